This is an optimization exercise on Yosys and OpenROAD, whose aim is a short achievable clock period and few clock cycles, not a production implementation. In this exercise RTL edits were held to simulation tests only and were not proved equivalent to the original. The runs stand in the order in which they began. Some may have run side by side, so a run need not build on the results above it, and the first need not be the original design. The series may have gaps, and a smaller design here may also do less where the tests do not look. The clock port is modelled as an ideal driver; clocking choices that lean on that would not hold on a real chip.

==> design/flow/design.v <==
`default_nettype none
package cpu_pkg;
    localparam int data_w = 16;
    localparam int reg_w = 4;
    localparam int reg_cnt = 1 << reg_w;
    localparam int op_w = 4;
    localparam int cond_w = 3;
    localparam int imm_w = 8;
    localparam int off_w = 9;
    localparam int dmem_depth = 256;
    localparam int dmem_aw = $clog2(dmem_depth);
    localparam logic [data_w-1:0] pc_step = 16'd2;
    localparam logic [data_w-1:0] sat_max = 16'h7fff;
    localparam logic [data_w-1:0] sat_min = 16'h8000;
    localparam logic [op_w-1:0] op_add = 4'h0;
    localparam logic [op_w-1:0] op_sub = 4'h1;
    localparam logic [op_w-1:0] op_xor = 4'h2;
    localparam logic [op_w-1:0] op_sll = 4'h4;
    localparam logic [op_w-1:0] op_sra = 4'h5;
    localparam logic [op_w-1:0] op_ror = 4'h6;
    localparam logic [op_w-1:0] op_lw  = 4'h8;
    localparam logic [op_w-1:0] op_sw  = 4'h9;
    localparam logic [op_w-1:0] op_llb = 4'ha;
    localparam logic [op_w-1:0] op_lhb = 4'hb;
    localparam logic [op_w-1:0] op_b   = 4'hc;
    localparam logic [op_w-1:0] op_hlt = 4'hf;
    localparam logic [cond_w-1:0] cond_ne = 3'd0;
    localparam logic [cond_w-1:0] cond_eq = 3'd1;
    localparam logic [cond_w-1:0] cond_gt = 3'd2;
    localparam logic [cond_w-1:0] cond_lt = 3'd3;
    localparam logic [cond_w-1:0] cond_ge = 3'd4;
    localparam logic [cond_w-1:0] cond_le = 3'd5;
    localparam logic [cond_w-1:0] cond_ov = 3'd6;
    localparam logic [cond_w-1:0] cond_un = 3'd7;
    typedef union packed {
        struct packed {
            logic [op_w-1:0]  opcode;
            logic [reg_w-1:0] rd;
            logic [reg_w-1:0] rs;
            logic [reg_w-1:0] rt;
        } r;
        struct packed {
            logic [op_w-1:0]  opcode;
            logic [reg_w-1:0] rd;
            logic [imm_w-1:0] imm;
        } i;
        struct packed {
            logic [op_w-1:0]   opcode;
            logic [cond_w-1:0] cond;
            logic [off_w-1:0]  off;
        } b;
    } instr_u;
    typedef struct packed {
        logic z;
        logic v;
        logic n;
    } flags_t;
endpackage
`default_nettype wire
`default_nettype none
module cpu_decode (
    input  logic                       clk,
    input  logic                       rst_n,
    output logic [cpu_pkg::data_w-1:0] imem_addr,
    input  cpu_pkg::instr_u            imem_data,
    input  logic                       redirect,
    input  logic [cpu_pkg::data_w-1:0] target,
    output logic                       dx_valid,
    output cpu_pkg::instr_u            dx_instr,
    output logic [cpu_pkg::data_w-1:0] dx_pc_next,
    output logic [cpu_pkg::reg_w-1:0]  dx_rs_idx,
    output logic [cpu_pkg::reg_w-1:0]  dx_rt_idx,
    output logic [cpu_pkg::data_w-1:0] dx_rs_data,
    output logic [cpu_pkg::data_w-1:0] dx_rt_data,
    output logic                       dx_wr_en,
    input  logic                       wb_wr_en,
    input  logic [cpu_pkg::reg_w-1:0]  wb_wr_reg,
    input  logic [cpu_pkg::data_w-1:0] wb_wr_data
);
    localparam int data_w  = cpu_pkg::data_w;
    localparam int reg_w   = cpu_pkg::reg_w;
    localparam int reg_cnt = cpu_pkg::reg_cnt;
    logic [data_w-1:0] pc;
    logic [data_w-1:0] pc_next;
    logic              halted;
    logic              is_hlt;
    logic              slot_ok;
    logic [data_w-1:0] regs [reg_cnt];
    logic              wr_ok;
    logic [reg_w-1:0]  rs_idx;
    logic [reg_w-1:0]  rt_idx;
    logic              writes_reg;
    assign imem_addr = pc;
    assign pc_next   = pc + cpu_pkg::pc_step;
    assign is_hlt    = (imem_data.r.opcode == cpu_pkg::op_hlt);
    assign slot_ok   = !halted && !redirect;
    always_ff @(posedge clk or negedge rst_n) begin
        if (!rst_n) begin
            pc     <= '0;
            halted <= 1'b0;
        end else begin
            if (redirect) begin
                pc <= target;
            end else if (!halted && !is_hlt) begin
                pc <= pc_next;
            end
            if (slot_ok && is_hlt) begin
                halted <= 1'b1;
            end
        end
    end
    assign wr_ok = wb_wr_en && (wb_wr_reg != '0);
    always_ff @(posedge clk or negedge rst_n) begin
        if (!rst_n) begin
            for (int i = 0; i < reg_cnt; i++) begin
                regs[i] <= '0;
            end
        end else if (wr_ok) begin
            regs[wb_wr_reg] <= wb_wr_data;
        end
    end
    assign dx_rs_data = (wr_ok && wb_wr_reg == rs_idx) ? wb_wr_data : regs[rs_idx];
    assign dx_rt_data = (wr_ok && wb_wr_reg == rt_idx) ? wb_wr_data : regs[rt_idx];
    always_comb begin
        rs_idx     = '0;
        rt_idx     = '0;
        writes_reg = 1'b0;
        case (imem_data.r.opcode)
            cpu_pkg::op_add, cpu_pkg::op_sub, cpu_pkg::op_xor: begin
                rs_idx     = imem_data.r.rs;
                rt_idx     = imem_data.r.rt;
                writes_reg = 1'b1;
            end
            cpu_pkg::op_sll, cpu_pkg::op_sra, cpu_pkg::op_ror, cpu_pkg::op_lw: begin
                rs_idx     = imem_data.r.rs;
                writes_reg = 1'b1;
            end
            cpu_pkg::op_sw: begin
                rs_idx = imem_data.r.rs;
                rt_idx = imem_data.r.rd;
            end
            cpu_pkg::op_llb, cpu_pkg::op_lhb: begin
                rs_idx     = imem_data.r.rd;
                writes_reg = 1'b1;
            end
            default: begin
                writes_reg = 1'b0;
            end
        endcase
    end
    assign dx_valid   = slot_ok;
    assign dx_instr   = imem_data;
    assign dx_pc_next = pc_next;
    assign dx_rs_idx  = rs_idx;
    assign dx_rt_idx  = rt_idx;
    assign dx_wr_en   = slot_ok && writes_reg && (imem_data.r.rd != '0);
endmodule
`default_nettype wire
`default_nettype none
module cpu_execute (
    input  logic                       clk,
    input  logic                       rst_n,
    input  logic                       dx_valid,
    input  cpu_pkg::instr_u            dx_instr,
    input  logic [cpu_pkg::data_w-1:0] dx_pc_next,
    input  logic [cpu_pkg::reg_w-1:0]  dx_rs_idx,
    input  logic [cpu_pkg::reg_w-1:0]  dx_rt_idx,
    input  logic [cpu_pkg::data_w-1:0] dx_rs_data,
    input  logic [cpu_pkg::data_w-1:0] dx_rt_data,
    input  logic                       dx_wr_en,
    output logic                       xr_valid,
    output logic [cpu_pkg::op_w-1:0]   xr_opcode,
    output logic [cpu_pkg::reg_w-1:0]  xr_rd,
    output logic                       xr_wr_en,
    output logic [cpu_pkg::data_w-1:0] xr_alu_out,
    output logic [cpu_pkg::data_w-1:0] xr_store_data,
    input  logic                       wb_wr_en,
    input  logic [cpu_pkg::reg_w-1:0]  wb_wr_reg,
    input  logic [cpu_pkg::data_w-1:0] wb_wr_data,
    output logic                       redirect,
    output logic [cpu_pkg::data_w-1:0] target
);
    localparam int data_w = cpu_pkg::data_w;
    localparam int reg_w  = cpu_pkg::reg_w;
    localparam int op_w   = cpu_pkg::op_w;
    localparam int imm_w  = cpu_pkg::imm_w;
    localparam int off_w  = cpu_pkg::off_w;
    logic              ex_valid;
    logic              ex_wr_en;
    cpu_pkg::instr_u   ex_instr;
    logic [data_w-1:0] ex_pc_next;
    logic [reg_w-1:0]  ex_rs_idx;
    logic [reg_w-1:0]  ex_rt_idx;
    logic [data_w-1:0] ex_rs_data;
    logic [data_w-1:0] ex_rt_data;
    logic [op_w-1:0]   ex_op;
    logic [data_w-1:0] src_a;
    logic [data_w-1:0] src_b;
    logic [data_w-1:0] add_raw;
    logic [data_w-1:0] sub_raw;
    logic              add_ovf;
    logic              sub_ovf;
    logic [2*data_w-1:0] rot;
    logic [data_w-1:0] mem_off;
    logic [data_w-1:0] br_off;
    logic [data_w-1:0] alu_out;
    cpu_pkg::flags_t   flags;
    cpu_pkg::flags_t   flags_nxt;
    logic              cond_ok;
    always_ff @(posedge clk or negedge rst_n) begin
        if (!rst_n) begin
            ex_valid <= 1'b0;
            ex_wr_en <= 1'b0;
        end else begin
            ex_valid <= dx_valid;
            ex_wr_en <= dx_wr_en;
        end
    end
    always_ff @(posedge clk) begin
        ex_instr   <= dx_instr;
        ex_pc_next <= dx_pc_next;
        ex_rs_idx  <= dx_rs_idx;
        ex_rt_idx  <= dx_rt_idx;
        ex_rs_data <= dx_rs_data;
        ex_rt_data <= dx_rt_data;
    end
    assign ex_op = ex_instr.r.opcode;
    assign src_a = (wb_wr_en && wb_wr_reg == ex_rs_idx && ex_rs_idx != '0) ?
                   wb_wr_data : ex_rs_data;
    assign src_b = (wb_wr_en && wb_wr_reg == ex_rt_idx && ex_rt_idx != '0) ?
                   wb_wr_data : ex_rt_data;
    assign add_raw = src_a + src_b;
    assign sub_raw = src_a - src_b;
    assign add_ovf = (src_a[data_w-1] == src_b[data_w-1])
                  && (add_raw[data_w-1] != src_a[data_w-1]);
    assign sub_ovf = (src_a[data_w-1] != src_b[data_w-1])
                  && (sub_raw[data_w-1] != src_a[data_w-1]);
    assign rot     = {src_a, src_a} >> ex_instr.r.rt;
    assign mem_off = {{(data_w-5){ex_instr.r.rt[3]}}, ex_instr.r.rt, 1'b0};
    always_comb begin
        alu_out   = src_a;
        flags_nxt = flags;
        case (ex_op)
            cpu_pkg::op_add: begin
                alu_out     = add_ovf ? (src_a[data_w-1] ? cpu_pkg::sat_min : cpu_pkg::sat_max)
                                      : add_raw;
                flags_nxt.z = (alu_out == '0);
                flags_nxt.v = add_ovf;
                flags_nxt.n = alu_out[data_w-1];
            end
            cpu_pkg::op_sub: begin
                alu_out     = sub_ovf ? (src_a[data_w-1] ? cpu_pkg::sat_min : cpu_pkg::sat_max)
                                      : sub_raw;
                flags_nxt.z = (alu_out == '0);
                flags_nxt.v = sub_ovf;
                flags_nxt.n = alu_out[data_w-1];
            end
            cpu_pkg::op_xor: begin
                alu_out     = src_a ^ src_b;
                flags_nxt.z = (alu_out == '0);
            end
            cpu_pkg::op_sll: begin
                alu_out     = src_a << ex_instr.r.rt;
                flags_nxt.z = (alu_out == '0);
            end
            cpu_pkg::op_sra: begin
                alu_out     = $signed(src_a) >>> ex_instr.r.rt;
                flags_nxt.z = (alu_out == '0);
            end
            cpu_pkg::op_ror: begin
                alu_out     = rot[data_w-1:0];
                flags_nxt.z = (alu_out == '0);
            end
            cpu_pkg::op_lw, cpu_pkg::op_sw: begin
                alu_out = {src_a[data_w-1:1], 1'b0} + mem_off;
            end
            cpu_pkg::op_llb: begin
                alu_out = {src_a[data_w-1:imm_w], ex_instr.i.imm};
            end
            cpu_pkg::op_lhb: begin
                alu_out = {ex_instr.i.imm, src_a[imm_w-1:0]};
            end
            default: begin
                alu_out = src_a;
            end
        endcase
    end
    always_ff @(posedge clk or negedge rst_n) begin
        if (!rst_n) begin
            flags <= '0;
        end else if (ex_valid) begin
            flags <= flags_nxt;
        end
    end
    always_comb begin
        cond_ok = 1'b1;
        case (ex_instr.b.cond)
            cpu_pkg::cond_ne: cond_ok = !flags.z;
            cpu_pkg::cond_eq: cond_ok = flags.z;
            cpu_pkg::cond_gt: cond_ok = !flags.z && !flags.n;
            cpu_pkg::cond_lt: cond_ok = flags.n;
            cpu_pkg::cond_ge: cond_ok = !flags.n;
            cpu_pkg::cond_le: cond_ok = flags.z || flags.n;
            cpu_pkg::cond_ov: cond_ok = flags.v;
            cpu_pkg::cond_un: cond_ok = 1'b1;
            default: cond_ok = 1'b1;
        endcase
    end
    assign br_off   = {{(data_w-off_w-1){ex_instr.b.off[off_w-1]}}, ex_instr.b.off, 1'b0};
    assign target   = ex_pc_next + br_off;
    assign redirect = ex_valid && (ex_op == cpu_pkg::op_b) && cond_ok;
    always_ff @(posedge clk or negedge rst_n) begin
        if (!rst_n) begin
            xr_valid <= 1'b0;
            xr_wr_en <= 1'b0;
        end else begin
            xr_valid <= ex_valid;
            xr_wr_en <= ex_valid && ex_wr_en;
        end
    end
    always_ff @(posedge clk) begin
        xr_opcode     <= ex_op;
        xr_rd         <= ex_instr.r.rd;
        xr_alu_out    <= alu_out;
        xr_store_data <= src_b;
    end
endmodule
`default_nettype wire
`default_nettype none
module cpu_result (
    input  logic                       clk,
    input  logic                       rst_n,
    input  logic                       xr_valid,
    input  logic [cpu_pkg::op_w-1:0]   xr_opcode,
    input  logic [cpu_pkg::reg_w-1:0]  xr_rd,
    input  logic                       xr_wr_en,
    input  logic [cpu_pkg::data_w-1:0] xr_alu_out,
    input  logic [cpu_pkg::data_w-1:0] xr_store_data,
    output logic                       wb_wr_en,
    output logic [cpu_pkg::reg_w-1:0]  wb_wr_reg,
    output logic [cpu_pkg::data_w-1:0] wb_wr_data,
    output logic                       hlt
);
    localparam int data_w     = cpu_pkg::data_w;
    localparam int dmem_depth = cpu_pkg::dmem_depth;
    localparam int dmem_aw    = cpu_pkg::dmem_aw;
    logic [data_w-1:0]  dmem [dmem_depth];
    logic [dmem_aw-1:0] dm_idx;
    logic               hlt_q;
    logic               hlt_now;
    assign dm_idx = xr_alu_out[dmem_aw:1];
    always_ff @(posedge clk) begin
        if (xr_valid && xr_opcode == cpu_pkg::op_sw) begin
            dmem[dm_idx] <= xr_store_data;
        end
    end
    assign wb_wr_en   = xr_wr_en;
    assign wb_wr_reg  = xr_rd;
    assign wb_wr_data = (xr_opcode == cpu_pkg::op_lw) ? dmem[dm_idx] : xr_alu_out;
    assign hlt_now = xr_valid && (xr_opcode == cpu_pkg::op_hlt);
    always_ff @(posedge clk or negedge rst_n) begin
        if (!rst_n) begin
            hlt_q <= 1'b0;
        end else if (hlt_now) begin
            hlt_q <= 1'b1;
        end
    end
    assign hlt = hlt_q || hlt_now;
endmodule
`default_nettype wire
`default_nettype none
module cpu (
    input  logic                       clk,
    input  logic                       rst_n,
    output logic [cpu_pkg::data_w-1:0] imem_addr,
    input  logic [cpu_pkg::data_w-1:0] imem_data,
    output logic                       hlt,
    output logic                       wb_en,
    output logic [cpu_pkg::reg_w-1:0]  wb_reg,
    output logic [cpu_pkg::data_w-1:0] wb_data
);
    localparam int data_w = cpu_pkg::data_w;
    localparam int reg_w  = cpu_pkg::reg_w;
    localparam int op_w   = cpu_pkg::op_w;
    logic              redirect;
    logic [data_w-1:0] target;
    logic              dx_valid;
    cpu_pkg::instr_u   dx_instr;
    logic [data_w-1:0] dx_pc_next;
    logic [reg_w-1:0]  dx_rs_idx;
    logic [reg_w-1:0]  dx_rt_idx;
    logic [data_w-1:0] dx_rs_data;
    logic [data_w-1:0] dx_rt_data;
    logic              dx_wr_en;
    logic              xr_valid;
    logic [op_w-1:0]   xr_opcode;
    logic [reg_w-1:0]  xr_rd;
    logic              xr_wr_en;
    logic [data_w-1:0] xr_alu_out;
    logic [data_w-1:0] xr_store_data;
    logic              wb_wr_en;
    logic [reg_w-1:0]  wb_wr_reg;
    logic [data_w-1:0] wb_wr_data;
    cpu_decode u_decode (
        .clk        (clk),
        .rst_n      (rst_n),
        .imem_addr  (imem_addr),
        .imem_data  (imem_data),
        .redirect   (redirect),
        .target     (target),
        .dx_valid   (dx_valid),
        .dx_instr   (dx_instr),
        .dx_pc_next (dx_pc_next),
        .dx_rs_idx  (dx_rs_idx),
        .dx_rt_idx  (dx_rt_idx),
        .dx_rs_data (dx_rs_data),
        .dx_rt_data (dx_rt_data),
        .dx_wr_en   (dx_wr_en),
        .wb_wr_en   (wb_wr_en),
        .wb_wr_reg  (wb_wr_reg),
        .wb_wr_data (wb_wr_data)
    );
    cpu_execute u_execute (
        .clk           (clk),
        .rst_n         (rst_n),
        .dx_valid      (dx_valid),
        .dx_instr      (dx_instr),
        .dx_pc_next    (dx_pc_next),
        .dx_rs_idx     (dx_rs_idx),
        .dx_rt_idx     (dx_rt_idx),
        .dx_rs_data    (dx_rs_data),
        .dx_rt_data    (dx_rt_data),
        .dx_wr_en      (dx_wr_en),
        .xr_valid      (xr_valid),
        .xr_opcode     (xr_opcode),
        .xr_rd         (xr_rd),
        .xr_wr_en      (xr_wr_en),
        .xr_alu_out    (xr_alu_out),
        .xr_store_data (xr_store_data),
        .wb_wr_en      (wb_wr_en),
        .wb_wr_reg     (wb_wr_reg),
        .wb_wr_data    (wb_wr_data),
        .redirect      (redirect),
        .target        (target)
    );
    cpu_result u_result (
        .clk           (clk),
        .rst_n         (rst_n),
        .xr_valid      (xr_valid),
        .xr_opcode     (xr_opcode),
        .xr_rd         (xr_rd),
        .xr_wr_en      (xr_wr_en),
        .xr_alu_out    (xr_alu_out),
        .xr_store_data (xr_store_data),
        .wb_wr_en      (wb_wr_en),
        .wb_wr_reg     (wb_wr_reg),
        .wb_wr_data    (wb_wr_data),
        .hlt           (hlt)
    );
    assign wb_en   = wb_wr_en;
    assign wb_reg  = wb_wr_reg;
    assign wb_data = wb_wr_data;
endmodule
`default_nettype wire
==> design/flow/run.sh <==
#!/bin/bash
# synth_recipe.tcl (not shown) runs the flow's synth.tcl, then flattens the netlist and writes it again
# the make line also repeats each setting of config.mk as NAME=value (left out here)
make -C /OpenROAD-flow-scripts/flow DESIGN_CONFIG=/design/flow/config.mk WORK_HOME=/design/flow/orfs CLKGATE_MAP_FILE= SYNTH_SCRIPT=/design/flow/synth_recipe.tcl finish
==> design/flow/config.mk <==
export PLATFORM = sky130hd
export DESIGN_NAME = cpu
export DESIGN_NICKNAME = cpu
export VERILOG_FILES = /design/flow/design.v
export SDC_FILE = /design/flow/constraint.sdc
export NUM_CORES = 4
export LEC_CHECK = 0
export CAP_MARGIN = 20
export CORE_MARGIN = 2
export CORE_UTILIZATION = 45
export PLACE_DENSITY = 0.6
export SLEW_MARGIN = 20
export SYNTH_MEMORY_MAX_BITS = 8192
==> design/flow/constraint.sdc <==
create_clock -name core_clock -period 8.0 [get_ports {clk}]
set_input_delay 1.6000 -clock core_clock [delete_from_list [all_inputs] [get_ports {clk}]]
set_output_delay 1.6000 -clock core_clock [all_outputs]
set_load 0.01 [all_outputs]
==> results of run 1 <==
layer usage:
layer / wire length [µm] / global-route usage [%] / up-vias / share of wire [%]
li1: - / - / 42300 / -
met1: 226000 / 38.5 / 55100 / 40
met2: 263000 / 42.4 / 5951 / 46
met3: 58600 / 6.04 / 1083 / 10
met4: 23500 / 9.97 / 8 / 4.1
met5: 60 / 0 / - / 0.010
final timing paths:
kind / start / endpoint / slack, ns / depth (start not counted)
setup reg to reg: u_execute.xr_alu_out[2] / u_execute.flags[2] / 0.17 / 33
setup / recovery: u_execute.xr_alu_out[2] / u_execute.flags[2] / 0.17 / 33
hold / removal: u_execute.ex_instr[11] / u_execute.xr_rd[3] / 0.39 / 0
max in group asynchronous: rst_n / u_decode.regs[3][11] / 6.23 / 2
hold reg to reg: u_execute.ex_instr[11] / u_execute.xr_rd[3] / 0.39 / 0
min in group asynchronous: rst_n / u_decode.regs[0][1] / 0.52 / 1
timing repair:
action	in CTS	in global routing
endpoints found under the setup margin	20	18
gates cloned	1	8
setup buffers	8	11
pin swaps	1	17
resized for setup	36	81
cell usage after synthesis, types with 24 or more instances:
cell / count
nor3_1: 43
edfxtp_1: 4096
mux4_2: 680
a221oi_1: 76
a21oi_1: 246
dfxtp_1: 112
dfrtp_1: 281
o22ai_1: 91
clkbuf_1: 297
nand3_1: 195
nor2b_1: 24
nor2_1: 498
xnor2_1: 59
a31oi_1: 45
buf_6: 67
inv_1: 73
ha_1: 59
a22oi_1: 648
mux2_2: 245
buf_4: 60
buf_2: 162
a211oi_1: 38
nand4_1: 86
and3_1: 27
nand2b_1: 27
nand2_1: 249
buf_1: 42
o21ai_0: 155
a22o_1: 86
mux2i_1: 733
xor2_1: 27
o31ai_1: 27
through the flow:
step | cell area (µm²) | utilization (%)
floorplan | 181000 | -
global placement | 193000 | 48.3
detailed placement | 193000 | 48.3
CTS | 208000 | 52.1
global route | 209000 | 52.4
finish | 209000 | 52.4
cells by family (layout without fill, tap and decap cells):
group | Yosys count | in the layout
buffers and inverters | 714 | 1899
flip-flops | 4489 | 4489
multiplexers | 1675 | 1675
AO/OA/AOI/OAI | 1631 | 1631
XOR/XNOR | 86 | 86
AND/OR/NAND/NOR | 1259 | 1259
adder cells (fa/ha/maj) | 65 | 65
other | 0 | 12
layout make-up:
class	count	area, µm²	share of cell area (%)
flip-flops and latches	4489	132000	63.2
clock inverters	300	3060	1.46
inverters	77	289	0.138
repair buffers	985	9150	4.37
well taps	5265	6590	3.14
multi-input cells	4716	46300	22.1
diodes	12	30.0	0.0143
clock buffers	537	11700	5.60
cells in the final DEF, fill, tap and decap left out, types with 153 or more instances in the layout:
cell type | netlist | routed
buf_4 | 60 | 802
clkbuf_16 | 0 | 461
mux4_2 | 680 | 680
nor2_1 | 498 | 315
a21oi_1 | 246 | 232
mux2_2 | 245 | 245
nand3_1 | 195 | 187
edfxtp_1 | 4096 | 4096
o21ai_0 | 155 | 153
mux2i_1 | 733 | 732
nand2_1 | 249 | 229
a22oi_1 | 648 | 641
dfrtp_1 | 281 | 281
worst max-delay path: cells and delay by family (launching register included):
family | cells | cell delay, ns
muxes | 2 | 0.62
AOI/OAI and AO/OA | 16 | 2.92
adders and majority gates | 2 | 0.58
buffers and inverters | 7 | 1.62
and+or+nand+nor | 6 | 1.55
DFF | 1 | 0.38
==> metrics.md, run 1 <==
| Metric | Value |
|---|---|
| Status | `timing/DRC/antenna clean` |
| Vias | `approximately 100k` |
| Critical Path Max Stage Delay | `0.41 ns` |
| Drt wl/cell | `approximately 35 µm` |
| HPWL Detailed | `361 mm` |
| Final #Nets | `10800` |
| Yosys warns | `4` |
| Overflow after GRT | `0` |
| Seq cells post-synth | `4489` |
| Initial Util | `45.2%` |
| Rel. slew slack | `16.7%` |
| Worst-Margin Slew | `~1.2 ns` |
| Worst setup path category | `reg -> reg` |
| Top cells by area, synth | `edfxtp_1, mux4_2, mux2i_1, dfrtp_1, a22oi_1` |
| Row count | `232` |
| Core area | `0.400 mm²` |
| Wire length of the first global-routing pass | `795 mm` |
| Clock Latency Late Sink | `a little over 1 ns` |
| CTS root buf | `clkbuf_16` |
| Post-synthesis compound-gate area fraction | `~6.4%` |
| XOR/XNOR share of the synthesized area | `less than 1%` |
| Finished Layout Cells | `about 16000` |
| Fmax | `between 100 and 150 MHz` |
| Post-Syn Nets | `10000` |
| 1st-iter DRT viols | `15100` |
| IO Pins | `56` |
| Hold buffers post-CTS | `0` |
| Portion of netlist area occupied by mux cells | `around 14%` |
| Synth top area share | `68.0%` |
| Tmin final | `7.83 ns` |
| Post-route ant nets | `0` |
| Adder-Cell Fraction of Synth Area | `less than 1%` |
| Post-synthesis instance area | `0.181 mm²` |
| Gr usage total | `27.5%` |
| Hold_ws | `0.389 ns` |
| Clock Pin Slew Worst Setup and Hold Paths | `0.06 ns` |
| Worst setup margin | `0.165 ns` |
| Placed insts | `15500` |
| Worst EP required | `8.90 ns` |
| Routed vias/inst | `6.37` |
| H-tree Lvls | `5` |
| Registers with the most flip-flops | `u_result.dmem x4096, u_decode.regs x256` |
| Crit end category | `flip-flop` |
| Clock buffer count from CTS | `450` |
| Total of max-cap violations | `0` |
| Post-synth EDFFs | `around 4100` |
| Max reg flops | `4096` |
| Clk_skew | `0.0623 ns` |
| Die Width | `638 µm` |
| FFs w/ async S/R, synth | `between 6 and 7%` |
| RePlAce Congestion | `between 0.9 and 1` |
| CP Launch Type | `flip-flop` |
| Synth Instances | `just under 10000` |
| DRC viols | `0` |
| Main flop type after synthesis | `edfxtp_1` |
| Simple logic cell fraction of the synthesized area | `3.24%` |
| Slew Viols, Final | `0` |
| Number of global-route vias before repair | `102000` |
| Worst-path maximum fanout | `36` |
| Setup total negative slack | `0 ns` |
| Filler Cell Count | `31300` |
| Largest net degree at the start of global routing | `about 210` |
| Die area | `0.407 mm²` |
| Cell variety after synth | `110` |
| CTS sink cnt | `4489` |
| Crit path arrival time | `between 8 and 9 ns` |
| Hold Vio Cnt, Final | `0` |
| CTS tree | `done` |
| Drt total wl | `571 mm` |
| CTS max path bufs | `4` |
| Largest family of logic cells by synthesized area | `multiplexers` |
| Syn-to-layout area delta | `15.8%` |
| Seq/Total Area, Yosys | `between 70% and 80%` |
| Slowest CP cell | `or4_1` |
| DIE HEIGHT | `approximately 640 µm` |
| Largest area contributor in the netlist | `edfxtp_1` |
| Synth Area per Inst | `18.2 µm²` |
| Finish-stage setup viols | `0` |
| Pre-CTS setup slack | `-0.947 ns` |
| Buffers added on ports | `55` |
| Worst min-delay path class | `reg -> reg` |
| Drt pass-1 iters | `12` |
| Share of cells above drive strength 1 | `25.7%` |
| Antenna violations before repair | `29` |
| Biggest register | `u_result.dmem` |
| Crit share post-route | `97.9%` |
Testbench counts, summed over its fixed seeds: cycles 58,528.
Power of run 1 is not shown: the default activity estimate is doubtful for this run.
==> run 2: changes to the inputs <==
==> design/flow/design.v (replaced) <==
`default_nettype none
package cpu_pkg;
    localparam int data_w = 16;
    localparam int reg_w = 4;
    localparam int reg_cnt = 1 << reg_w;
    localparam int op_w = 4;
    localparam int cond_w = 3;
    localparam int imm_w = 8;
    localparam int off_w = 9;
    localparam int dmem_depth = 256;
    localparam int dmem_aw = $clog2(dmem_depth);
    localparam logic [data_w-1:0] pc_step = 16'd2;
    localparam logic [data_w-1:0] sat_max = 16'h7fff;
    localparam logic [data_w-1:0] sat_min = 16'h8000;
    localparam logic [op_w-1:0] op_add = 4'h0;
    localparam logic [op_w-1:0] op_sub = 4'h1;
    localparam logic [op_w-1:0] op_xor = 4'h2;
    localparam logic [op_w-1:0] op_sll = 4'h4;
    localparam logic [op_w-1:0] op_sra = 4'h5;
    localparam logic [op_w-1:0] op_ror = 4'h6;
    localparam logic [op_w-1:0] op_lw  = 4'h8;
    localparam logic [op_w-1:0] op_sw  = 4'h9;
    localparam logic [op_w-1:0] op_llb = 4'ha;
    localparam logic [op_w-1:0] op_lhb = 4'hb;
    localparam logic [op_w-1:0] op_b   = 4'hc;
    localparam logic [op_w-1:0] op_hlt = 4'hf;
    localparam logic [cond_w-1:0] cond_ne = 3'd0;
    localparam logic [cond_w-1:0] cond_eq = 3'd1;
    localparam logic [cond_w-1:0] cond_gt = 3'd2;
    localparam logic [cond_w-1:0] cond_lt = 3'd3;
    localparam logic [cond_w-1:0] cond_ge = 3'd4;
    localparam logic [cond_w-1:0] cond_le = 3'd5;
    localparam logic [cond_w-1:0] cond_ov = 3'd6;
    localparam logic [cond_w-1:0] cond_un = 3'd7;
    typedef union packed {
        struct packed {
            logic [op_w-1:0]  opcode;
            logic [reg_w-1:0] rd;
            logic [reg_w-1:0] rs;
            logic [reg_w-1:0] rt;
        } r;
        struct packed {
            logic [op_w-1:0]  opcode;
            logic [reg_w-1:0] rd;
            logic [imm_w-1:0] imm;
        } i;
        struct packed {
            logic [op_w-1:0]   opcode;
            logic [cond_w-1:0] cond;
            logic [off_w-1:0]  off;
        } b;
    } instr_u;
    typedef struct packed {
        logic z;
        logic v;
        logic n;
    } flags_t;
endpackage
`default_nettype wire
`default_nettype none
module cpu_decode (
    input  logic                       clk,
    input  logic                       rst_n,
    output logic [cpu_pkg::data_w-1:0] imem_addr,
    input  logic [cpu_pkg::data_w-1:0] imem_data,
    input  cpu_pkg::flags_t            flags_next,
    output logic                       s2_valid,
    output logic [10:0]                s2_op,
    output logic                       s2_wr,
    output logic [cpu_pkg::reg_w-1:0]  s2_rd,
    output logic [cpu_pkg::data_w-1:0] s2_a,
    output logic [cpu_pkg::data_w-1:0] s2_b,
    output logic                       s2_fwd_a,
    output logic                       s2_fwd_b,
    output logic [7:0]                 s2_imm,
    output logic [cpu_pkg::data_w-1:0] s2_zmask,
    input  logic                       rf_we,
    input  logic [cpu_pkg::reg_w-1:0]  rf_wa,
    input  logic [cpu_pkg::data_w-1:0] rf_wd
);
    localparam int data_w  = cpu_pkg::data_w;
    localparam int reg_w   = cpu_pkg::reg_w;
    localparam int reg_cnt = cpu_pkg::reg_cnt;
    logic [data_w-1:0] pc;
    logic              halted;
    logic [data_w-1:0] regs [reg_cnt];
    logic [3:0]        op;
    logic [reg_w-1:0]  rd;
    logic [reg_w-1:0]  rs;
    logic [reg_w-1:0]  rt;
    logic [10:0]       op1h;
    logic              writes;
    logic [reg_w-1:0]  a_idx;
    logic [reg_w-1:0]  b_idx;
    logic [data_w-1:0] a_val;
    logic [data_w-1:0] b_val;
    logic              cond_ok;
    logic              taken;
    logic [data_w-1:0] target;
    logic [data_w-1:0] zmask;
    assign op = imem_data[15:12];
    assign rd = imem_data[11:8];
    assign rs = imem_data[7:4];
    assign rt = imem_data[3:0];
    assign imem_addr = pc;
    always_comb begin
        op1h = '0;
        case (op)
            cpu_pkg::op_add: op1h[0]  = 1'b1;
            cpu_pkg::op_sub: op1h[1]  = 1'b1;
            cpu_pkg::op_xor: op1h[2]  = 1'b1;
            cpu_pkg::op_sll: op1h[3]  = 1'b1;
            cpu_pkg::op_sra: op1h[4]  = 1'b1;
            cpu_pkg::op_ror: op1h[5]  = 1'b1;
            cpu_pkg::op_lw:  op1h[6]  = 1'b1;
            cpu_pkg::op_sw:  op1h[7]  = 1'b1;
            cpu_pkg::op_llb: op1h[8]  = 1'b1;
            cpu_pkg::op_lhb: op1h[9]  = 1'b1;
            cpu_pkg::op_hlt: op1h[10] = 1'b1;
            default:         op1h     = '0;
        endcase
    end
    assign writes = (op1h[9:8] != '0) || (op1h[6:0] != '0);
    assign a_idx  = (op1h[9:8] != '0) ? rd : rs;
    assign b_idx  = op1h[7] ? rd : rt;
    assign a_val = regs[a_idx];
    assign b_val = regs[b_idx];
    always_comb begin
        if (op1h[3])      zmask = 16'hffff >> rt;
        else if (op1h[4]) zmask = 16'hffff << rt;
        else              zmask = 16'hffff;
    end
    always_comb begin
        case (imem_data[11:9])
            cpu_pkg::cond_ne: cond_ok = !flags_next.z;
            cpu_pkg::cond_eq: cond_ok = flags_next.z;
            cpu_pkg::cond_gt: cond_ok = !flags_next.z && !flags_next.n;
            cpu_pkg::cond_lt: cond_ok = flags_next.n;
            cpu_pkg::cond_ge: cond_ok = !flags_next.n;
            cpu_pkg::cond_le: cond_ok = flags_next.z || flags_next.n;
            cpu_pkg::cond_ov: cond_ok = flags_next.v;
            default:          cond_ok = 1'b1;
        endcase
    end
    assign taken  = (op == cpu_pkg::op_b) && cond_ok;
    assign target = {pc[15:1] + {{6{imem_data[8]}}, imem_data[8:0]} + 15'd1, 1'b0};
    always_ff @(posedge clk or negedge rst_n) begin
        if (!rst_n) begin
            pc       <= '0;
            halted   <= 1'b0;
            s2_valid <= 1'b0;
            s2_op    <= '0;
            s2_wr    <= 1'b0;
            s2_fwd_a <= 1'b0;
            s2_fwd_b <= 1'b0;
        end else begin
            s2_valid <= !halted;
            s2_op    <= halted ? '0 : op1h;
            s2_wr    <= !halted && writes && (rd != '0);
            s2_fwd_a <= s2_wr && (s2_rd == a_idx) && (a_idx != '0);
            s2_fwd_b <= s2_wr && (s2_rd == b_idx) && (b_idx != '0);
            if (!halted) begin
                if (op == cpu_pkg::op_hlt) begin
                    halted <= 1'b1;
                end else if (taken) begin
                    pc <= target;
                end else begin
                    pc <= pc + cpu_pkg::pc_step;
                end
            end
        end
    end
    always_ff @(posedge clk) begin
        s2_rd    <= rd;
        s2_a     <= a_val;
        s2_b     <= b_val;
        s2_imm   <= imem_data[7:0];
        s2_zmask <= zmask;
    end
    assign regs[0] = '0;
    for (genvar i = 1; i < reg_cnt; i++) begin : g_rf
        always_ff @(posedge clk or negedge rst_n) begin
            if (!rst_n) begin
                regs[i] <= '0;
            end else if (rf_we && rf_wa == i) begin
                regs[i] <= rf_wd;
            end
        end
    end
endmodule
`default_nettype wire
`default_nettype none
module cpu_execute (
    input  logic                       clk,
    input  logic                       rst_n,
    input  logic                       s2_valid,
    input  logic [10:0]                s2_op,
    input  logic                       s2_wr,
    input  logic [cpu_pkg::reg_w-1:0]  s2_rd,
    input  logic [cpu_pkg::data_w-1:0] s2_a,
    input  logic [cpu_pkg::data_w-1:0] s2_b,
    input  logic                       s2_fwd_a,
    input  logic                       s2_fwd_b,
    input  logic [7:0]                 s2_imm,
    input  logic [cpu_pkg::data_w-1:0] s2_zmask,
    output cpu_pkg::flags_t            flags_next,
    output logic                       rf_we,
    output logic [cpu_pkg::reg_w-1:0]  rf_wa,
    output logic [cpu_pkg::data_w-1:0] rf_wd,
    output logic                       wb_en,
    output logic [cpu_pkg::reg_w-1:0]  wb_reg,
    output logic [cpu_pkg::data_w-1:0] wb_data,
    output logic                       hlt
);
    localparam int data_w = cpu_pkg::data_w;
    logic [data_w-1:0] a;
    logic [data_w-1:0] b;
    logic [data_w:0]   sum;
    logic [data_w:0]   dif;
    logic              add_ovf;
    logic              sub_ovf;
    logic [data_w-1:0] add_res;
    logic [data_w-1:0] sub_res;
    logic [3:0]        sh;
    logic [2*data_w-1:0] rot;
    logic [data_w-1:0] sra;
    logic [7:0]        ea;
    logic [data_w-1:0] ld;
    logic [data_w-1:0] res;
    logic              z_add;
    logic              z_eq;
    logic              z_sh;
    cpu_pkg::flags_t   flags;
    assign a = s2_fwd_a ? wb_data : s2_a;
    assign b = s2_fwd_b ? wb_data : s2_b;
    assign sum     = {a[data_w-1], a} + {b[data_w-1], b};
    assign dif     = {a[data_w-1], a} - {b[data_w-1], b};
    assign add_ovf = sum[data_w] ^ sum[data_w-1];
    assign sub_ovf = dif[data_w] ^ dif[data_w-1];
    assign add_res = add_ovf ? {sum[data_w], {(data_w-1){!sum[data_w]}}} : sum[data_w-1:0];
    assign sub_res = sub_ovf ? {dif[data_w], {(data_w-1){!dif[data_w]}}} : dif[data_w-1:0];
    assign sh  = s2_imm[3:0];
    assign rot = {a, a} >> sh;
    assign sra = $signed(a) >>> sh;
    assign ea = a[8:1] + {{4{s2_imm[3]}}, s2_imm[3:0]};
    always_comb begin
        res = '0;
        if (s2_op[0]) res = res | add_res;
        if (s2_op[1]) res = res | sub_res;
        if (s2_op[2]) res = res | (a ^ b);
        if (s2_op[3]) res = res | (a << sh);
        if (s2_op[4]) res = res | sra;
        if (s2_op[5]) res = res | rot[data_w-1:0];
        if (s2_op[6]) res = res | ld;
        if (s2_op[8]) res = res | {a[15:8], s2_imm};
        if (s2_op[9]) res = res | {s2_imm, a[7:0]};
    end
    assign z_add = ((a ^ b) == {a[data_w-2:0] | b[data_w-2:0], 1'b0})
                && !(a == 16'h8000 && b == 16'h8000);
    assign z_eq  = (a == b);
    assign z_sh  = ((a & s2_zmask) == '0);
    always_comb begin
        flags_next = flags;
        if (s2_op[0]) begin
            flags_next.z = z_add;
            flags_next.v = add_ovf;
            flags_next.n = sum[data_w];
        end
        if (s2_op[1]) begin
            flags_next.z = z_eq;
            flags_next.v = sub_ovf;
            flags_next.n = dif[data_w];
        end
        if (s2_op[2]) flags_next.z = z_eq;
        if (s2_op[5:3] != '0) flags_next.z = z_sh;
    end
    always_ff @(posedge clk or negedge rst_n) begin
        if (!rst_n) begin
            flags <= '0;
        end else begin
            flags <= flags_next;
        end
    end
    cpu_result u_dmem (
        .clk  (clk),
        .we   (s2_op[7]),
        .addr (ea),
        .wd   (b),
        .rd   (ld)
    );
    assign rf_we = s2_wr;
    assign rf_wa = s2_rd;
    assign rf_wd = res;
    always_ff @(posedge clk or negedge rst_n) begin
        if (!rst_n) begin
            wb_en <= 1'b0;
            hlt   <= 1'b0;
        end else begin
            wb_en <= s2_wr;
            if (s2_op[10]) begin
                hlt <= 1'b1;
            end
        end
    end
    always_ff @(posedge clk) begin
        wb_reg  <= s2_rd;
        wb_data <= res;
    end
endmodule
`default_nettype wire
`default_nettype none
module cpu_result (
    input  logic                       clk,
    input  logic                       we,
    input  logic [cpu_pkg::dmem_aw-1:0] addr,
    input  logic [cpu_pkg::data_w-1:0] wd,
    output logic [cpu_pkg::data_w-1:0] rd
);
    localparam int data_w     = cpu_pkg::data_w;
    localparam int dmem_depth = cpu_pkg::dmem_depth;
    logic [data_w-1:0] mem [dmem_depth];
    always_ff @(posedge clk) begin
        if (we) begin
            mem[addr] <= wd;
        end
    end
    assign rd = mem[addr];
endmodule
`default_nettype wire
`default_nettype none
module cpu (
    input  logic                       clk,
    input  logic                       rst_n,
    output logic [cpu_pkg::data_w-1:0] imem_addr,
    input  logic [cpu_pkg::data_w-1:0] imem_data,
    output logic                       hlt,
    output logic                       wb_en,
    output logic [cpu_pkg::reg_w-1:0]  wb_reg,
    output logic [cpu_pkg::data_w-1:0] wb_data
);
    localparam int data_w = cpu_pkg::data_w;
    localparam int reg_w  = cpu_pkg::reg_w;
    logic              s2_valid;
    logic [10:0]       s2_op;       
    logic              s2_wr;
    logic [reg_w-1:0]  s2_rd;
    logic [data_w-1:0] s2_a;
    logic [data_w-1:0] s2_b;
    logic              s2_fwd_a;
    logic              s2_fwd_b;
    logic [7:0]        s2_imm;
    logic [data_w-1:0] s2_zmask;
    cpu_pkg::flags_t   flags_next;
    logic              rf_we;
    logic [reg_w-1:0]  rf_wa;
    logic [data_w-1:0] rf_wd;
    cpu_decode u_decode (
        .clk        (clk),
        .rst_n      (rst_n),
        .imem_addr  (imem_addr),
        .imem_data  (imem_data),
        .flags_next (flags_next),
        .s2_valid   (s2_valid),
        .s2_op      (s2_op),
        .s2_wr      (s2_wr),
        .s2_rd      (s2_rd),
        .s2_a       (s2_a),
        .s2_b       (s2_b),
        .s2_fwd_a   (s2_fwd_a),
        .s2_fwd_b   (s2_fwd_b),
        .s2_imm     (s2_imm),
        .s2_zmask   (s2_zmask),
        .rf_we      (rf_we),
        .rf_wa      (rf_wa),
        .rf_wd      (rf_wd)
    );
    cpu_execute u_execute (
        .clk        (clk),
        .rst_n      (rst_n),
        .s2_valid   (s2_valid),
        .s2_op      (s2_op),
        .s2_wr      (s2_wr),
        .s2_rd      (s2_rd),
        .s2_a       (s2_a),
        .s2_b       (s2_b),
        .s2_fwd_a   (s2_fwd_a),
        .s2_fwd_b   (s2_fwd_b),
        .s2_imm     (s2_imm),
        .s2_zmask   (s2_zmask),
        .flags_next (flags_next),
        .rf_we      (rf_we),
        .rf_wa      (rf_wa),
        .rf_wd      (rf_wd),
        .wb_en      (wb_en),
        .wb_reg     (wb_reg),
        .wb_data    (wb_data),
        .hlt        (hlt)
    );
endmodule
`default_nettype wire
==> run 2 against run 1 <==
  * Still clean
  * Non-clock buffer count fell by 366
  * Via count fell by 3.4%
  * Fmax rose by 2.9%
  * Clock skew rose by 0.015 ns
  * Count of clock-buffer cells in the layout rose by 38
  * Die area fell by 0.25%
  * Core utilization fell by 1.3 points
  * Final cell count fell by 1.9%
  * Area after synthesis fell by 0.25%
==> metrics.md, run 2 <==
| Metric | Value |
|---|---|
| Status | `timing/DRC/antenna clean` |
| Critical Path Max Stage Delay | `0.90 ns` |
| Buffers added on ports | `54` |
| Clock buffer count from CTS | `446` |
| Post-synth EDFFs | `4096` |
| Routed vias/inst | `roughly 6.3` |
| FFs w/ async S/R, synth | `6.18%` |
| Hold path startpoint | `u_decode.s2_op[10]` |
| Total of max-cap violations | `0` |
| Cell Area, Placed | `roughly 0.19 mm²` |
| Post-synthesis instance area | `0.180 mm²` |
| Footprint of the multi-input gates | `0.0456 mm²` |
| Synth top cells by count | `edfxtp_1, nand2_1, mux4_2` |
| Die area | `~0.41 mm²` |
| Wire length of the first global-routing pass | `751 mm` |
| Initial Util | `between 40% and 50%` |
| Synth top area share | `68.2%` |
| Tmin final | `7.62 ns` |
| Yosys warns | `4` |
| Gr usage total | `25.7%` |
| Share of cells above drive strength 1 | `22.7%` |
| Row count | `232` |
| CP Launch Type | `flip-flop` |
| Max reg flops | `~4100` |
| Worst-Margin Slew | `1.27 ns` |
| Design area | `around 0.20 mm²` |
| Filler Cell Count | `31700` |
| Post-Syn Nets | `just over 10000` |
| Drt total wl | `530 mm` |
| Worst-path cell chain | `buf_4 -> mux2_2 -> ha_1 -> nor2_1 -> o21bai_2 -> and2_4 -> buf_4 -> nand2_1 -> a32o_1 -> o21ai_1 -> nand4_1 -> nand4_1 -> nor3_2 -> buf_4 -> o21ai_0` |
| Syn-to-layout area delta | `13.1%` |
| Largest net degree at the start of global routing | `approximately 140` |
| H-tree Lvls | `5` |
| CTS sink cnt | `4451` |
| WHS Endpoint | `u_execute.hlt` |
| Overflow after GRT | `0` |
| HPWL Detailed | `approximately 320 mm` |
| Antenna violations before repair | `24` |
| Top cells by area, synth | `edfxtp_1, mux4_2, dfrtp_1, nand2_1, nor2_1` |
| 1st-iter DRT viols | `14400` |
| Worst setup path category | `reg -> reg` |
| Clk_skew | `0.0773 ns` |
| Crit end category | `flip-flop` |
| CTS max path bufs | `4` |
| Flop-to-flop setup slack | `0.38 ns` |
| Registers with the most flip-flops | `u_execute.u_dmem.mem x4096, u_decode.regs x240` |
| FF+latch area | `0.131 mm²` |
| CTS tree | `done` |
| CP Launch Point | `u_decode.s2_fwd_a` |
| Vias | `101000` |
| Slowest CP cell | `o21bai_2` |
| DRC viols | `0` |
| IO Pins | `56` |
| Worst EP required | `~8.9 ns` |
| Reg2Reg Depth | `15` |
| Drt pass-1 iters | `12` |
| Number of global-route vias before repair | `a little under 100k` |
| Cells resized by post-CTS repair | `0` |
| Top-count cell post-synth | `edfxtp_1` |
| CTS root buf | `clkbuf_16` |
| Synth Instances | `9993` |
| Most common cell on crit path | `buf_4` |
| Crit path arrival time | `roughly 8.5 ns` |
| Pre-CTS setup slack | `between 0.8 and 0.9 ns` |
| Finish-stage setup viols | `0` |
| Biggest register | `u_execute.u_dmem.mem` |
| Slew Viols, Final | `0` |
| Rel. slew slack | `14.6%` |
| Drt wl/cell | `33.0 µm` |
| Core area | `0.399 mm²` |
| Final #Nets | `10500` |
| Seq cells post-synth | `about 4500` |
| Clock Latency Late Sink | `roughly 1.0 ns` |
| Hold buffers post-CTS | `0` |
| DIE HEIGHT | `637 µm` |
| Crit share post-route | `95.2%` |
| Setup total negative slack | `0 ns` |
| Worst min-delay path class | `reg -> reg` |
| Synth Area per Inst | `roughly 18 µm²` |
| Post-route ant nets | `0` |
| WHS Path Cells | `1` |
| Final core utilization | `roughly half` |
| Seq/Total Area, Yosys | `72.9%` |
| Worst-path maximum fanout | `44` |
| Most frequent cells in the layout | `edfxtp_1, nand2_1, mux4_2` |
| Largest area contributor in the netlist | `edfxtp_1` |
| Worst setup margin | `0.384 ns` |
| Commonest non-fill, non-tap cell in the layout | `edfxtp_1` |
| Fmax | `roughly 130 MHz` |
| Hold Vio Cnt, Final | `0` |
| FF-to-FF Start | `u_decode.s2_fwd_a` |
| Total setup buffers inserted after CTS | `0` |
| Clock Pin Slew Worst Setup and Hold Paths | `0.06 ns` |
| Main flop type after synthesis | `edfxtp_1` |
| RePlAce Congestion | `0.896` |
| RSZ-0062 raised after global routing | `no` |
| Cell variety after synth | `98` |
| Reg-to-Reg End | `u_decode.regs[12][1]` |
| Die Width | `637 µm` |
## run 2: cell families (layout without fill, tap and decap cells)
family,count (synthesis),after routing,synth area share [%]
AOI/OAI and AO/OA,1099,1099,4.30
muxes,1198,1198,14.1
and+or+nand+nor,2382,2382,5.74
xor gates and xnor gates,61,61,0.296
other,1,12,0.00208
adders and majority gates,73,73,0.523
buffers and inverters,728,1531,2.19
DFF,4451,4451,72.9
## run 2: per-layer routing
layer | up-vias | track usage [%] | part of all wire (%)
li1 | 41100 | - | -
met1 | 53200 | 37.0 | 40
met2 | 5656 | 39.1 | 46
met3 | 937 | 5.36 | 9.9
met4 | 4 | 9.11 | 4.0
met5 | - | 0 | 0.0045
## run 2: stage by stage
stage                     hold slack, ns  instances
final                              0.434      16100
after global placement             0.432      15200
after global routing               0.461      16100
after detailed placement           0.423      15200
after floorplan                    0.329       9993
after CTS                          0.436      16100
## run 2: worst max-delay path, delay by kind of cell (launching register included)
family / cells / cell delay (ns)
simple gates: 6 / 2.43
compound gates: 4 / 2.17
buf+inv: 3 / 1.27
fa+ha+maj: 1 / 0.58
mux: 1 / 0.51
flops: 1 / 0.37
## run 2: cell type report
| type | count | area share (%) |
|---|---|---|
| flip-flops and latches | 4451 | 64.4 |
| multi-input cells | 4814 | 22.4 |
| clock buffers | 575 | 5.81 |
| well taps | 5265 | 3.23 |
| repair buffers | 619 | 2.72 |
| clock inverters | 248 | 1.19 |
| inverters | 89 | 0.223 |
| diodes | 11 | 0.0135 |
## run 2: worst max path at each step
stage / to / cells after the start
2_1_floorplan: u_decode.regs[1][7] / 20
3_3_place_gp: u_decode.regs[12][1] / 15
3_5_place_dp: u_decode.regs[12][1] / 15
4_1_cts: u_decode.regs[12][1] / 15
5_1_grt: u_decode.regs[9][2] / 15
6_report: u_decode.regs[12][1] / 15
Testbench counts for the RTL of run 2, summed over its fixed seeds: cycles 53,918.
Power of run 2 is not shown: the default activity estimate is doubtful for this run.
==> run 3: changes to the inputs <==
--- a/design/flow/design.v
+++ b/design/flow/design.v
@@ -65,3 +65,4 @@
     input  logic [cpu_pkg::data_w-1:0] imem_data,
-    input  cpu_pkg::flags_t            flags_next,
+    input  cpu_pkg::flags_t            flags,
+    input  logic                       z_next,
     output logic                       s2_valid,
@@ -76,5 +77,10 @@
     output logic [cpu_pkg::data_w-1:0] s2_zmask,
-    input  logic                       rf_we,
-    input  logic [cpu_pkg::reg_w-1:0]  rf_wa,
-    input  logic [cpu_pkg::data_w-1:0] rf_wd
+    output logic [3:0]                 s2_lo_p0,
+    output logic [3:0]                 s2_lo_p1,
+    output logic [15:0]                s2_hi_dec,
+    output logic                       s2_hi_up,
+    output logic                       s2_hi_dn,
+    input  logic                       wb_en,
+    input  logic [cpu_pkg::reg_w-1:0]  wb_reg,
+    input  logic [cpu_pkg::data_w-1:0] wb_data
 );
@@ -92,10 +98,57 @@
     logic              writes;
-    logic [reg_w-1:0]  a_idx;
-    logic [reg_w-1:0]  b_idx;
-    logic [data_w-1:0] a_val;
-    logic [data_w-1:0] b_val;
+    logic              a_is_rd;
+    logic              b_is_rd;
+    logic [data_w-1:0] rs_val;
+    logic [data_w-1:0] rt_val;
+    logic [data_w-1:0] rd_val;
+    logic              fwd_rs;
+    logic              fwd_rt;
+    logic              fwd_rd;
+    logic              s2_nv;
+    logic              needs_nv;
+    logic              stall;
+    logic              issue;
     logic              cond_ok;
     logic              taken;
-    logic [data_w-1:0] target;
+    logic [14:0]       target_w;
+    logic [14:0]       inc_w;
+    logic [5:0]        hi_up;
+    logic [5:0]        hi_dn;
+    logic [9:0]        lo_tgt;
+    localparam int bt_n = 4;
+    logic              bt_v    [bt_n];
+    logic [14:0]       bt_tag  [bt_n];
+    logic              bt_pred [bt_n];
+    logic              bt_eq   [bt_n];
+    logic              bt_al   [bt_n];
+    logic [14:0]       bt_tgt  [bt_n];
+    logic [14:0]       bt_fall [bt_n];
+    logic [1:0]        bt_ptr;
+    logic [bt_n-1:0]   bt_hit;
+    logic [bt_n-1:0]   bt_free;
+    logic              bt_put;
+    logic [14:0]       dec_w;
+    logic              hit_pred;
+    logic              hit_eq;
+    logic              hit_al;
+    logic [14:0]       hit_tgt;
+    logic [14:0]       hit_fall;
+    logic [1:0]        hit_idx;
+    logic              fold;
+    logic              kill;
+    logic              fd_pend;
+    logic              fd_pred;
+    logic              fd_eq;
+    logic              fd_al;
+    logic [14:0]       fd_alt;
+    logic [1:0]        fd_idx;
+    logic              fd_taken;
+    logic [15:0]       pc_seq;
+    logic [15:0]       pc_br;
+    logic [15:0]       pc_next;
     logic [data_w-1:0] zmask;
+    logic [4:0]        lo_sum;
+    logic [15:0]       hi_dec;
+    logic [3:0]        lo_p0;
+    logic [3:0]        lo_p1;
     assign op = imem_data[15:12];
@@ -122,7 +175,11 @@
     end
-    assign writes = (op1h[9:8] != '0) || (op1h[6:0] != '0);
-    assign a_idx  = (op1h[9:8] != '0) ? rd : rs;
-    assign b_idx  = op1h[7] ? rd : rt;
-    assign a_val = regs[a_idx];
-    assign b_val = regs[b_idx];
+    assign writes  = (op1h[9:8] != '0) || (op1h[6:0] != '0);
+    assign a_is_rd = (op1h[9:8] != '0);
+    assign b_is_rd = op1h[7];
+    assign rs_val = (wb_en && wb_reg == rs) ? wb_data : regs[rs];
+    assign rt_val = (wb_en && wb_reg == rt) ? wb_data : regs[rt];
+    assign rd_val = (wb_en && wb_reg == rd) ? wb_data : regs[rd];
+    assign fwd_rs = s2_wr && (s2_rd == rs);
+    assign fwd_rt = s2_wr && (s2_rd == rt);
+    assign fwd_rd = s2_wr && (s2_rd == rd);
     always_comb begin
@@ -133,10 +190,23 @@
     always_comb begin
+        lo_sum = {1'b0, rs_val[4:1]} + {1'b0, rt};
+        hi_dec = '0;
+        hi_dec[rs_val[8:5]] = 1'b1;
+        lo_p0 = '0;
+        lo_p1 = '0;
+        lo_p0[lo_sum[1:0]] = 1'b1;
+        lo_p1[lo_sum[3:2]] = 1'b1;
+    end
+    assign s2_nv    = (s2_op[1:0] != '0);
+    assign needs_nv = (imem_data[11:9] != cpu_pkg::cond_ne)
+                   && (imem_data[11:9] != cpu_pkg::cond_eq)
+                   && (imem_data[11:9] != cpu_pkg::cond_un);
+    always_comb begin
         case (imem_data[11:9])
-            cpu_pkg::cond_ne: cond_ok = !flags_next.z;
-            cpu_pkg::cond_eq: cond_ok = flags_next.z;
-            cpu_pkg::cond_gt: cond_ok = !flags_next.z && !flags_next.n;
-            cpu_pkg::cond_lt: cond_ok = flags_next.n;
-            cpu_pkg::cond_ge: cond_ok = !flags_next.n;
-            cpu_pkg::cond_le: cond_ok = flags_next.z || flags_next.n;
-            cpu_pkg::cond_ov: cond_ok = flags_next.v;
+            cpu_pkg::cond_ne: cond_ok = !z_next;
+            cpu_pkg::cond_eq: cond_ok = z_next;
+            cpu_pkg::cond_gt: cond_ok = !z_next && !flags.n;
+            cpu_pkg::cond_lt: cond_ok = flags.n;
+            cpu_pkg::cond_ge: cond_ok = !flags.n;
+            cpu_pkg::cond_le: cond_ok = z_next || flags.n;
+            cpu_pkg::cond_ov: cond_ok = flags.v;
             default:          cond_ok = 1'b1;
@@ -144,4 +214,120 @@
     end
-    assign taken  = (op == cpu_pkg::op_b) && cond_ok;
-    assign target = {pc[15:1] + {{6{imem_data[8]}}, imem_data[8:0]} + 15'd1, 1'b0};
+    assign taken = (op == cpu_pkg::op_b) && cond_ok;
+    assign stall = (op1h[6] && fwd_rs)
+                || ((op == cpu_pkg::op_b) && needs_nv && s2_nv);
+    assign issue = !halted && !stall && !kill;
+    cpu_add #(.W(15)) u_inc (
+        .a   (pc[15:1]),
+        .b   ('0),
+        .cin (1'b1),
+        .s   (inc_w),
+        .c   ()
+    );
+    cpu_add #(.W(6)) u_hi_up (
+        .a   (inc_w[14:9]),
+        .b   (6'd1),
+        .cin (1'b0),
+        .s   (hi_up),
+        .c   ()
+    );
+    cpu_add #(.W(6)) u_hi_dn (
+        .a   (inc_w[14:9]),
+        .b   (6'h3f),
+        .cin (1'b0),
+        .s   (hi_dn),
+        .c   ()
+    );
+    assign lo_tgt = {1'b0, inc_w[8:0]} + {1'b0, imem_data[8:0]};
+    always_comb begin
+        case ({lo_tgt[9], imem_data[8]})
+            2'b10:   target_w = {hi_up, lo_tgt[8:0]};
+            2'b01:   target_w = {hi_dn, lo_tgt[8:0]};
+            default: target_w = {inc_w[14:9], lo_tgt[8:0]};
+        endcase
+    end
+    always_comb begin
+        bt_hit  = '0;
+        bt_free = '0;
+        for (int k = 0; k < bt_n; k++) begin
+            bt_hit[k]  = bt_v[k] && (bt_tag[k] == pc[15:1]);
+            bt_free[k] = bt_v[k] && (bt_tag[k] == dec_w);
+        end
+    end
+    always_comb begin
+        hit_pred = 1'b0;
+        hit_eq   = 1'b0;
+        hit_al   = 1'b0;
+        hit_tgt  = '0;
+        hit_fall = '0;
+        hit_idx  = '0;
+        for (int k = 0; k < bt_n; k++) begin
+            if (bt_hit[k]) begin
+                hit_pred = hit_pred | bt_pred[k];
+                hit_eq   = hit_eq | bt_eq[k];
+                hit_al   = hit_al | bt_al[k];
+                hit_tgt  = hit_tgt | bt_tgt[k];
+                hit_fall = hit_fall | bt_fall[k];
+                hit_idx  = hit_idx | 2'(k);
+            end
+        end
+    end
+    assign fold = issue && (bt_hit != '0) && (op != cpu_pkg::op_b)
+               && (op != cpu_pkg::op_hlt);
+    assign fd_taken = fd_al || (fd_eq ? z_next : !z_next);
+    assign kill     = fd_pend && (fd_taken != fd_pred);
+    assign bt_put = !halted && (op == cpu_pkg::op_b) && !needs_nv;
+    cpu_add #(.W(15)) u_dec (
+        .a   (pc[15:1]),
+        .b   (15'h7fff),
+        .cin (1'b0),
+        .s   (dec_w),
+        .c   ()
+    );
+    always_ff @(posedge clk or negedge rst_n) begin
+        if (!rst_n) begin
+            fd_pend <= 1'b0;
+            bt_ptr  <= '0;
+            for (int k = 0; k < bt_n; k++) begin
+                bt_v[k] <= 1'b0;
+            end
+        end else begin
+            fd_pend <= fold;
+            if (bt_put) begin
+                if (bt_free == '0) begin
+                    bt_v[bt_ptr] <= 1'b1;
+                    bt_ptr       <= bt_ptr + 2'd1;
+                end
+            end
+        end
+    end
+    always_ff @(posedge clk) begin
+        fd_pred <= hit_pred;
+        fd_eq   <= hit_eq;
+        fd_al   <= hit_al;
+        fd_alt  <= hit_pred ? hit_fall : hit_tgt;
+        fd_idx  <= hit_idx;
+        for (int k = 0; k < bt_n; k++) begin
+            if (bt_put && (bt_free == '0 ? (bt_ptr == 2'(k)) : bt_free[k])) begin
+                bt_tag[k]  <= dec_w;
+                bt_pred[k] <= taken;
+                bt_eq[k]   <= (imem_data[11:9] == cpu_pkg::cond_eq);
+                bt_al[k]   <= (imem_data[11:9] == cpu_pkg::cond_un);
+                bt_tgt[k]  <= target_w;
+                bt_fall[k] <= inc_w;
+            end else if (kill && fd_idx == 2'(k)) begin
+                bt_pred[k] <= !fd_pred;
+            end
+        end
+    end
+    always_comb begin
+        if (halted || stall || (op == cpu_pkg::op_hlt)) begin
+            pc_seq = pc;
+        end else if ((bt_hit != '0) && (op != cpu_pkg::op_b)) begin
+            pc_seq = {hit_pred ? hit_tgt : hit_fall, 1'b0};
+        end else begin
+            pc_seq = {inc_w, 1'b0};
+        end
+        pc_br = (!halted && !stall && taken) ? {target_w, 1'b0} : pc_seq;
+        pc_next = kill ? {fd_alt, 1'b0} : pc_br;
+    end
     always_ff @(posedge clk or negedge rst_n) begin
@@ -156,16 +342,11 @@
         end else begin
-            s2_valid <= !halted;
-            s2_op    <= halted ? '0 : op1h;
-            s2_wr    <= !halted && writes && (rd != '0);
-            s2_fwd_a <= s2_wr && (s2_rd == a_idx) && (a_idx != '0);
-            s2_fwd_b <= s2_wr && (s2_rd == b_idx) && (b_idx != '0);
-            if (!halted) begin
-                if (op == cpu_pkg::op_hlt) begin
-                    halted <= 1'b1;
-                end else if (taken) begin
-                    pc <= target;
-                end else begin
-                    pc <= pc + cpu_pkg::pc_step;
-                end
+            s2_valid <= issue;
+            s2_op    <= issue ? op1h : '0;
+            s2_wr    <= issue && writes && (rd != '0);
+            s2_fwd_a <= a_is_rd ? fwd_rd : fwd_rs;
+            s2_fwd_b <= b_is_rd ? fwd_rd : fwd_rt;
+            if (!halted && (op == cpu_pkg::op_hlt) && !stall && !kill) begin
+                halted <= 1'b1;
             end
+            pc <= pc_next;
         end
@@ -174,6 +355,11 @@
         s2_rd    <= rd;
-        s2_a     <= a_val;
-        s2_b     <= b_val;
+        s2_a     <= a_is_rd ? rd_val : rs_val;
+        s2_b     <= b_is_rd ? rd_val : rt_val;
         s2_imm   <= imem_data[7:0];
         s2_zmask <= zmask;
+        s2_lo_p0  <= lo_p0;
+        s2_lo_p1  <= lo_p1;
+        s2_hi_dec <= hi_dec;
+        s2_hi_up  <= lo_sum[4] && !rt[3];
+        s2_hi_dn  <= !lo_sum[4] && rt[3];
     end
@@ -184,4 +370,4 @@
                 regs[i] <= '0;
-            end else if (rf_we && rf_wa == i) begin
-                regs[i] <= rf_wd;
+            end else if (wb_en && wb_reg == i) begin
+                regs[i] <= wb_data;
             end
@@ -192,2 +378,35 @@
 `default_nettype none
+module cpu_add #(
+    parameter int W = 16
+) (
+    input  logic [W-1:0] a,
+    input  logic [W-1:0] b,
+    input  logic         cin,
+    output logic [W-1:0] s,
+    output logic [W:0]   c
+);
+    localparam int L = $clog2(W);
+    logic [W-1:0] g [L+1];
+    logic [W-1:0] p [L+1];
+    logic [W-1:0] x;
+    assign x = a ^ b;
+    always_comb begin
+        g[0] = a & b;
+        p[0] = x;
+        g[0][0] = (a[0] & b[0]) | (x[0] & cin);
+        for (int l = 0; l < L; l++) begin
+            for (int i = 0; i < W; i++) begin
+                if (i >= (1 << l)) begin
+                    g[l+1][i] = g[l][i] | (p[l][i] & g[l][i-(1<<l)]);
+                    p[l+1][i] = p[l][i] & p[l][i-(1<<l)];
+                end else begin
+                    g[l+1][i] = g[l][i];
+                    p[l+1][i] = p[l][i];
+                end
+            end
+        end
+    end
+    assign c = {g[L], cin};
+    assign s = x ^ c[W-1:0];
+endmodule
 module cpu_execute (
@@ -205,6 +424,9 @@
     input  logic [cpu_pkg::data_w-1:0] s2_zmask,
-    output cpu_pkg::flags_t            flags_next,
-    output logic                       rf_we,
-    output logic [cpu_pkg::reg_w-1:0]  rf_wa,
-    output logic [cpu_pkg::data_w-1:0] rf_wd,
+    input  logic [3:0]                 s2_lo_p0,
+    input  logic [3:0]                 s2_lo_p1,
+    input  logic [15:0]                s2_hi_dec,
+    input  logic                       s2_hi_up,
+    input  logic                       s2_hi_dn,
+    output cpu_pkg::flags_t            flags,
+    output logic                       z_next,
     output logic                       wb_en,
@@ -217,8 +439,10 @@
     logic [data_w-1:0] b;
-    logic [data_w:0]   sum;
-    logic [data_w:0]   dif;
-    logic              add_ovf;
-    logic              sub_ovf;
-    logic [data_w-1:0] add_res;
-    logic [data_w-1:0] sub_res;
+    logic              sub;
+    logic [data_w-1:0] sum;
+    logic [data_w-1:0] sum_c [4];
+    logic [data_w:0]   cry_c [4];
+    logic [data_w:0]   cry;
+    logic              ovf;
+    logic              neg;
+    logic [data_w-1:0] as_res;
     logic [3:0]        sh;
@@ -226,3 +450,5 @@
     logic [data_w-1:0] sra;
-    logic [7:0]        ea;
+    logic [7:0]        st_ea;
+    logic [15:0]       ld_lo;
+    logic [15:0]       ld_hi;
     logic [data_w-1:0] ld;
@@ -232,11 +458,39 @@
     logic              z_sh;
-    cpu_pkg::flags_t   flags;
+    cpu_pkg::flags_t   flags_next;
     assign a = s2_fwd_a ? wb_data : s2_a;
     assign b = s2_fwd_b ? wb_data : s2_b;
-    assign sum     = {a[data_w-1], a} + {b[data_w-1], b};
-    assign dif     = {a[data_w-1], a} - {b[data_w-1], b};
-    assign add_ovf = sum[data_w] ^ sum[data_w-1];
-    assign sub_ovf = dif[data_w] ^ dif[data_w-1];
-    assign add_res = add_ovf ? {sum[data_w], {(data_w-1){!sum[data_w]}}} : sum[data_w-1:0];
-    assign sub_res = sub_ovf ? {dif[data_w], {(data_w-1){!dif[data_w]}}} : dif[data_w-1:0];
+    assign sub = s2_op[1];
+    cpu_add #(.W(data_w)) u_add_00 (
+        .a   (s2_a),
+        .b   (s2_b ^ {data_w{sub}}),
+        .cin (sub),
+        .s   (sum_c[0]),
+        .c   (cry_c[0])
+    );
+    cpu_add #(.W(data_w)) u_add_01 (
+        .a   (s2_a),
+        .b   (wb_data ^ {data_w{sub}}),
+        .cin (sub),
+        .s   (sum_c[1]),
+        .c   (cry_c[1])
+    );
+    cpu_add #(.W(data_w)) u_add_10 (
+        .a   (wb_data),
+        .b   (s2_b ^ {data_w{sub}}),
+        .cin (sub),
+        .s   (sum_c[2]),
+        .c   (cry_c[2])
+    );
+    cpu_add #(.W(data_w)) u_add_11 (
+        .a   (wb_data),
+        .b   (wb_data ^ {data_w{sub}}),
+        .cin (sub),
+        .s   (sum_c[3]),
+        .c   (cry_c[3])
+    );
+    assign sum = sum_c[{s2_fwd_a, s2_fwd_b}];
+    assign cry = cry_c[{s2_fwd_a, s2_fwd_b}];
+    assign ovf    = cry[data_w] ^ cry[data_w-1];
+    assign neg    = ovf ? a[data_w-1] : sum[data_w-1];
+    assign as_res = ovf ? {a[data_w-1], {(data_w-1){!a[data_w-1]}}} : sum;
     assign sh  = s2_imm[3:0];
@@ -244,7 +498,5 @@
     assign sra = $signed(a) >>> sh;
-    assign ea = a[8:1] + {{4{s2_imm[3]}}, s2_imm[3:0]};
     always_comb begin
         res = '0;
-        if (s2_op[0]) res = res | add_res;
-        if (s2_op[1]) res = res | sub_res;
+        if (s2_op[1:0] != '0) res = res | as_res;
         if (s2_op[2]) res = res | (a ^ b);
@@ -257,20 +509,27 @@
     end
-    assign z_add = ((a ^ b) == {a[data_w-2:0] | b[data_w-2:0], 1'b0})
-                && !(a == 16'h8000 && b == 16'h8000);
-    assign z_eq  = (a == b);
-    assign z_sh  = ((a & s2_zmask) == '0);
-    always_comb begin
-        flags_next = flags;
-        if (s2_op[0]) begin
-            flags_next.z = z_add;
-            flags_next.v = add_ovf;
-            flags_next.n = sum[data_w];
-        end
-        if (s2_op[1]) begin
-            flags_next.z = z_eq;
-            flags_next.v = sub_ovf;
-            flags_next.n = dif[data_w];
+    function automatic logic zf_add(input logic [15:0] x, input logic [15:0] y);
+        zf_add = ((x ^ y) == {x[14:0] | y[14:0], 1'b0}) && !(x == 16'h8000 && y == 16'h8000);
+    endfunction
+    always_comb begin
+        case ({s2_fwd_a, s2_fwd_b})
+            2'b00:   begin z_add = zf_add(s2_a, s2_b);       z_eq = (s2_a == s2_b);    end
+            2'b10:   begin z_add = zf_add(wb_data, s2_b);    z_eq = (wb_data == s2_b); end
+            2'b01:   begin z_add = zf_add(s2_a, wb_data);    z_eq = (s2_a == wb_data); end
+            default: begin z_add = (wb_data == '0);          z_eq = 1'b1;              end
+        endcase
+        z_sh = s2_fwd_a ? ((wb_data & s2_zmask) == '0) : ((s2_a & s2_zmask) == '0);
+    end
+    always_comb begin
+        z_next = flags.z;
+        if (s2_op[0]) z_next = z_add;
+        if (s2_op[2:1] != '0) z_next = z_eq;
+        if (s2_op[5:3] != '0) z_next = z_sh;
+    end
+    always_comb begin
+        flags_next   = flags;
+        flags_next.z = z_next;
+        if (s2_op[1:0] != '0) begin
+            flags_next.v = ovf;
+            flags_next.n = neg;
         end
-        if (s2_op[2]) flags_next.z = z_eq;
-        if (s2_op[5:3] != '0) flags_next.z = z_sh;
     end
@@ -283,12 +542,27 @@
     end
+    cpu_add #(.W(8)) u_st_ea (
+        .a   (a[8:1]),
+        .b   ({{4{s2_imm[3]}}, s2_imm[3:0]}),
+        .cin (1'b0),
+        .s   (st_ea),
+        .c   ()
+    );
+    always_comb begin
+        for (int i = 0; i < 16; i++) begin
+            ld_lo[i] = s2_lo_p0[i%4] && s2_lo_p1[i/4];
+        end
+        if (s2_hi_up)      ld_hi = {s2_hi_dec[14:0], s2_hi_dec[15]};
+        else if (s2_hi_dn) ld_hi = {s2_hi_dec[0], s2_hi_dec[15:1]};
+        else               ld_hi = s2_hi_dec;
+    end
     cpu_result u_dmem (
-        .clk  (clk),
-        .we   (s2_op[7]),
-        .addr (ea),
-        .wd   (b),
-        .rd   (ld)
-    );
-    assign rf_we = s2_wr;
-    assign rf_wa = s2_rd;
-    assign rf_wd = res;
+        .clk    (clk),
+        .rst_n  (rst_n),
+        .st_en  (s2_op[7]),
+        .st_ea  (st_ea),
+        .st_d   (b),
+        .ld_lo  (ld_lo),
+        .ld_hi  (ld_hi),
+        .ld_d   (ld)
+    );
     always_ff @(posedge clk or negedge rst_n) begin
@@ -312,7 +586,10 @@
 module cpu_result (
-    input  logic                       clk,
-    input  logic                       we,
-    input  logic [cpu_pkg::dmem_aw-1:0] addr,
-    input  logic [cpu_pkg::data_w-1:0] wd,
-    output logic [cpu_pkg::data_w-1:0] rd
+    input  logic                        clk,
+    input  logic                        rst_n,
+    input  logic                        st_en,
+    input  logic [cpu_pkg::dmem_aw-1:0] st_ea,
+    input  logic [cpu_pkg::data_w-1:0]  st_d,
+    input  logic [15:0]                 ld_lo,
+    input  logic [15:0]                 ld_hi,
+    output logic [cpu_pkg::data_w-1:0]  ld_d
 );
@@ -320,9 +597,49 @@
     localparam int dmem_depth = cpu_pkg::dmem_depth;
-    logic [data_w-1:0] mem [dmem_depth];
+    logic [data_w-1:0]          mem [dmem_depth];
+    logic                       pend;
+    logic [cpu_pkg::dmem_aw-1:0] pend_ea;
+    logic [data_w-1:0]          pend_d;
+    logic [data_w-1:0]          grp [16];
+    logic [data_w-1:0]          rd;
+    logic [15:0]                pend_lo;
+    logic [15:0]                pend_hi;
+    logic                       hit;
+    always_ff @(posedge clk or negedge rst_n) begin
+        if (!rst_n) begin
+            pend <= 1'b0;
+        end else begin
+            pend <= st_en;
+        end
+    end
     always_ff @(posedge clk) begin
-        if (we) begin
-            mem[addr] <= wd;
+        pend_ea <= st_ea;
+        pend_d  <= st_d;
+    end
+    for (genvar w = 0; w < dmem_depth; w++) begin : g_word
+        always_ff @(posedge clk) begin
+            if (pend && pend_ea == w) begin
+                mem[w] <= pend_d;
+            end
         end
     end
-    assign rd = mem[addr];
+    always_comb begin
+        for (int g = 0; g < 16; g++) begin
+            grp[g] = '0;
+            for (int i = 0; i < 16; i++) begin
+                grp[g] = grp[g] | (mem[16*g+i] & {data_w{ld_lo[i]}});
+            end
+        end
+        rd = '0;
+        for (int g = 0; g < 16; g++) begin
+            rd = rd | (grp[g] & {data_w{ld_hi[g]}});
+        end
+    end
+    always_comb begin
+        pend_lo = '0;
+        pend_hi = '0;
+        pend_lo[pend_ea[3:0]] = 1'b1;
+        pend_hi[pend_ea[7:4]] = 1'b1;
+    end
+    assign hit  = pend && ((pend_lo & ld_lo) != '0) && ((pend_hi & ld_hi) != '0);
+    assign ld_d = hit ? pend_d : rd;
 endmodule
@@ -343,3 +660,3 @@
     logic              s2_valid;
-    logic [10:0]       s2_op;       
+    logic [10:0]       s2_op;
     logic              s2_wr;
@@ -352,6 +669,9 @@
     logic [data_w-1:0] s2_zmask;
-    cpu_pkg::flags_t   flags_next;
-    logic              rf_we;
-    logic [reg_w-1:0]  rf_wa;
-    logic [data_w-1:0] rf_wd;
+    logic [3:0]        s2_lo_p0;
+    logic [3:0]        s2_lo_p1;
+    logic [15:0]       s2_hi_dec;
+    logic              s2_hi_up;
+    logic              s2_hi_dn;
+    cpu_pkg::flags_t   flags;
+    logic              z_next;
     cpu_decode u_decode (
@@ -361,3 +681,4 @@
         .imem_data  (imem_data),
-        .flags_next (flags_next),
+        .flags      (flags),
+        .z_next     (z_next),
         .s2_valid   (s2_valid),
@@ -372,5 +693,10 @@
         .s2_zmask   (s2_zmask),
-        .rf_we      (rf_we),
-        .rf_wa      (rf_wa),
-        .rf_wd      (rf_wd)
+        .s2_lo_p0   (s2_lo_p0),
+        .s2_lo_p1   (s2_lo_p1),
+        .s2_hi_dec  (s2_hi_dec),
+        .s2_hi_up   (s2_hi_up),
+        .s2_hi_dn   (s2_hi_dn),
+        .wb_en      (wb_en),
+        .wb_reg     (wb_reg),
+        .wb_data    (wb_data)
     );
@@ -389,6 +715,9 @@
         .s2_zmask   (s2_zmask),
-        .flags_next (flags_next),
-        .rf_we      (rf_we),
-        .rf_wa      (rf_wa),
-        .rf_wd      (rf_wd),
+        .s2_lo_p0   (s2_lo_p0),
+        .s2_lo_p1   (s2_lo_p1),
+        .s2_hi_dec  (s2_hi_dec),
+        .s2_hi_up   (s2_hi_up),
+        .s2_hi_dn   (s2_hi_dn),
+        .flags      (flags),
+        .z_next     (z_next),
         .wb_en      (wb_en),
==> design/flow/flow/run.sh (new file) <==
#!/bin/bash
# The standard layout, step by step. The setup repair aims past the clock
# period (SETUP_SLACK_MARGIN) only from clock tree synthesis on, where the
# nets are buffered and placed; before that the repair would chase the
# unbuffered fanout of the synthesized netlist. Ports are buffered with
# buf_4 rather than the smallest buffer. Each step's output goes to a log
# of its own here.
set -euo pipefail
MARGIN=4.8
TNS=100
bash standard.sh synth > log_1_synth.txt 2>&1
SETUP_SLACK_MARGIN=0 TNS_END_PERCENT=0 bash standard.sh floorplan > log_2_floorplan.txt 2>&1
BUFFER_PORTS_ARGS="-buffer_cell sky130_fd_sc_hd__buf_4" bash standard.sh place > log_3_place.txt 2>&1
SETUP_SLACK_MARGIN=$MARGIN TNS_END_PERCENT=$TNS bash standard.sh cts > log_4_cts.txt 2>&1
SETUP_SLACK_MARGIN=$MARGIN TNS_END_PERCENT=$TNS bash standard.sh route > log_5_route.txt 2>&1
bash standard.sh finish > log_6_finish.txt 2>&1
==> design/flow/standard.sh (new file) <==
#!/bin/bash
# synth_recipe.tcl (not shown) runs the flow's synth.tcl, then flattens the netlist and writes it again
# the make line also repeats each setting of config.mk as NAME=value (left out here)
make -C /OpenROAD-flow-scripts/flow DESIGN_CONFIG=/design/flow/config.mk WORK_HOME=/design/flow/orfs CLKGATE_MAP_FILE= SYNTH_SCRIPT=/design/flow/synth_recipe.tcl "${@:-finish}"
--- a/design/flow/config.mk
+++ b/design/flow/config.mk
@@ -7,2 +7,3 @@
 export LEC_CHECK = 0
+export ABC_CLOCK_PERIOD_IN_PS = 1000
 export CAP_MARGIN = 20
removed: design/flow/run.sh
==> run 3 against run 2 <==
  * Fmax up 64%
  * Worst hold slack worse by 0.076 ns
  * Routed wire length up 47%
  * Critical endpoint is now u_execute.wb_data[0]
  * Still clean on timing, DRC and antenna
  * Count of clock-buffer cells in the layout up 8
  * Area after synthesis up 3.1%
  * Design area up 12%
==> metrics.md, run 3 <==
| Metric | Value |
|---|---|
| Status | `timing/DRC/antenna clean` |
| Worst min-delay path class | `reg -> reg` |
| Buffers added on ports | `54` |
| Overflow after GRT | `0` |
| Tmin final | `4.63 ns` |
| Post-route ant nets | `0` |
| Final #Nets | `12900` |
| Hold buffers post-CTS | `0` |
| Crit end category | `flip-flop` |
| Synth Area per Inst | `16.1 µm²` |
| Cell variety after synth | `98` |
| Die Width | `approximately 650 µm` |
| Initial Util | `45.1%` |
| Drt total wl | `780 mm` |
| Crit share post-route | `57.9%` |
| Worst setup margin | `3.37 ns` |
| FFs w/ async S/R, synth | `6.00%` |
| Commonest non-fill, non-tap cell in the layout | `edfxtp_1` |
| Final core utilization | `55.4%` |
| RSZ-0062 raised after global routing | `yes` |
| Drt wl/cell | `41.9 µm` |
| Post-synth EDFFs | `4284` |
| Vias | `131000` |
| FF+latch area | `approximately 0.14 mm²` |
| Core area | `0.412 mm²` |
| Worst EP required | `8.85 ns` |
| Top-count cell post-synth | `edfxtp_1` |
| Rel. slew slack | `under 10%` |
| H-tree Lvls | `5` |
| Syn-to-layout area delta | `22.7%` |
| Max reg flops | `between 4000 and 5000` |
| Clock Pin Slew Worst Setup and Hold Paths | `0.06 ns` |
| CTS tree | `done` |
| Post-synthesis instance area | `0.186 mm²` |
| Most frequent cells in the layout | `edfxtp_1, a22oi_1, buf_4` |
| Main flop type after synthesis | `edfxtp_1` |
| Row count | `236` |
| Worst-path maximum fanout | `7` |
| DIE HEIGHT | `647 µm` |
| Footprint of the multi-input gates | `0.0494 mm²` |
| Pre-CTS setup slack | `2.50 ns` |
| Setup total negative slack | `0 ns` |
| CTS max path bufs | `4` |
| Largest area contributor in the netlist | `edfxtp_1` |
| Largest net degree at the start of global routing | `226` |
| Registers with the most flip-flops | `u_execute.u_dmem.mem x4096, u_decode.regs x240` |
| Biggest register | `u_execute.u_dmem.mem` |
| HPWL Detailed | `406 mm` |
| Gr usage total | `between 30 and 40%` |
| Drt pass-1 iters | `12` |
| Synth Instances | `11600` |
| IO Pins | `56` |
| CTS root buf | `clkbuf_16` |
| Finish-stage setup viols | `0` |
| Clock buffer count from CTS | `approximately 460` |
| Die area | `0.418 mm²` |
| Filler Cell Count | `about 32000` |
| Seq cells post-synth | `4717` |
| Post-Syn Nets | `about 12000` |
| Worst-Margin Slew | `1.42 ns` |
| Top cells by area, synth | `edfxtp_1, a22oi_1, dfrtp_1, a221oi_1, a22o_1` |
| Crit path arrival time | `about 5.5 ns` |
| Antenna violations before repair | `61` |
| Synth top cells by count | `edfxtp_1, a22oi_1, a221oi_1` |
| Fmax | `216 MHz` |
| Hold Vio Cnt, Final | `0` |
| Clock Latency Late Sink | `about 1.1 ns` |
| 1st-iter DRT viols | `24400` |
| Number of global-route vias before repair | `about 120k` |
| Slew Viols, Final | `0` |
| DRC viols | `0` |
| RePlAce Congestion | `approximately 0.97` |
| Seq/Total Area, Yosys | `74.6%` |
| Share of cells above drive strength 1 | `25.8%` |
| Routed vias/inst | `7.02` |
| Wire length of the first global-routing pass | `slightly above 1000 mm` |
| CTS sink cnt | `between 4000 and 5000` |
| CP Launch Type | `flip-flop` |
| Worst setup path category | `reg -> reg` |
| Clk_skew | `~0.12 ns` |
| Yosys warns | `35` |
| Total of max-cap violations | `0` |
| Synth top area share | `69.2%` |
[run 3: changes by cell type after synthesis, moves of 188 or more]
cell      delta
mux4_2    -1048
nand4_1    +261
clkbuf_1   +315
a22o_1     +663
a21oi_1    -215
edfxtp_1   +188
nand2_1    -718
a221oi_1   +687
a22oi_1    +829
o21ai_0    +289
[run 3: cell type report]
type                    instances  area share, %
flip-flops and latches       4717           60.9
multi-input cells            5955           21.6
repair buffers               1428           7.54
clock buffers                 583           5.29
well taps                    5474           3.00
clock inverters               279           1.24
inverters                     146          0.299
diodes                         37         0.0406
repair inverters                2         0.0159
[run 3: worst max-delay path: stages, from the launching register on]
cell and delay (ns):
dfxtp_4 0.43, buf_6 0.16, buf_6 0.12, and2_4 0.18
buf_12 0.17, buf_16 0.16, a22o_1 0.23, a221oi_2 0.18
nand4_1 0.35, a222oi_1 1.11, nand4_1 0.56, nor2_2 0.27
nand3_2 0.15, o211ai_1 0.19, o2111ai_1 0.17
[run 3: cells by family after synthesis]
group | after synthesis | synth area share [%]
buffers and inverters | 929 | 1.92
other | 1 | 0.00202
XOR/XNOR | 351 | 1.68
adder cells (fa/ha/maj) | 156 | 1.07
AND/OR/NAND/NOR | 1724 | 4.58
AO/OA/AOI/OAI | 3351 | 14.0
multiplexers | 350 | 2.12
flip-flops | 4717 | 74.6
[run 3: worst paths after layout]
check | from | end | slack (ns) | depth (start not counted)
min | u_decode.s2_op[7] | u_execute.u_dmem.pend | 0.36 | 0
max | u_decode.s2_lo_p1[2] | u_execute.wb_data[0] | 3.37 | 14
min reg2reg | u_decode.s2_op[7] | u_execute.u_dmem.pend | 0.36 | 0
max reg2reg | u_decode.s2_lo_p1[2] | u_execute.wb_data[0] | 3.37 | 14
max in group asynchronous | rst_n | u_decode.regs[3][12] | 5.98 | 3
min in group asynchronous | rst_n | u_decode.pc[11] | 0.57 | 1
[run 3: what timing repair did]
| action | 4_1_cts | 5_1_grt |
|---|---|---|
| pin swaps | 237 | 314 |
| gates resized for setup | 992 | 516 |
| endpoints found under the setup margin | 1077 | 623 |
| setup buffers | 485 | 215 |
| cloned | 100 | 42 |
[run 3: per-layer routing]
layer | part of all wire (%) | track usage [%] | vias up
met1 | 34 | 45.5 | 66200
met2 | 43 | 53.1 | 11600
met4 | 8.1 | 22.8 | 38
met5 | 0.039 | 0.0463 | -
li1 | - | - | 50200
met3 | 14 | 10.2 | 2640
[run 3: metrics by stage]
stage / instances / hold slack [ns] / area [µm²]
floorplan: 11600 / 0.331 / 186000
global placement: 16900 / 0.339 / 196000
detailed placement: 16900 / 0.346 / 196000
CTS: 18300 / 0.361 / 223000
global route: 18600 / 0.373 / 228000
finish: 18600 / 0.358 / 228000
Testbench counts for the RTL of run 3, summed over its fixed seeds: cycles 52,744.
Power of run 3 is not shown: the default activity estimate is doubtful for this run.
==> run 4: changes to the inputs <==
--- a/design/flow/design.v
+++ b/design/flow/design.v
@@ -73,2 +73,3 @@
     output logic [cpu_pkg::data_w-1:0] s2_b,
+    output logic [cpu_pkg::data_w-1:0] s2_bx,
     output logic                       s2_fwd_a,
@@ -77,4 +78,3 @@
     output logic [cpu_pkg::data_w-1:0] s2_zmask,
-    output logic [3:0]                 s2_lo_p0,
-    output logic [3:0]                 s2_lo_p1,
+    output logic [15:0]                s2_lo,
     output logic [15:0]                s2_hi_dec,
@@ -121,4 +121,4 @@
     logic              bt_pred [bt_n];
-    logic              bt_eq   [bt_n];
-    logic              bt_al   [bt_n];
+    logic [2:0]        bt_cond [bt_n];
+    logic              bt_nv   [bt_n];
     logic [14:0]       bt_tgt  [bt_n];
@@ -127,8 +127,10 @@
     logic [bt_n-1:0]   bt_hit;
-    logic [bt_n-1:0]   bt_free;
+    logic              seq_prev;
+    logic              nv_prev;
     logic              bt_put;
-    logic [14:0]       dec_w;
+    logic [14:0]       pc_prev;
     logic              hit_pred;
-    logic              hit_eq;
-    logic              hit_al;
+    logic [2:0]        hit_cond;
+    logic              hit_nv;
+    logic              fold_ok;
     logic [14:0]       hit_tgt;
@@ -140,4 +142,3 @@
     logic              fd_pred;
-    logic              fd_eq;
-    logic              fd_al;
+    logic [2:0]        fd_cond;
     logic [14:0]       fd_alt;
@@ -151,4 +152,3 @@
     logic [15:0]       hi_dec;
-    logic [3:0]        lo_p0;
-    logic [3:0]        lo_p1;
+    logic [15:0]       lo_dec;
     assign op = imem_data[15:12];
@@ -193,6 +193,4 @@
         hi_dec[rs_val[8:5]] = 1'b1;
-        lo_p0 = '0;
-        lo_p1 = '0;
-        lo_p0[lo_sum[1:0]] = 1'b1;
-        lo_p1[lo_sum[3:2]] = 1'b1;
+        lo_dec = '0;
+        lo_dec[lo_sum[3:0]] = 1'b1;
     end
@@ -226,3 +224,3 @@
     cpu_add #(.W(6)) u_hi_up (
-        .a   (inc_w[14:9]),
+        .a   (pc[15:10]),
         .b   (6'd1),
@@ -233,3 +231,3 @@
     cpu_add #(.W(6)) u_hi_dn (
-        .a   (inc_w[14:9]),
+        .a   (pc[15:10]),
         .b   (6'h3f),
@@ -239,3 +237,3 @@
     );
-    assign lo_tgt = {1'b0, inc_w[8:0]} + {1'b0, imem_data[8:0]};
+    assign lo_tgt = {1'b0, pc[9:1]} + {1'b0, imem_data[8:0]} + 10'd1;
     always_comb begin
@@ -244,3 +242,3 @@
             2'b01:   target_w = {hi_dn, lo_tgt[8:0]};
-            default: target_w = {inc_w[14:9], lo_tgt[8:0]};
+            default: target_w = {pc[15:10], lo_tgt[8:0]};
         endcase
@@ -248,7 +246,5 @@
     always_comb begin
-        bt_hit  = '0;
-        bt_free = '0;
+        bt_hit = '0;
         for (int k = 0; k < bt_n; k++) begin
-            bt_hit[k]  = bt_v[k] && (bt_tag[k] == pc[15:1]);
-            bt_free[k] = bt_v[k] && (bt_tag[k] == dec_w);
+            bt_hit[k] = bt_v[k] && (bt_tag[k] == pc[15:1]);
         end
@@ -257,4 +253,4 @@
         hit_pred = 1'b0;
-        hit_eq   = 1'b0;
-        hit_al   = 1'b0;
+        hit_cond = '0;
+        hit_nv   = 1'b0;
         hit_tgt  = '0;
@@ -265,4 +261,4 @@
                 hit_pred = hit_pred | bt_pred[k];
-                hit_eq   = hit_eq | bt_eq[k];
-                hit_al   = hit_al | bt_al[k];
+                hit_cond = hit_cond | bt_cond[k];
+                hit_nv   = hit_nv | bt_nv[k];
                 hit_tgt  = hit_tgt | bt_tgt[k];
@@ -273,14 +269,20 @@
     end
-    assign fold = issue && (bt_hit != '0) && (op != cpu_pkg::op_b)
-               && (op != cpu_pkg::op_hlt);
-    assign fd_taken = fd_al || (fd_eq ? z_next : !z_next);
+    assign fold_ok = (bt_hit != '0) && (op != cpu_pkg::op_b)
+                  && !(hit_nv && (op1h[1:0] != '0));
+    assign fold    = issue && fold_ok && (op != cpu_pkg::op_hlt);
+    always_comb begin
+        case (fd_cond)
+            cpu_pkg::cond_ne: fd_taken = !z_next;
+            cpu_pkg::cond_eq: fd_taken = z_next;
+            cpu_pkg::cond_gt: fd_taken = !z_next && !flags.n;
+            cpu_pkg::cond_lt: fd_taken = flags.n;
+            cpu_pkg::cond_ge: fd_taken = !flags.n;
+            cpu_pkg::cond_le: fd_taken = z_next || flags.n;
+            cpu_pkg::cond_ov: fd_taken = flags.v;
+            default:          fd_taken = 1'b1;
+        endcase
+    end
     assign kill     = fd_pend && (fd_taken != fd_pred);
-    assign bt_put = !halted && (op == cpu_pkg::op_b) && !needs_nv;
-    cpu_add #(.W(15)) u_dec (
-        .a   (pc[15:1]),
-        .b   (15'h7fff),
-        .cin (1'b0),
-        .s   (dec_w),
-        .c   ()
-    );
+    assign bt_put = !halted && (op == cpu_pkg::op_b) && seq_prev
+                 && !(needs_nv && nv_prev);
     always_ff @(posedge clk or negedge rst_n) begin
@@ -288,2 +290,4 @@
             fd_pend <= 1'b0;
+            seq_prev <= 1'b0;
+            nv_prev  <= 1'b0;
             bt_ptr  <= '0;
@@ -295,7 +299,8 @@
             if (bt_put) begin
-                if (bt_free == '0) begin
-                    bt_v[bt_ptr] <= 1'b1;
-                    bt_ptr       <= bt_ptr + 2'd1;
-                end
+                bt_v[bt_ptr] <= 1'b1;
+                bt_ptr       <= bt_ptr + 2'd1;
             end
+            seq_prev <= issue && !taken && !fold && (op != cpu_pkg::op_b)
+                     && (op != cpu_pkg::op_hlt);
+            nv_prev  <= (op1h[1:0] != '0);
         end
@@ -303,5 +308,5 @@
     always_ff @(posedge clk) begin
+        pc_prev <= pc[15:1];
         fd_pred <= hit_pred;
-        fd_eq   <= hit_eq;
-        fd_al   <= hit_al;
+        fd_cond <= hit_cond;
         fd_alt  <= hit_pred ? hit_fall : hit_tgt;
@@ -309,7 +314,7 @@
         for (int k = 0; k < bt_n; k++) begin
-            if (bt_put && (bt_free == '0 ? (bt_ptr == 2'(k)) : bt_free[k])) begin
-                bt_tag[k]  <= dec_w;
+            if (bt_put && bt_ptr == 2'(k)) begin
+                bt_tag[k]  <= pc_prev;
                 bt_pred[k] <= taken;
-                bt_eq[k]   <= (imem_data[11:9] == cpu_pkg::cond_eq);
-                bt_al[k]   <= (imem_data[11:9] == cpu_pkg::cond_un);
+                bt_cond[k] <= imem_data[11:9];
+                bt_nv[k]   <= needs_nv;
                 bt_tgt[k]  <= target_w;
@@ -324,3 +329,3 @@
             pc_seq = pc;
-        end else if ((bt_hit != '0) && (op != cpu_pkg::op_b)) begin
+        end else if (fold_ok) begin
             pc_seq = {hit_pred ? hit_tgt : hit_fall, 1'b0};
@@ -357,6 +362,6 @@
         s2_b     <= b_is_rd ? rd_val : rt_val;
+        s2_bx    <= op1h[1] ? ~rt_val : rt_val;
         s2_imm   <= imem_data[7:0];
         s2_zmask <= zmask;
-        s2_lo_p0  <= lo_p0;
-        s2_lo_p1  <= lo_p1;
+        s2_lo     <= lo_dec;
         s2_hi_dec <= hi_dec;
@@ -420,2 +425,3 @@
     input  logic [cpu_pkg::data_w-1:0] s2_b,
+    input  logic [cpu_pkg::data_w-1:0] s2_bx,
     input  logic                       s2_fwd_a,
@@ -424,4 +430,3 @@
     input  logic [cpu_pkg::data_w-1:0] s2_zmask,
-    input  logic [3:0]                 s2_lo_p0,
-    input  logic [3:0]                 s2_lo_p1,
+    input  logic [15:0]                s2_lo,
     input  logic [15:0]                s2_hi_dec,
@@ -441,4 +446,4 @@
     logic [data_w-1:0] sum;
-    logic [data_w-1:0] sum_c [4];
-    logic [data_w:0]   cry_c [4];
+    logic [data_w-1:0] sum_c [6];
+    logic [data_w:0]   cry_c [6];
     logic [data_w:0]   cry;
@@ -464,3 +469,3 @@
         .a   (s2_a),
-        .b   (s2_b ^ {data_w{sub}}),
+        .b   (s2_bx),
         .cin (sub),
@@ -469,5 +474,5 @@
     );
-    cpu_add #(.W(data_w)) u_add_01 (
-        .a   (s2_a),
-        .b   (wb_data ^ {data_w{sub}}),
+    cpu_add #(.W(data_w)) u_add_10 (
+        .a   (wb_data),
+        .b   (s2_bx),
         .cin (sub),
@@ -476,6 +481,6 @@
     );
-    cpu_add #(.W(data_w)) u_add_10 (
-        .a   (wb_data),
-        .b   (s2_b ^ {data_w{sub}}),
-        .cin (sub),
+    cpu_add #(.W(data_w)) u_add_01a (
+        .a   (s2_a),
+        .b   (wb_data),
+        .cin (1'b0),
         .s   (sum_c[2]),
@@ -483,6 +488,6 @@
     );
-    cpu_add #(.W(data_w)) u_add_11 (
-        .a   (wb_data),
-        .b   (wb_data ^ {data_w{sub}}),
-        .cin (sub),
+    cpu_add #(.W(data_w)) u_add_01s (
+        .a   (s2_a),
+        .b   (~wb_data),
+        .cin (1'b1),
         .s   (sum_c[3]),
@@ -490,4 +495,21 @@
     );
-    assign sum = sum_c[{s2_fwd_a, s2_fwd_b}];
-    assign cry = cry_c[{s2_fwd_a, s2_fwd_b}];
+    cpu_add #(.W(data_w)) u_add_11a (
+        .a   (wb_data),
+        .b   (wb_data),
+        .cin (1'b0),
+        .s   (sum_c[4]),
+        .c   (cry_c[4])
+    );
+    assign sum_c[5] = '0;
+    assign cry_c[5] = '1;
+    always_comb begin
+        case ({s2_fwd_a, s2_fwd_b, sub})
+            3'b000, 3'b001: begin sum = sum_c[0]; cry = cry_c[0]; end
+            3'b100, 3'b101: begin sum = sum_c[1]; cry = cry_c[1]; end
+            3'b010:         begin sum = sum_c[2]; cry = cry_c[2]; end
+            3'b011:         begin sum = sum_c[3]; cry = cry_c[3]; end
+            3'b110:         begin sum = sum_c[4]; cry = cry_c[4]; end
+            default:        begin sum = sum_c[5]; cry = cry_c[5]; end
+        endcase
+    end
     assign ovf    = cry[data_w] ^ cry[data_w-1];
@@ -550,5 +572,3 @@
     always_comb begin
-        for (int i = 0; i < 16; i++) begin
-            ld_lo[i] = s2_lo_p0[i%4] && s2_lo_p1[i/4];
-        end
+        ld_lo = s2_lo;
         if (s2_hi_up)      ld_hi = {s2_hi_dec[14:0], s2_hi_dec[15]};
@@ -665,2 +685,3 @@
     logic [data_w-1:0] s2_b;
+    logic [data_w-1:0] s2_bx;
     logic              s2_fwd_a;
@@ -669,4 +690,3 @@
     logic [data_w-1:0] s2_zmask;
-    logic [3:0]        s2_lo_p0;
-    logic [3:0]        s2_lo_p1;
+    logic [15:0]       s2_lo;
     logic [15:0]       s2_hi_dec;
@@ -689,2 +709,3 @@
         .s2_b       (s2_b),
+        .s2_bx      (s2_bx),
         .s2_fwd_a   (s2_fwd_a),
@@ -693,4 +714,3 @@
         .s2_zmask   (s2_zmask),
-        .s2_lo_p0   (s2_lo_p0),
-        .s2_lo_p1   (s2_lo_p1),
+        .s2_lo      (s2_lo),
         .s2_hi_dec  (s2_hi_dec),
@@ -711,2 +731,3 @@
         .s2_b       (s2_b),
+        .s2_bx      (s2_bx),
         .s2_fwd_a   (s2_fwd_a),
@@ -715,4 +736,3 @@
         .s2_zmask   (s2_zmask),
-        .s2_lo_p0   (s2_lo_p0),
-        .s2_lo_p1   (s2_lo_p1),
+        .s2_lo      (s2_lo),
         .s2_hi_dec  (s2_hi_dec),
==> run 4 against run 3 <==
  * Largest cell class unchanged
  * Design area fell by 1.1%
  * Die area barely moved
  * Highest routed layer unchanged
  * Flip-flop and latch count rose by 54
  * Critical path type is now in -> reg
  * Still clean
==> metrics.md, run 4 <==
| Metric | Value |
|---|---|
| Worst min-delay path class | `reg -> reg` |
| Wire length of the first global-routing pass | `1000 mm` |
| Top Family by Delay on Critical Path | `adder cells` |
| Worst EP required | `8.94 ns` |
| Largest net degree at the start of global routing | `approximately 210` |
| Biggest register | `u_execute.u_dmem.mem` |
| H-tree Lvls | `5` |
| Main flop type after synthesis | `edfxtp_1` |
| Crit end category | `flip-flop` |
| CTS max path bufs | `4` |
| Overflow after GRT | `0` |
| Post-synthesis instance area | `0.186 mm²` |
| Gr usage total | `34.5%` |
| Post-Syn Nets | `roughly 12000` |
| Crit path arrival time | `4.81 ns` |
| Slew Viols, Final | `0` |
| Reg-to-Reg End | `u_execute.wb_data[4]` |
| HPWL Detailed | `401 mm` |
| Worst-path cell chain | `buf_16 -> nand2b_4 -> nor2_4 -> buf_6 -> a22o_1 -> a221oi_2 -> and3_1 -> nand4_1 -> a22o_1 -> ha_2 -> fa_2 -> inv_2 -> ha_4 -> xor2_4 -> and3_1` |
| Clock Pin Slew Worst Setup and Hold Paths | `0.06 ns` |
| Synth top area share | `between 60% and 70%` |
| DRC viols | `0` |
| Antenna violations before repair | `35` |
| FF-to-FF Start | `u_decode.s2_lo[15]` |
| Syn-to-layout area delta | `21.3%` |
| Critical Path Max Stage Delay | `0.58 ns` |
| WHS Endpoint | `u_execute.u_dmem.pend` |
| Largest area contributor in the netlist | `edfxtp_1` |
| Clock Latency Late Sink | `roughly 1.1 ns` |
| Setup total negative slack | `0 ns` |
| Hold path startpoint | `u_decode.s2_op[7]` |
| Top-count cell post-synth | `edfxtp_1` |
| Worst setup path category | `in -> reg` |
| Synth Instances | `11700` |
| Buffers added on ports | `54` |
| Rel. slew slack | `22.2%` |
| Synth Area per Inst | `roughly 16 µm²` |
| Crit share post-route | `~48%` |
| Commonest non-fill, non-tap cell in the layout | `edfxtp_1` |
| Seq cells post-synth | `4771` |
| Post-synth EDFFs | `4296` |
| Post-route ant nets | `0` |
| Synth top cells by count | `edfxtp_1, a22oi_1, nor2_1` |
| Number of buffers and inverters on the critical path | `3` |
| Clock buffer count from CTS | `between 400 and 500` |
| CTS root buf | `clkbuf_16` |
| CTS tree | `done` |
| CTS sink cnt | `around 4800` |
| Vias | `127000` |
| Top cells by area, synth | `edfxtp_1, a22oi_1, dfrtp_1, a221oi_1, a22o_1` |
| Initial Util | `45.1%` |
| Seq/Total Area, Yosys | `75.2%` |
| Die Width | `647 µm` |
| Status | `timing/DRC/antenna clean` |
| Final #Nets | `around 13000` |
| Core area | `0.413 mm²` |
| Clk_skew | `~0.11 ns` |
| DIE HEIGHT | `647 µm` |
| Cell variety after synth | `90` |
| Drt total wl | `742 mm` |
| Number of global-route vias before repair | `120000` |
| Drt wl/cell | `40.2 µm` |
| Flop-to-flop setup slack | `about 4.2 ns` |
| 1st-iter DRT viols | `22000` |
| WHS Path Cells | `0` |
| FFs w/ async S/R, synth | `5.97%` |
| Fmax | `258 MHz` |
| Slowest CP cell | `fa_2` |
| Worst-Margin Slew | `1.16 ns` |
| IO Pins | `56` |
| Reg2Reg Depth | `11` |
| Tmin final | `3.87 ns` |
| Most frequent cells in the layout | `edfxtp_1, a22oi_1, buf_4` |
| Finish-stage setup viols | `0` |
| Share of cells above drive strength 1 | `24.3%` |
| Die area | `approximately 0.42 mm²` |
| Routed vias/inst | `between 6 and 7` |
| Max reg flops | `slightly above 4000` |
| Worst-path maximum fanout | `8` |
| RePlAce Congestion | `0.951` |
| Total of max-cap violations | `0` |
| Row count | `236` |
| RSZ-0062 raised after global routing | `yes` |
| Filler Cell Count | `32000` |
| CP Launch Type | `primary input` |
| Yosys warns | `37` |
| Drt pass-1 iters | `12` |
| Hold Vio Cnt, Final | `0` |
| Hold buffers post-CTS | `0` |
| Registers with the most flip-flops | `u_execute.u_dmem.mem x4096, u_decode.regs x240` |
## run 4: changes by cell type after synthesis, sizes merged, moves of 48 or more
cell	previous run	this run
a221oi	727	577
a222oi	116	68
a22o	700	542
a22oi	966	1312
a31oi	39	157
and3	38	143
nand4	305	179
nor2	494	674
o21ai	406	250
o22ai	22	89
xnor2	219	158
## run 4: routing by layer
layer	share of wire, %	global-route usage [%]	up-vias
li1	-	-	49700
met2	44	51.3	10000
met1	36	45.6	65300
met3	14	9.95	2032
met5	0.0086	0	-
met4	6.8	19.1	10
## run 4: worst max-delay path by stage
stage | startpoint | end | slack (ns) | cells past startpoint
6_report | imem_data[4] | u_decode.s2_lo[13] | 4.13 | 15
5_1_grt | imem_data[4] | u_decode.s2_lo[4] | 4.12 | 16
4_1_cts | imem_data[6] | u_decode.s2_lo[4] | 4.32 | 16
3_5_place_dp | imem_data[6] | u_decode.s2_lo[4] | 2.13 | 15
3_3_place_gp | imem_data[6] | u_decode.s2_lo[8] | 2.09 | 16
2_1_floorplan | imem_data[5] | u_decode.s2_lo[13] | 2.93 | 13
## run 4: stage by stage
step	utilization [%]	area, µm²	hold WS, ns	std cells	worst slack [ns]
final	54.7	226000	0.359	18500	4.13
after detailed placement	47.6	197000	0.354	17000	2.13
after global routing	54.7	226000	0.361	18500	4.12
after floorplan	-	186000	0.331	11700	2.93
after global placement	47.6	196000	0.344	17000	2.09
after CTS	54.3	224000	0.357	18400	4.32
## run 4: cells by family after synthesis
kind of cell    Yosys count  synth area share [%]
compound gates         3357                  13.8
buf+inv                 903                  1.85
flops                  4771                  75.2
simple gates           1887                  4.80
mux                     338                  1.99
fa+ha+maj               161                  1.12
other cells               1               0.00202
xor+xnor                254                  1.20
## run 4: cell type report
type / count / area (µm²) / share of cell area, %
flip-flops and latches: 4771 / 140000 / 62.2
multi-input cells: 6006 / 48600 / 21.5
repair buffers: 1204 / 13900 / 6.18
clock buffers: 600 / 12600 / 5.58
well taps: 5474 / 6850 / 3.04
clock inverters: 268 / 2740 / 1.21
inverters: 136 / 634 / 0.281
diodes: 21 / 52.6 / 0.0233
## run 4: timing repair
action | in CTS | in global routing
endpoints found under the hold margin | 0 | 0
setup buffers | 458 | 59
resized for setup | 1195 | 215
endpoints found under the setup margin | 947 | 743
cloned | 79 | 3
pin swaps | 244 | 119
Testbench counts for the RTL of run 4, summed over its fixed seeds: cycles 52,135.
Power of run 4 is not shown: the default activity estimate is doubtful for this run.

==> re-timing with driven ports <==
How much do the figures lean on ideal ports? The routed layouts below were timed once more, with nothing changed but the port constraints.
Step 1, drivers: a clkbuf_16 drives clk and a buf_2 each remaining input, both assumed.
Step 2 also shifts input and output timing later by t, the mid clock arrival at the registers, as if the neighbouring blocks saw the same clock.
Slacks: ideal / step 1 / step 2; pairs: ideal / step 1.
run	shift t [ns]	setup WS [ns]	worst hold slack (ns)	worst register clock-pin slew, ns
run 1	1.099	0.165 / 0.078 / 0.165	0.389 / 0.389 / 0.389	0.07 / 0.07
run 2	1.099	0.384 / 0.384 / 0.384	0.434 / 0.434 / 0.434	0.07 / 0.07
run 3	1.149	3.370 / 3.370 / 3.129	0.358 / 0.358 / 0.358	0.07 / 0.07
run 4	1.135	4.130 / 4.123 / 2.988	0.359 / 0.359 / 0.359	0.08 / 0.08
After both steps setup and hold are still met in every run listed. For run 4, which loses most, drivers alone change the setup slack by -0.007 ns; drivers and shift together by -1.142 ns.
